Source: an optimization exercise on an open RTL-to-GDS flow (aim: small area). Production flows keep margins and buffers that such runs may drop.
In this exercise RTL edits were held to simulation tests only and were not proved equivalent to the original.
Runs are listed by start time; runs that overlapped did not see each other's results, and the first one shown may already differ from the original design.
Some runs may be left out. An edit can pass the tests and still lose a function that they never use.
Power and IR drop assume default switching activity.

--- design/flow/config.mk ---
export PLATFORM = sky130hd
export DESIGN_NAME = issue_stage_top
export DESIGN_NICKNAME = issue_stage_top
export VERILOG_FILES = /design/flow/design.v
export SDC_FILE = /design/flow/constraint.sdc
export NUM_CORES = 4
export LEC_CHECK = 0
export CAP_MARGIN = 20
export CORE_MARGIN = 2
export CORE_UTILIZATION = 40
export CTS_BUF_LIST = sky130_fd_sc_hd__clkbuf_4
export CTS_CLUSTER_SIZE = 16
export SLEW_MARGIN = 20
--- design/flow/constraint.sdc ---
create_clock -name core_clock -period 5.5 [get_ports {clk}]
set_input_delay 1.1000 -clock core_clock [delete_from_list [all_inputs] [get_ports {clk}]]
set_output_delay 1.1000 -clock core_clock [all_outputs]
set_load 0.01 [all_outputs]
--- design/flow/design.v ---
`timescale 1ns/1ps
module fu_fifo #(
    parameter int unsigned W = (4 + 6 + 2 * 64)
)(
    input  logic          clk,
    input  logic          reset,
    input  logic          wr_i,
    input  logic [W-1:0]  pkt_i,
    output logic          full_o,
    input  logic          rd_en_i,
    output logic [W-1:0]  pkt_o,
    output logic          empty_o
);
    logic [W-1:0] mem [4];
    logic [3:0]   hp_q;
    logic [1:0]   tp_q;
    logic [2:0]   cnt_q;
    logic         rd;
    assign empty_o = (cnt_q == 3'd0);
    assign full_o  = cnt_q[2];
    assign rd      = rd_en_i && !empty_o;
    always_ff @(posedge clk or posedge reset) begin
        if (reset) begin
            hp_q  <= 4'b0001;
            tp_q  <= '0;
            cnt_q <= '0;
        end else begin
            if (rd)   hp_q <= {hp_q[2:0], hp_q[3]};
            if (wr_i) tp_q <= tp_q + 2'd1;
            case ({wr_i, rd})
                2'b10:   cnt_q <= cnt_q + 3'd1;
                2'b01:   cnt_q <= cnt_q - 3'd1;
                default: cnt_q <= cnt_q;
            endcase
        end
    end
    always_ff @(posedge clk) begin
        if (wr_i) mem[tp_q] <= pkt_i;
    end
    assign pkt_o = ({W{hp_q[0]}} & mem[0]) | ({W{hp_q[1]}} & mem[1])
                 | ({W{hp_q[2]}} & mem[2]) | ({W{hp_q[3]}} & mem[3]);
endmodule
`timescale 1ns/1ps
module fu_fifo_bank (
    input  logic                                 clk,
    input  logic                                 reset,
    input  logic [2*(4 + 6 + 2 * 64)-1:0]    issue_pkt_i,
    input  logic [6-1:0]                   fu_sel0_i,
    input  logic [6-1:0]                   fu_sel1_i,
    output logic [6-1:0]                   fu_full_o,
    input  logic [6-1:0]                   fu_rd_en_i,
    output logic [6*(4 + 6 + 2 * 64)-1:0]         fu_pkt_o,
    output logic [6-1:0]                   fu_empty_o
);
    localparam int PB = (4 + 6 + 2 * 64);
    localparam int LB = PB - 4;
    logic [PB-1:0] slot0, slot1;
    assign slot0 = issue_pkt_i[0 +: PB];
    assign slot1 = issue_pkt_i[PB +: PB];
    for (genvar u = 0; u < 3; u++) begin : g_alu
        logic [PB-1:0] wpkt;
        assign wpkt = ({PB{fu_sel0_i[u]}} & slot0) | ({PB{fu_sel1_i[u]}} & slot1);
        fu_fifo #(.W(PB)) i_fu_fifo (
            .clk     (clk),
            .reset   (reset),
            .wr_i    (fu_sel0_i[u] | fu_sel1_i[u]),
            .pkt_i   (wpkt),
            .full_o  (fu_full_o[u]),
            .rd_en_i (fu_rd_en_i[u]),
            .pkt_o   (fu_pkt_o[u*PB +: PB]),
            .empty_o (fu_empty_o[u])
        );
    end
    for (genvar u = 3; u < 5; u++) begin : g_fixed
        logic [LB-1:0] wpkt;
        assign wpkt = ({LB{fu_sel0_i[u]}} & slot0[LB-1:0]) | ({LB{fu_sel1_i[u]}} & slot1[LB-1:0]);
        fu_fifo #(.W(LB)) i_fu_fifo (
            .clk     (clk),
            .reset   (reset),
            .wr_i    (fu_sel0_i[u] | fu_sel1_i[u]),
            .pkt_i   (wpkt),
            .full_o  (fu_full_o[u]),
            .rd_en_i (fu_rd_en_i[u]),
            .pkt_o   (fu_pkt_o[u*PB +: LB]),
            .empty_o (fu_empty_o[u])
        );
        assign fu_pkt_o[u*PB + LB +: 4] = (u == 3) ? 4'd6 : 4'd7;
    end
    begin : g_br
        localparam int u = 5;
        logic [LB:0] wpkt, rpkt;
        assign wpkt = ({(LB+1){fu_sel0_i[u]}} & slot0[LB:0]) | ({(LB+1){fu_sel1_i[u]}} & slot1[LB:0]);
        fu_fifo #(.W(LB+1)) i_fu_fifo (
            .clk     (clk),
            .reset   (reset),
            .wr_i    (fu_sel0_i[u] | fu_sel1_i[u]),
            .pkt_i   (wpkt),
            .full_o  (fu_full_o[u]),
            .rd_en_i (fu_rd_en_i[u]),
            .pkt_o   (rpkt),
            .empty_o (fu_empty_o[u])
        );
        assign fu_pkt_o[u*PB +: PB] = {3'b100, rpkt};
    end
endmodule
`timescale 1ns/1ps
module issue_dispatch (
    input  logic                                 clk,
    input  logic                                 reset,
    input  logic [2-1:0]              issue_valid_i,
    input  logic [2*(4 + 6 + 2 * 64)-1:0]    issue_pkt_i,
    input  logic [6-1:0]                   fu_full_i,
    output logic [6-1:0]                   fu_sel0_o,
    output logic [6-1:0]                   fu_sel1_o,
    output logic                                 stall_o
);
    localparam logic [3:0] OP_MUL = 4'd6;
    localparam logic [3:0] OP_LD  = 4'd7;
    localparam logic [3:0] OP_BEQ = 4'd8;
    localparam logic [3:0] OP_BNE = 4'd9;
    localparam int ALU0    = 0;
    localparam int ALU1    = 1;
    localparam int ALU2    = 2;
    localparam int MUL0    = 3;
    localparam int LOAD0   = 4;
    localparam int BRANCH0 = 5;
    logic [6-1:0]            slot_cand  [2];
    logic [3:0]                    slot_op    [2];
    logic [2-1:0]       pending;
    logic [2-1:0]       accepted;
    logic [2-1:0]       done_q, done_d;
    logic [6-1:0]            free_ok;
    logic [6-1:0]            sel [2];
    logic [6-1:0]            taken;
    always_comb begin
        for (int s = 0; s < 2; s++) begin
            slot_op[s]   = issue_pkt_i[s*(4 + 6 + 2 * 64) + (4 + 6 + 2 * 64) - 4 +: 4];
            slot_cand[s] = '0;
            case (slot_op[s])
                OP_MUL:         slot_cand[s][MUL0]    = 1'b1;
                OP_LD:          slot_cand[s][LOAD0]   = 1'b1;
                OP_BEQ, OP_BNE: slot_cand[s][BRANCH0] = 1'b1;
                default: begin
                    slot_cand[s][ALU0] = 1'b1;
                    slot_cand[s][ALU1] = 1'b1;
                    slot_cand[s][ALU2] = 1'b1;
                end
            endcase
        end
    end
    assign pending = issue_valid_i & ~done_q;
    assign free_ok = ~fu_full_i;
    always_comb begin
        taken    = '0;
        accepted = '0;
        for (int s = 0; s < 2; s++) begin
            sel[s] = '0;
            for (int q = 0; q < 6; q++) begin
                if (pending[s] && !accepted[s] && slot_cand[s][q] &&
                    free_ok[q] && !taken[q]) begin
                    sel[s][q]   = 1'b1;
                    taken[q]    = 1'b1;
                    accepted[s] = 1'b1;
                end
            end
        end
    end
    assign fu_sel0_o = sel[0];
    assign fu_sel1_o = sel[1];
    assign stall_o = |(pending & ~accepted);
    assign done_d = stall_o ? (done_q | accepted) : '0;
    always_ff @(posedge clk or posedge reset) begin
        if (reset) begin
            done_q <= '0;
        end else begin
            done_q <= done_d;
        end
    end
endmodule
`timescale 1ns/1ps
module issue_stage_top (
    input  logic                                 clk,
    input  logic                                 reset,
    input  logic [2-1:0]              issue_valid_i,
    input  logic [2*(4 + 6 + 2 * 64)-1:0]    issue_pkt_i,
    output logic                                 stall_o,
    input  logic [6-1:0]                   fu_rd_en_i,
    output logic [6*(4 + 6 + 2 * 64)-1:0]         fu_pkt_o,
    output logic [6-1:0]                   fu_empty_o
);
    logic [6-1:0] fu_sel0, fu_sel1, fu_full;
    issue_dispatch i_issue_dispatch (
        .clk           (clk),
        .reset         (reset),
        .issue_valid_i (issue_valid_i),
        .issue_pkt_i   (issue_pkt_i),
        .fu_full_i     (fu_full),
        .fu_sel0_o     (fu_sel0),
        .fu_sel1_o     (fu_sel1),
        .stall_o       (stall_o)
    );
    fu_fifo_bank i_fu_fifo_bank (
        .clk         (clk),
        .reset       (reset),
        .issue_pkt_i (issue_pkt_i),
        .fu_sel0_i   (fu_sel0),
        .fu_sel1_i   (fu_sel1),
        .fu_full_o   (fu_full),
        .fu_rd_en_i  (fu_rd_en_i),
        .fu_pkt_o    (fu_pkt_o),
        .fu_empty_o  (fu_empty_o)
    );
endmodule
--- design/flow/run.sh ---
#!/bin/bash
# synth_recipe.tcl (not shown) runs the flow's synth.tcl, then flattens the netlist and writes it again
# the make line also repeats each setting of config.mk as NAME=value (left out here)
make -C /OpenROAD-flow-scripts/flow DESIGN_CONFIG=/design/flow/config.mk WORK_HOME=/design/flow/orfs CLKGATE_MAP_FILE= SYNTH_SCRIPT=/design/flow/synth_recipe.tcl finish
==> flow_summary_export.csv, run 1 <==
group,metric,value,unit
timing,fmax,182,MHz
power_and_ir_drop,pwr_density_cell,366,nW/um^2
synthesis,synth_edf_count,3268,
die,core.rowCount,206,
timing,rsz0062_at_grt,"false",
synthesis,synth_compound_area_frac,0.155,
placed_design,gp_congestion,0.824,
timing,worst_pin_slew,1.12,ns
timing,skew,0.104,ns
synthesis,ys_seq_area_frac,0.788,
timing,final-hold-violation-count,0,
worst_hold_path,hold_class,"in2reg",
synthesis,async_reset_ff_frac,0.0168,
synthesis,syn_area,126000,um^2
cts,clock_sinks,3324,
cts,cts_buffers,823,
power_and_ir_drop,max-vdd-ir-drop,194,uV
routing,drt.antenna.violating_nets,0,
cts,clk_pin_slew_worst_paths,0.07,ns
synthesis,ys_types,58,
flow_run,maxCapViolCount,0,
critical_path,r2r_cells,7,
global_routing,grt_max_degree,93,
timing,final_max_slew_viol_count,0,
layout,area_growth,22.8,%
synthesis,ys_warn_count,7,
global_routing,grt_pass1_wl,640000,um
layout,final_layout_size_suffix_gt1_frac,0.175,
synthesis,synth-simple-area-share,0.0292,
cts,clk_latency,1.59,ns
routing,drc,0,
routing,wire_per_inst,33.8,um
critical_path,end_kind,"output port",
synthesis,synth_area_leader_cell,"edfxtp_1",
layout,fin_cells,13900,
synthesis,ys_ff_latch,3324,
routing,avgViaCountPerCell,6.09,
global_routing,antenna_found_initial,28,
cts,cts_tree,"built",
synthesis,synth_ff_type,"edfxtp_1",
critical_path,r2r_start,"i_issue_dispatch.done_q[1]$_DFF_PP0_",
timing,layout_setup_ws,-0.00767,ns
critical_path,r2r_slack,1.73,ns
timing,period_needed,5.51,ns
power_and_ir_drop,leakagePower,54.5,nW
synthesis,synth_adder_area_share,0.00408,
critical_path,cp.arrival,4.41,ns
critical_path,worst-endpoint-required,4.40,ns
global_routing,gr-usage-all-layers,0.283,
timing,slew_headroom,0.253,
synthesis,synth_comb_area_leader,"compound AO/OA/AOI/OAI gates",
cts,h-tree-depth,6,
synthesis,synth_most_common_cell,"edfxtp_1",
routing,wl,470000,um
placed_design,dpl_worst_slack,0.0707,ns
placed_design,place_hpwl,303000,um
cts,cts_root_buffer,"clkbuf_4",
timing,finalCritPeriodShare,1.00,
global_routing,grt_overflow,0,
layout,final_net_count,9437,
layout,final_core_util,0.493,
critical_path,r2r-end,"i_fu_fifo_bank.g_fixed[3].i_fu_fifo.mem[3][73]$_DFFE_PP_",
critical_path,worstPathMaxFanout,9,
worst_hold_path,worstHoldStart,"fu_rd_en_i[1]",
layout,fill_cells,26300,
routing,drt_iter0_markers,10800,
die,die_y,566,um
critical_path,endpoint,"stall_o",
synthesis,synthCells,7433,
run_status,check-failures,"setup timing",
global_routing,grt_pass1_vias,82700,
timing,setup_violations,1,
die,core-area,315000,um^2
critical_path,crit_start,"issue_pkt_i[137]",
placed_design,post-place-cells,12400,
critical_path,cp-start-kind,"input pin",
synthesis,synth.top_cell.area_share,0.776,
die,die_x,566,um
run_status,outcome,"failed layout checks",
die,io_pins,1121,
critical_path,worst-setup-path-type,"in2out",
timing,tns,-0.00767,ns
synthesis,yosys.area_share.xor_xnor,0.00159,
synthesis,syn_avg_cell_area,17.0,um^2
synthesis,synth.top_cells.by_count,"3268 x edfxtp_1, 1635 x a22oi_1, 826 x nand2_1, 816 x a22o_1, 446 x clkbuf_1",
placed_design,io_buffers,1109,
routing,routed-via-count,84500,
synthesis,synth_top_cells_by_area,"edfxtp_1 78%, a22oi_1 9.7%, a22o_1 5.7%, nand2_1 2.5%, clkbuf_1 1.3%",
synthesis,synth.mux.area_fraction,0.00289,
cts,clockBufferDepth,4,
die,die_area,321000,um^2
routing,dr.pass1.iters,8,
die,start_util,0.402,
[metal layers]
metal	track usage	up-vias	routed length (um)
met2	0.446	5815	220000
li1	-	34500	-
met4	0.124	12	20400
met1	0.367	43400	174000
met5	0	-	75
met3	0.0763	794	54500
[worst max-delay path, cell delays in order]
cell	delay (ns)
clkdlybuf4s50_1	0.74
nor3b_2	0.69
o32ai_1	0.21
o31a_2	0.35
or3_1	0.38
o21bai_2	0.33
clkdlybuf4s50_1	0.61
[sequential cells by signal, indices dropped and copies added, names as in the netlist, 6 cells and up]
name and cells:
i_fu_fifo_bank.g_alu.i_fu_fifo.mem 1656, i_fu_fifo_bank.g_fixed.i_fu_fifo.mem 1072, i_fu_fifo_bank.g_br.i_fu_fifo.mem 540, i_fu_fifo_bank.g_alu.i_fu_fifo.hp_q 12, i_fu_fifo_bank.g_alu.i_fu_fifo.cnt_q 9, i_fu_fifo_bank.g_fixed.i_fu_fifo.hp_q 8
i_fu_fifo_bank.g_alu.i_fu_fifo.tp_q 6, i_fu_fifo_bank.g_fixed.i_fu_fifo.cnt_q 6
[logic make-up (layout without fill, tap and decap cells)]
| logic type | Yosys count | in the layout |
|---|---|---|
| compound gates | 2476 | 2476 |
| xor+xnor | 23 | 23 |
| fa+ha+maj | 38 | 38 |
| buf+inv | 619 | 2885 |
| flops | 3324 | 3324 |
| mux | 33 | 33 |
| other cells | 2 | 29 |
| simple gates | 918 | 918 |
[cells in the final DEF (no fill, tap or decap), drive strengths merged, types with 6 or more instances in the layout]
cell type         n
edfxtp         3268
a22oi          1635
clkbuf         1202
clkdlybuf4s50  1109
nand2           826
a22o            816
buf             315
clkinv          172
inv              78
dfrtp            50
ha               30
mux2             28
and2             20
diode            18
xnor2            15
nand2b           13
conb             11
nor3             11
nor2              9
xor2              8
a21oi             6
fa                6
bufinv            6
dfstp             6
nand3             6
nor3b             6
[where the power goes]
| group | leakage [nW] | switching, mW | total [mW] | internal [mW] |
|---|---|---|---|---|
| registers | 31.5 | 0.512 | 30.9 | 30.4 |
| logic | 16.7 | 3.83 | 5.29 | 1.46 |
| clock network | 6.23 | 10.2 | 20.6 | 10.4 |
| total | 54.5 | 14.5 | 56.8 | 42.3 |
[cell type report]
cell class | instances | area, um^2 | area share
multi-input combinational | 3499 | 24600 | 0.159
timing repair buffer | 1425 | 15000 | 0.0965
tap | 4160 | 5200 | 0.0335
clock inverter | 216 | 1510 | 0.00974
sequential | 3324 | 99600 | 0.642
inverter | 42 | 158 | 0.00102
antenna | 18 | 45.0 | 0.000290
clock buffer | 1202 | 9020 | 0.0582
[worst min path at each step]
stage,cells after the start,end
after floorplan,1,i_fu_fifo_bank.g_fixed[3].i_fu_fifo.cnt_q[0]$_DFFE_PP0P_
after global placement,1,i_fu_fifo_bank.g_alu[0].i_fu_fifo.cnt_q[0]$_DFFE_PP0P_
after detailed placement,1,i_fu_fifo_bank.g_alu[2].i_fu_fifo.cnt_q[0]$_DFFE_PP0P_
after CTS,3,i_fu_fifo_bank.g_alu[1].i_fu_fifo.hp_q[3]$_DFFE_PP0P_
after global routing,3,i_fu_fifo_bank.g_alu[1].i_fu_fifo.hp_q[3]$_DFFE_PP0P_
final,3,i_fu_fifo_bank.g_alu[1].i_fu_fifo.hp_q[1]$_DFFE_PP0P_
[per-stage QoR]
step / hold slack [ns] / total power, mW / instance area [um^2]
after floorplan: 0.469 / 34.0 / 127000
after global placement: 0.481 / 36.3 / 144000
after detailed placement: 0.492 / 36.6 / 144000
after CTS: 0.170 / 57.1 / 155000
after global routing: 0.272 / 58.9 / 155000
final: 0.362 / 56.8 / 155000
[what timing repair did]
| item | in CTS | in global routing |
|---|---|---|
| hold endpoints to repair | 18 | 0 |
| gates resized for setup | 4 | 2 |
| endpoints found under the setup margin | 2 | 2 |
| hold buffers | 1 | 0 |
| setup buffers | 1 | 4 |
| cloned | 0 | 0 |
| pin swaps | 1 | 2 |
==> run 2, diff against run 1 <==
--- a/design/flow/config.mk
+++ b/design/flow/config.mk
@@ -7,7 +7,8 @@
 export LEC_CHECK = 0
 export CAP_MARGIN = 20
 export CORE_MARGIN = 2
-export CORE_UTILIZATION = 40
-export CTS_BUF_LIST = sky130_fd_sc_hd__clkbuf_4
-export CTS_CLUSTER_SIZE = 16
+export CORE_UTILIZATION = 55
+export CTS_BUF_LIST = sky130_fd_sc_hd__clkbuf_8
+export PLACE_DENSITY = 0.65
+export SETUP_SLACK_MARGIN = 0.2
 export SLEW_MARGIN = 20
==> flow_summary_export.csv, run 2 <==
group,metric,value,unit
synthesis,syn_area,126000,um^2
cts,clk_latency,1.08,ns
cts,cts_buffers,555,
cts,cts_hold_buf,0,
global_routing,grt_overflow,0,
critical_path,worstPathMaxFanout,8,
flow_run,maxCapViolCount,0,
layout,final_cell_mix,"3268 x edfxtp_1, 1635 x a22oi_1, 1108 x clkdlybuf4s50_1",
power_and_ir_drop,pwr_density_cell,364,nW/um^2
layout,fin_cells,12200,
layout,multi_input_area,24600,um^2
die,start_util,0.555,
worst_hold_path,hold_depth,1,
global_routing,antenna_found_initial,16,
timing,hold_slack,0.503,ns
synthesis,synth_area_leader_cell,"edfxtp_1",
layout,largestRegisters,"i_fu_fifo_bank.g_alu.i_fu_fifo.mem x1656, i_fu_fifo_bank.g_fixed.i_fu_fifo.mem x1072, i_fu_fifo_bank.g_br.i_fu_fifo.mem x540",
layout,top_register,"i_fu_fifo_bank.g_alu.i_fu_fifo.mem",
timing,slew_headroom,0.123,
routing,dr.pass1.iters,8,
global_routing,grt_pass1_wl,608000,um
die,die_y,483,um
layout,fill_cells,15600,
layout,final_net_count,9075,
run_status,outcome,"finished clean",
synthesis,synth_top_cells_by_area,"edfxtp_1 78%, a22oi_1 9.7%, a22o_1 5.7%, nand2_1 2.5%, clkbuf_1 1.3%",
critical_path,worst-setup-path-type,"in2out",
synthesis,ys_ff_latch,3324,
timing,period_needed,5.20,ns
synthesis,ys_types,58,
synthesis,ys_seq_area_frac,0.788,
synthesis,ys_warn_count,7,
timing,setup_violations,0,
routing,avgViaCountPerCell,6.79,
cts,cts_setup_buffers,0,
routing,wire_per_inst,36.4,um
layout,largest_reg_flops,1656,
global_routing,grt_max_degree,136,
synthesis,synth.top_cells.by_count,"3268 x edfxtp_1, 1635 x a22oi_1, 826 x nand2_1, 816 x a22o_1, 446 x clkbuf_1",
power_and_ir_drop,power,55.3,mW
worst_hold_path,hold_class,"reg2reg",
placed_design,gp_congestion,0.842,
die,core.rowCount,175,
routing,routed-via-count,82500,
cts,clk_pin_slew_worst_paths,0.05,ns
timing,final-hold-violation-count,0,
layout,seq_area,99600,um^2
synthesis,syn_avg_cell_area,17.0,um^2
cts,clockBufferDepth,4,
routing,drt_iter0_markers,10400,
placed_design,io_buffers,1109,
timing,skew,0.0607,ns
cts,cts_tree,"built",
critical_path,r2r_cells,6,
die,io_pins,1121,
timing,worst_pin_slew,1.32,ns
layout,final_layout_size_suffix_gt1_frac,0.104,
synthesis,synth.top_cell.area_share,0.776,
placed_design,dpl_worst_slack,0.101,ns
layout,area_growth,20.0,%
global_routing,grt_pass1_vias,79800,
timing,layout_setup_ws,0.296,ns
cts,cts_root_buffer,"clkbuf_8",
critical_path,cp-start-kind,"input pin",
timing,fmax,192,MHz
power_and_ir_drop,max-vdd-ir-drop,249,uV
global_routing,gr-usage-all-layers,0.369,
routing,drc,0,
synthesis,synth_edf_count,3268,
cts,h-tree-depth,6,
layout,layout_commonest_cell,"edfxtp_1",
synthesis,synth_most_common_cell,"edfxtp_1",
power_and_ir_drop,leakagePower,53.2,nW
cts,clock_sinks,3324,
placed_design,place_area,142000,um^2
timing,rsz0062_at_grt,"false",
layout,final_area,152000,um^2
synthesis,synthCells,7433,
critical_path,worst-endpoint-required,4.40,ns
die,core-area,228000,um^2
placed_design,place_hpwl,278000,um
layout,final_core_util,0.666,
timing,final_max_slew_viol_count,0,
critical_path,cp.arrival,4.10,ns
die,die_x,483,um
synthesis,synth_ff_type,"edfxtp_1",
routing,drt.antenna.violating_nets,0,
timing,finalCritPeriodShare,0.946,
die,die_area,234000,um^2
synthesis,async_reset_ff_frac,0.0168,
critical_path,end_kind,"output port",
routing,wl,442000,um
timing,tns,0,ns
placed_design,post-place-cells,11200,
## run 2: cell count changes in the layout (fill, tap and decap cells not counted), sizes merged
cell,change
buf,-93
inv,+172
clkinv,-47
clkdlybuf4s50,-1
clkinvlp,+11
dlymetal6s2s,+1
bufinv,-2
dlygate4sd3,-1
clkbuf,-625
## run 2: critical path, cell delays in order
cell             delay [ns]
clkdlybuf4s50_1        0.65
nor3b_4                0.46
o32ai_1                0.15
o31a_2                 0.34
or3_1                  0.38
o21bai_2               0.30
buf_4                  0.17
clkdlybuf4s50_1        0.54
## run 2: repair_timing
action | in CTS | in global routing
resized for setup | 2 | 2
endpoints found under the setup margin | 1 | 1
pin swaps | 0 | 0
cloned | 0 | 0
## run 2: final timing paths
kind	start	slack, ns	end
worst max-delay path	issue_pkt_i[137]	0.30	stall_o
worst min-delay path	i_fu_fifo_bank.g_fixed[4].i_fu_fifo.cnt_q[0]$_DFFE_PP0P_	0.50	i_fu_fifo_bank.g_fixed[4].i_fu_fifo.cnt_q[0]$_DFFE_PP0P_
worst max register to register	i_fu_fifo_bank.g_alu[0].i_fu_fifo.cnt_q[2]$_DFFE_PP0P_	1.97	i_fu_fifo_bank.g_alu[2].i_fu_fifo.mem[1][98]$_DFFE_PP_
worst min register to register	i_fu_fifo_bank.g_fixed[4].i_fu_fifo.cnt_q[0]$_DFFE_PP0P_	0.50	i_fu_fifo_bank.g_fixed[4].i_fu_fifo.cnt_q[0]$_DFFE_PP0P_
max in group asynchronous	reset	4.05	i_fu_fifo_bank.g_alu[2].i_fu_fifo.hp_q[0]$_DFFE_PP1P_
min in group asynchronous	reset	0.52	i_fu_fifo_bank.g_fixed[3].i_fu_fifo.hp_q[2]$_DFFE_PP0P_
## run 2: where the power goes
part	internal (mW)	switching, mW	leakage, nW
Clock	9.83	9.43	5.57
Combinational	1.38	3.68	16.2
Sequential	30.4	0.542	31.5
## run 2: cell families (layout without fill, tap and decap cells)
group / after synthesis / count (layout) / share of synthesized area
xor+xnor: 23 / 23 / 0.00159
flops: 3324 / 3324 / 0.788
simple gates: 918 / 918 / 0.0292
compound gates: 2476 / 2476 / 0.155
other cells: 2 / 29 / 0.0000594
fa+ha+maj: 38 / 38 / 0.00408
mux: 33 / 33 / 0.00289
buf+inv: 619 / 2300 / 0.0196
## run 2: cell type report
cell class | count | share of cell area
Antenna cell | 18 | 0.000297
Clock buffer | 577 | 0.0523
Clock inverter | 350 | 0.0102
Inverter | 42 | 0.00104
Multi-Input combinational cell | 3499 | 0.162
Sequential cell | 3324 | 0.657
Tap cell | 3009 | 0.0248
Timing Repair Buffer | 1331 | 0.0925
## run 2: routing by layer
layer / part of all wire / vias to the layer above / global-route usage / wire length (um)
met2: 0.46 / 6021 / 0.568 / 204000
li1: - / 33200 / - / -
met1: 0.35 / 42200 / 0.483 / 157000
met3: 0.12 / 997 / 0.103 / 54900
met5: 0.000045 / - / 0 / 20
met4: 0.060 / 4 / 0.193 / 26700
==> run 3, diff against run 2 <==
--- a/design/flow/design.v
+++ b/design/flow/design.v
@@ -11,22 +11,24 @@
     output logic [W-1:0]  pkt_o,
     output logic          empty_o
 );
-    logic [W-1:0] mem [4];
-    logic [3:0]   hp_q;
-    logic [1:0]   tp_q;
+    logic [W-1:0] ent_q [4];
     logic [2:0]   cnt_q;
     logic         rd;
+    logic [2:0]   wpos;
+    logic [3:0]   wr_e, sh_e, keep_e;
     assign empty_o = (cnt_q == 3'd0);
     assign full_o  = cnt_q[2];
     assign rd      = rd_en_i && !empty_o;
+    assign wpos    = cnt_q - {2'b0, rd};
+    for (genvar i = 0; i < 4; i++) begin : g_sel
+        assign wr_e[i]   = wr_i && (wpos == 3'(i));
+        assign sh_e[i]   = rd && !wr_e[i];
+        assign keep_e[i] = !rd && !wr_e[i];
+    end
     always_ff @(posedge clk or posedge reset) begin
         if (reset) begin
-            hp_q  <= 4'b0001;
-            tp_q  <= '0;
             cnt_q <= '0;
         end else begin
-            if (rd)   hp_q <= {hp_q[2:0], hp_q[3]};
-            if (wr_i) tp_q <= tp_q + 2'd1;
             case ({wr_i, rd})
                 2'b10:   cnt_q <= cnt_q + 3'd1;
                 2'b01:   cnt_q <= cnt_q - 3'd1;
@@ -35,10 +37,14 @@
         end
     end
     always_ff @(posedge clk) begin
-        if (wr_i) mem[tp_q] <= pkt_i;
-    end
-    assign pkt_o = ({W{hp_q[0]}} & mem[0]) | ({W{hp_q[1]}} & mem[1])
-                 | ({W{hp_q[2]}} & mem[2]) | ({W{hp_q[3]}} & mem[3]);
+        for (int i = 0; i < 3; i++) begin
+            ent_q[i] <= ({W{keep_e[i]}} & ent_q[i])
+                      | ({W{sh_e[i]}}   & ent_q[i+1])
+                      | ({W{wr_e[i]}}   & pkt_i);
+        end
+        ent_q[3] <= ({W{keep_e[3]}} & ent_q[3]) | ({W{wr_e[3]}} & pkt_i);
+    end
+    assign pkt_o = ent_q[0];
 endmodule
 `timescale 1ns/1ps
 module fu_fifo_bank (
==> design/flow/flow/run.sh (new file) <==
#!/bin/bash
# Own layout flow: the standard ORFS flow with three changes:
#  - synthesis is synth_recipe.tcl with only the ABC mapping script swapped
#    for an area-oriented one (flow/area.script); registers are untouched
#  - port buffers use the smallest buffer cell
#  - clock tree built from small clock buffers, without dummy loads
# Every tool's output goes to a log file in this folder.
set -euo pipefail
W=$PWD
F=$W/flow

# Synthesis script: the standard flow's, sourcing ORFS's synth.tcl with the abc call
# pointed at our script
sed "s#log_cmd abc {\*}\$abc_args#set abc_args [lreplace \$abc_args 1 1 $F/area.script]\n  log_cmd abc {*}\$abc_args#" \
    "$FLOW_HOME/scripts/synth.tcl" > "$W/own_synth_core.tcl"
grep -q "area.script" "$W/own_synth_core.tcl"
sed "s#\$::env(SCRIPTS_DIR)/synth.tcl#$W/own_synth_core.tcl#" "$W/synth_recipe.tcl" > "$W/own_synth.tcl"
grep -q "own_synth_core.tcl" "$W/own_synth.tcl"

ARGS=(
  "SYNTH_SCRIPT=$W/own_synth.tcl"
  "BUFFER_PORTS_ARGS=-buffer_cell sky130_fd_sc_hd__buf_1"
)
if [[ -f $F/cts_args ]]; then
  ARGS+=("CTS_ARGS=$(cat $F/cts_args)")
fi

bash "$W/standard.sh" "${ARGS[@]}" finish > "$W/own_flow_make.log" 2>&1
==> design/flow/flow/area.script (new file) <==
strash
dch -f
&get -n
&dch -f
&nf -p -R 1000
&put
topo
stime -c
==> design/flow/flow/cts_args (new file) <==
-sink_clustering_enable -repair_clock_nets -dont_use_dummy_load -buf_list {sky130_fd_sc_hd__clkbuf_16} -sink_clustering_size 24 -sink_clustering_max_diameter 80
==> design/flow/standard.sh (new file) <==
#!/bin/bash
# synth_recipe.tcl (not shown) runs the flow's synth.tcl, then flattens the netlist and writes it again
# the make line also repeats each setting of config.mk as NAME=value (left out here)
make -C /OpenROAD-flow-scripts/flow DESIGN_CONFIG=/design/flow/config.mk WORK_HOME=/design/flow/orfs CLKGATE_MAP_FILE= SYNTH_SCRIPT=/design/flow/synth_recipe.tcl "${@:-finish}"
==> design/flow/config.mk (replaced) <==
export PLATFORM = sky130hd
export DESIGN_NAME = issue_stage_top
export DESIGN_NICKNAME = issue_stage_top
export VERILOG_FILES = /design/flow/design.v
export SDC_FILE = /design/flow/constraint.sdc
export NUM_CORES = 4
export LEC_CHECK = 0
export CAP_MARGIN = 20
export CORE_MARGIN = 2
export CORE_UTILIZATION = 50
export PLACE_DENSITY = 0.62
export SLEW_MARGIN = 20
removed: design/flow/run.sh
==> flow_summary_export.csv, run 3 <==
group,metric,value,unit
die,core-area,222000,um^2
cts,clk_pin_slew_worst_paths,0.09,ns
critical_path,end_kind,"output port",
global_routing,grt_busiest_layer,"met2",
layout,layout_commonest_cell,"o21ai_0",
synthesis,synth-simple-area-share,0.0342,
critical_path,worstPathCellList,"buf_1, buf_4, nor2b_1, a2111oi_0, buf_4, and2_4, a2111o_1, nor2_1, and2_4, or4_1, nor4_1, buf_4, nand2_1, nand2_1, buf_1",
run_status,outcome,"finished clean",
cts,cts_hold_buf,0,
critical_path,worst-endpoint-required,4.40,ns
flow_run,maxCapViolCount,0,
cts,cts_tree,"built",
layout,top_register,"i_fu_fifo_bank.g_alu.i_fu_fifo.ent_q",
routing,routed-via-count,108000,
critical_path,slowest_delay,0.57,ns
layout,largestRegisters,"i_fu_fifo_bank.g_alu.i_fu_fifo.ent_q x1656, i_fu_fifo_bank.g_fixed.i_fu_fifo.ent_q x1072, i_fu_fifo_bank.g_br.i_fu_fifo.ent_q x540",
placed_design,io_buffers,1109,
global_routing,use_met2,0.644,
die,start_util,0.502,
power_and_ir_drop,leakagePower,39.5,nW
layout,final_core_util,0.573,
critical_path,worstPathMaxFanout,4,
cts,cts_root_buffer,"clkbuf_16",
die,core.rowCount,173,
timing,worst_pin_slew,1.21,ns
critical_path,worst-setup-path-type,"in2out",
global_routing,met3_usage,0.132,
critical_path,cp.arrival,4.10,ns
synthesis,synth_ff_type,"dfxtp_1",
synthesis,ys_seq_area_frac,0.591,
synthesis,syn_avg_cell_area,10.2,um^2
placed_design,gp_congestion,0.899,
cts,clock_sinks,3288,
power_and_ir_drop,max-vdd-ir-drop,496,uV
synthesis,ys_warn_count,10,
timing,finalCritPeriodShare,0.945,
synthesis,synth_area_leader_cell,"dfxtp_1",
synthesis,syn_area,112000,um^2
timing,slew_headroom,0.194,
timing,tns,0,ns
timing,period_needed,5.20,ns
routing,drt.antenna.violating_nets,0,
power_and_ir_drop,pwr_density_cell,463,nW/um^2
layout,final_area,127000,um^2
placed_design,place_hpwl,305000,um
worst_hold_path,hold_class,"in2async",
global_routing,grt_pass1_vias,103000,
routing,wl,506000,um
synthesis,synthCells,10900,
timing,fmax,192,MHz
layout,final_net_count,12700,
timing,skew,0.0543,ns
synthesis,synth_comb_area_leader,"compound AO/OA/AOI/OAI gates",
cts,cts_buffers,160,
cts,clockBufferDepth,3,
synthesis,synth_top_cells_by_area,"dfxtp_1 59%, a22oi_1 22%, o21ai_0 15%, nand2_1 2.8%, dfrtp_1 0.45%",
global_routing,grtUsageMet1,0.513,
global_routing,grt_pass1_wl,722000,um
layout,final_layout_size_suffix_gt1_frac,0.0385,
layout,area_growth,14.0,%
timing,final_max_slew_viol_count,0,
global_routing,grt_overflow,0,
cts,clk_latency,0.86,ns
die,die_area,227000,um^2
routing,avgViaCountPerCell,7.02,
synthesis,ys_ff_latch,3288,
timing,rsz0062_at_grt,"false",
routing,dr.pass1.iters,7,
synthesis,ys_types,30,
die,die_x,476,um
critical_path,crit_slowest_cell,"a2111oi_0",
cts,post_cts_resized,0,
synthesis,yosys.area_share.xor_xnor,0.00188,
timing,layout_setup_ws,0.301,ns
routing,wire_per_inst,32.9,um
synthesis,synth_most_common_cell,"o21ai_0",
synthesis,synth.top_cells.by_count,"3274 x o21ai_0, 3268 x a22oi_1, 3268 x dfxtp_1, 837 x nand2_1",
layout,final_cell_mix,"3274 x o21ai_0, 3268 x a22oi_1, 3268 x dfxtp_1",
die,io_pins,1121,
cts,cts_setup_buffers,0,
cts,h-tree-depth,4,
placed_design,dpl_worst_slack,0.350,ns
placed_design,place_area,123000,um^2
synthesis,synth.mux.area_fraction,0,
global_routing,antenna_found_initial,20,
synthesis,synth_edf_count,0,
synthesis,async_reset_ff_frac,0.00608,
routing,drt_iter0_markers,13800,
die,die_y,476,um
critical_path,cp-start-kind,"input pin",
synthesis,synth_compound_area_frac,0.368,
critical_path,crit_buf_inv,5,
critical_path,crit_top_cell,"buf_4",
synthesis,synth.top_cell.area_share,0.587,
timing,setup_violations,0,
global_routing,grt_max_degree,139,
timing,final-hold-violation-count,0,
routing,drc,0,
synthesis,synth_adder_area_share,0.00310,
layout,largest_reg_flops,1656,
critical_path,crit_family,"simple AND/OR/NAND/NOR gates",
global_routing,gr-usage-all-layers,0.424,
==> run 3: cell count changes after synthesis, sizes merged, moves of 25 or more <==
cell / previous run / this run
a22o: 816 / 0
a22oi: 1635 / 3268
buf: 131 / 17
clkbuf: 446 / 0
clkinv: 0 / 25
dfrtp: 50 / 20
dfxtp: 0 / 3268
edfxtp: 3268 / 0
inv: 42 / 0
mux2: 28 / 0
o21ai: 5 / 3274
==> run 3: worst paths after layout <==
check / cells past startpoint / end / slack, ns / start
min: 2 / i_fu_fifo_bank.g_alu[0].i_fu_fifo.cnt_q[0]$_DFFE_PP0P_ / 0.14 / reset
min reg2reg: 2 / i_fu_fifo_bank.g_alu[1].i_fu_fifo.ent_q[3][56]$_DFF_P_ / 0.45 / i_fu_fifo_bank.g_alu[1].i_fu_fifo.ent_q[3][56]$_DFF_P_
max reg2reg: 11 / i_fu_fifo_bank.g_alu[2].i_fu_fifo.ent_q[1][31]$_DFF_P_ / 0.80 / i_fu_fifo_bank.g_alu[2].i_fu_fifo.cnt_q[2]$_DFFE_PP0P_
max in group asynchronous: 3 / i_fu_fifo_bank.g_br.i_fu_fifo.cnt_q[1]$_DFFE_PP0P_ / 4.96 / reset
min in group core_clock: 2 / i_fu_fifo_bank.g_alu[1].i_fu_fifo.ent_q[3][56]$_DFF_P_ / 0.45 / i_fu_fifo_bank.g_alu[1].i_fu_fifo.ent_q[3][56]$_DFF_P_
max: 15 / stall_o / 0.30 / issue_pkt_i[274]
==> run 3: cell families (layout without fill, tap and decap cells) <==
logic type      Yosys count  after routing
other cells               2             21
flops                  3288           3288
buf+inv                  42           1539
xor+xnor                 24             24
compound gates         6559           6559
simple gates            957            957
fa+ha+maj                24             24
==> run 3: metrics by stage <==
stage	power (mW)	std cells	hold WS, ns
2_1_floorplan	35.8	10900	0.425
3_3_place_gp	45.4	15200	0.433
3_5_place_dp	45.8	15200	0.442
4_1_cts	58.1	15400	0.313
5_1_grt	60.4	15400	0.137
6_report	58.9	15400	0.137
==> run 3: layout make-up <==
| type | instances | area, um^2 |
|---|---|---|
| fill | 19500 | 94900 |
| tap | 2975 | 3720 |
| inverter | 25 | 93.8 |
| sequential | 3288 | 65900 |
| multi-input combinational | 7575 | 46000 |
| antenna | 10 | 25.0 |
| timing repair buffer | 1354 | 7420 |
| clock buffer | 160 | 4000 |
==> run 3: metal layers <==
layer / part of all wire / up-vias
li1: - / 45900
met1: 0.36 / 53000
met2: 0.43 / 7389
met3: 0.13 / 1639
met4: 0.078 / 6
met5: 0.00046 / -
==> run 3: report_power, final <==
group	switching, mW	leakage (nW)	total (mW)	internal, mW
logic	14.1	10.9	18.0	3.88
clock network	7.60	1.97	12.8	5.21
registers	1.70	26.6	28.2	26.5
total	23.4	39.5	58.9	35.5
==> run 3: worst register-to-register path: stages, from the launching register on <==
cell and delay (ns):
dfrtp_1 0.54, nor3_1 0.91, nor2b_1 0.39, ha_1 0.31, ha_1 0.19, xnor2_1 0.25, nor2b_1 0.30, nand2b_4 0.15
nor2b_4 0.83, buf_4 0.48, a22oi_1 0.14, o21ai_0 0.11
==> run 4, diff against run 3 <==
--- a/design/flow/config.mk
+++ b/design/flow/config.mk
@@ -5,8 +5,9 @@
 export SDC_FILE = /design/flow/constraint.sdc
 export NUM_CORES = 4
 export LEC_CHECK = 0
-export CAP_MARGIN = 20
+export CAP_MARGIN = 5
 export CORE_MARGIN = 2
 export CORE_UTILIZATION = 50
+export GPL_TIMING_DRIVEN = 0
 export PLACE_DENSITY = 0.62
-export SLEW_MARGIN = 20
+export SLEW_MARGIN = 5
==> flow_summary_export.csv, run 4 <==
group,metric,value,unit
run_status,outcome,"failed layout checks",
run_status,check-failures,"setup timing",
synthesis,synth-simple-area-share,0.0342,
routing,drt.antenna.violating_nets,0,
synthesis,synth_edf_count,0,
timing,skew,0.0635,ns
synthesis,synth.top_cell.area_share,0.587,
cts,clock_sinks,3288,
critical_path,crit_top_cell,"and2_4",
routing,wire_per_inst,34.1,um
power_and_ir_drop,leakagePower,42.3,nW
placed_design,io_buffers,1109,
die,start_util,0.502,
timing,worst_pin_slew,1.15,ns
cts,cts_tree,"built",
timing,hold_slack,0.285,ns
timing,slew_headroom,0.237,
die,die_y,476,um
synthesis,async_reset_ff_frac,0.00608,
timing,layout_setup_ws,-0.134,ns
placed_design,gp_congestion,0.843,
timing,fmax,178,MHz
layout,final_layout_size_suffix_gt1_frac,0.0578,
synthesis,syn_area,112000,um^2
layout,fin_cells,15600,
critical_path,worstPathCellList,"buf_1, nand3b_1, nand3_4, and2_4, a2111o_1, nor2_4, and2_4, buf_16, nor3_1, and2_4, buf_16, nor4_2, nand2_1, nand2_1, buf_1",
critical_path,crit_buf_inv,4,
power_and_ir_drop,switchingPower,24.7,mW
critical_path,r2r_slack,0.20,ns
critical_path,crit_start,"issue_pkt_i[137]",
timing,finalCritPeriodShare,1.02,
synthesis,synth_most_common_cell,"o21ai_0",
synthesis,syn_avg_cell_area,10.2,um^2
critical_path,worst-endpoint-required,4.40,ns
timing,period_needed,5.63,ns
critical_path,crit_family,"simple AND/OR/NAND/NOR gates",
layout,largestRegisters,"i_fu_fifo_bank.g_alu.i_fu_fifo.ent_q x1656, i_fu_fifo_bank.g_fixed.i_fu_fifo.ent_q x1072, i_fu_fifo_bank.g_br.i_fu_fifo.ent_q x540",
layout,final_cell_mix,"3274 x o21ai_0, 3268 x a22oi_1, 3268 x dfxtp_1",
timing,final_max_slew_viol_count,0,
synthesis,synth.mux.area_fraction,0,
die,die_area,227000,um^2
cts,cts_hold_buf,0,
global_routing,grt_pass1_vias,105000,
synthesis,ys_types,30,
layout,top_register,"i_fu_fifo_bank.g_alu.i_fu_fifo.ent_q",
synthesis,synth_compound_area_frac,0.368,
critical_path,r2r_cells,13,
synthesis,synthCells,10900,
critical_path,worstPathMaxFanout,41,
synthesis,yosys.area_share.xor_xnor,0.00188,
synthesis,synth_adder_area_share,0.00310,
die,core-area,222000,um^2
global_routing,grt_overflow,0,
synthesis,synth_comb_area_leader,"compound AO/OA/AOI/OAI gates",
critical_path,crit_slowest_cell,"a2111o_1",
cts,cts_root_buffer,"clkbuf_16",
placed_design,place_hpwl,361000,um
critical_path,worst-setup-path-type,"in2out",
synthesis,ys_warn_count,10,
routing,avgViaCountPerCell,7.12,
cts,cts_buffers,161,
power_and_ir_drop,p_seq_frac,0.451,
synthesis,synth_area_leader_cell,"dfxtp_1",
synthesis,ys_ff_latch,3288,
critical_path,cp-start-kind,"input pin",
synthesis,ys_seq_area_frac,0.591,
power_and_ir_drop,max-vdd-ir-drop,658,uV
layout,area_growth,19.4,%
layout,final_core_util,0.600,
synthesis,synth_top_cells_by_area,"dfxtp_1 59%, a22oi_1 22%, o21ai_0 15%, nand2_1 2.8%, dfrtp_1 0.45%",
critical_path,r2r-end,"i_fu_fifo_bank.g_alu[0].i_fu_fifo.ent_q[1][90]$_DFF_P_",
cts,clockBufferDepth,3,
power_and_ir_drop,pwr_density_cell,466,nW/um^2
cts,clk_latency,0.88,ns
critical_path,endpoint,"stall_o",
timing,setup_violations,1,
global_routing,grt_pass1_wl,754000,um
power_and_ir_drop,p_int,37.4,mW
cts,h-tree-depth,4,
synthesis,synth_ff_type,"dfxtp_1",
timing,rsz0062_at_grt,"true",
global_routing,grt_max_degree,59,
routing,drc,0,
routing,drt_iter0_markers,15600,
layout,final_net_count,13000,
routing,wl,534000,um
placed_design,post-place-cells,15400,
routing,routed-via-count,111000,
global_routing,gr-usage-all-layers,0.447,
critical_path,cp.arrival,4.53,ns
critical_path,end_kind,"output port",
power_and_ir_drop,p_sw_frac,0.398,
die,core.rowCount,173,
critical_path,r2r_start,"i_fu_fifo_bank.g_alu[0].i_fu_fifo.cnt_q[2]$_DFFE_PP0P_",
cts,clk_pin_slew_worst_paths,0.10,ns
flow_run,maxCapViolCount,0,
critical_path,cp.depth,15,
layout,layout_commonest_cell,"o21ai_0",
global_routing,antenna_found_initial,29,
die,io_pins,1121,
power_and_ir_drop,clkPwrFrac,0.207,
power_and_ir_drop,combPwrFrac,0.342,
routing,dr.pass1.iters,6,
timing,final-hold-violation-count,0,
synthesis,synth.top_cells.by_count,"3274 x o21ai_0, 3268 x a22oi_1, 3268 x dfxtp_1, 837 x nand2_1",
critical_path,slowest_delay,0.38,ns
die,die_x,476,um
layout,largest_reg_flops,1656,
worst_hold_path,hold_class,"in2async",
run 4: cell count changes in the layout (fill, tap and decap cells not counted), moves of 4 or more:
cell	delta
buf_6	+38
buf_12	+56
buf_8	+60
nor2b_2	+4
buf_4	-60
nor2b_1	-5
diode_2	+7
buf_16	+142
run 4: how the worst min path moves through the flow:
stage | from | end | slack, ns | depth (start not counted)
CTS | reset | i_fu_fifo_bank.g_alu[0].i_fu_fifo.cnt_q[0]$_DFFE_PP0P_ | 0.26 | 2
detailed placement | i_fu_fifo_bank.g_alu[0].i_fu_fifo.ent_q[3][34]$_DFF_P_ | i_fu_fifo_bank.g_alu[0].i_fu_fifo.ent_q[3][34]$_DFF_P_ | 0.44 | 2
floorplan | i_fu_fifo_bank.g_alu[0].i_fu_fifo.ent_q[3][0]$_DFF_P_ | i_fu_fifo_bank.g_alu[0].i_fu_fifo.ent_q[3][0]$_DFF_P_ | 0.43 | 2
global placement | i_fu_fifo_bank.g_alu[2].i_fu_fifo.ent_q[3][104]$_DFF_P_ | i_fu_fifo_bank.g_alu[2].i_fu_fifo.ent_q[3][104]$_DFF_P_ | 0.43 | 2
global route | reset | i_fu_fifo_bank.g_alu[1].i_fu_fifo.cnt_q[0]$_DFFE_PP0P_ | 0.32 | 2
finish | reset | i_fu_fifo_bank.g_alu[0].i_fu_fifo.cnt_q[2]$_DFFE_PP0P_ | 0.28 | 2
run 4: metrics by stage:
stage | total power, mW | instance area [um^2] | setup TNS, ns | setup slack, ns
after floorplan | 35.8 | 112000 | - | -7.66
after global placement | 43.7 | 120000 | - | -60.44
after detailed placement | 48.4 | 129000 | -740.55 | -1.39
after CTS | 60.9 | 133000 | 0 | 0.0000169
after global routing | 63.3 | 133000 | -0.219 | -0.219
final | 62.1 | 133000 | -0.134 | -0.134
run 4: power groups by stage:
stage	Combinational, mW	Sequential (mW)	Clock, mW
finish	21.2	28.0	12.9
global route	21.4	28.3	13.7
CTS	20.1	27.9	12.9
detailed placement	20.0	28.4	0
global placement	15.6	28.2	0
floorplan	7.15	28.7	0
run 4: layer usage:
layer  vias to the layer above  share of wire  track usage
met1                     54300           0.35        0.535
met4                        14          0.085        0.321
met3                      2126           0.14        0.160
li1                      46500              -            -
met5                         -        0.00017      0.00210
met2                      8465           0.42        0.664
run 4: worst register-to-register path, delay by kind of cell, from the launching register on:
kind            cells  cell delay (ns)
flops               1             0.63
xor+xnor            1             0.28
buf+inv             3             1.05
compound gates      2             0.42
simple gates        5             2.37
fa+ha+maj           2             0.43
run 4: logic make-up (layout without fill, tap and decap cells):
group	count (synthesis)	after routing
adder cells (fa/ha/maj)	24	24
XOR/XNOR	24	24
buffers and inverters	42	1776
flip-flops	3288	3288
other	2	28
AO/OA/AOI/OAI	6559	6559
AND/OR/NAND/NOR	957	960
run 4: cell type report:
class | instances | area, um^2
Inverter | 25 | 93.8
Antenna cell | 17 | 42.5
Sequential cell | 3288 | 65900
Tap cell | 2975 | 3720
Timing Repair Buffer | 1573 | 13200
Clock buffer | 161 | 4030
Fill cell | 18800 | 88900
Buffer | 17 | 128
Multi-Input combinational cell | 7578 | 46100
run 4: what timing repair did:
action	CTS	global route
endpoints found under the setup margin	354	84
setup buffers	5	0
resized for setup	13	6
pin swaps	4	1
gates cloned	3	0
==> run 5, diff against run 4 <==
==> design/flow/flow/cts_args (replaced) <==
-sink_clustering_enable -repair_clock_nets -dont_use_dummy_load -buf_list {sky130_fd_sc_hd__clkbuf_16} -sink_clustering_size 28 -sink_clustering_max_diameter 60
==> design/flow/config.mk (replaced) <==
export PLATFORM = sky130hd
export DESIGN_NAME = issue_stage_top
export DESIGN_NICKNAME = issue_stage_top
export VERILOG_FILES = /design/flow/design.v
export SDC_FILE = /design/flow/constraint.sdc
export NUM_CORES = 4
export LEC_CHECK = 0
export CAP_MARGIN = 20
export CORE_MARGIN = 2
export CORE_UTILIZATION = 62
export PLACE_DENSITY = 0.72
export SLEW_MARGIN = 20
==> flow_summary_export.csv, run 5 <==
group,metric,value,unit
timing,skew,0.0853,ns
die,io_pins,1121,
synthesis,synth_adder_area_share,0.00310,
routing,drt.antenna.violating_nets,0,
routing,wl,503000,um
timing,final_max_slew_viol_count,0,
global_routing,grt_pass1_vias,107000,
routing,avgViaCountPerCell,7.60,
synthesis,synth.mux.area_fraction,0,
cts,clock_sinks,3288,
cts,cts_setup_buffers,0,
layout,largestRegisters,"i_fu_fifo_bank.g_alu.i_fu_fifo.ent_q x1656, i_fu_fifo_bank.g_fixed.i_fu_fifo.ent_q x1072, i_fu_fifo_bank.g_br.i_fu_fifo.ent_q x540",
critical_path,worst-endpoint-required,4.40,ns
timing,hold_slack,0.263,ns
placed_design,gp_congestion,0.924,
placed_design,place_hpwl,287000,um
critical_path,worstPathMaxFanout,5,
synthesis,synth.top_cell.area_share,0.587,
routing,drc,0,
global_routing,grt_overflow,0,
synthesis,synth_edf_count,0,
die,core-area,179000,um^2
timing,rsz0062_at_grt,"false",
cts,cts_tree,"built",
die,die_y,428,um
synthesis,syn_area,112000,um^2
synthesis,ys_ff_latch,3288,
synthesis,synth_top_cells_by_area,"dfxtp_1 59%, a22oi_1 22%, o21ai_0 15%, nand2_1 2.8%, dfrtp_1 0.45%",
global_routing,grt_max_degree,139,
synthesis,syn_avg_cell_area,10.2,um^2
critical_path,slowest_delay,0.59,ns
cts,clk_pin_slew_worst_paths,0.10,ns
critical_path,worstPathCellList,"buf_1, nor2_1, nand2_1, clkinv_1, a2111oi_0, and2_4, a2111o_1, nor2_1, and2_4, or4_1, nor4_1, buf_4, nand2_1, nand2_1, buf_1",
placed_design,io_buffers,1109,
power_and_ir_drop,pwr_density_cell,473,nW/um^2
synthesis,yosys.area_share.xor_xnor,0.00188,
synthesis,synth_ff_type,"dfxtp_1",
die,core.rowCount,155,
power_and_ir_drop,max-vdd-ir-drop,1890,uV
run_status,outcome,"finished clean",
timing,slew_headroom,0.135,
flow_run,maxCapViolCount,0,
layout,fill_cells,13900,
layout,final_net_count,12700,
die,die_x,428,um
worst_hold_path,hold_class,"in2async",
synthesis,synth_compound_area_frac,0.368,
global_routing,antenna_found_initial,20,
synthesis,synthCells,10900,
critical_path,cp.arrival,3.97,ns
placed_design,place_area,122000,um^2
critical_path,crit_family,"simple AND/OR/NAND/NOR gates",
synthesis,ys_seq_area_frac,0.591,
power_and_ir_drop,power,59.8,mW
die,die_area,183000,um^2
layout,area_growth,13.4,%
layout,largest_reg_flops,1656,
routing,wire_per_inst,34.1,um
synthesis,ys_warn_count,10,
cts,cts_root_buffer,"clkbuf_16",
layout,final_area,126000,um^2
cts,post_cts_resized,0,
synthesis,synth-simple-area-share,0.0342,
critical_path,end_kind,"output port",
critical_path,cp-start-kind,"input pin",
global_routing,grt_pass1_wl,718000,um
critical_path,crit_slowest_cell,"a2111oi_0",
synthesis,synth_most_common_cell,"o21ai_0",
global_routing,gr-usage-all-layers,0.523,
routing,drt_iter0_markers,18200,
timing,tns,0,ns
die,start_util,0.625,
layout,layout_commonest_cell,"o21ai_0",
cts,cts_hold_buf,0,
synthesis,ys_types,30,
timing,setup_violations,0,
critical_path,worst-setup-path-type,"in2out",
cts,clockBufferDepth,3,
timing,fmax,197,MHz
timing,worst_pin_slew,1.30,ns
timing,finalCritPeriodShare,0.921,
timing,final-hold-violation-count,0,
timing,period_needed,5.07,ns
routing,routed-via-count,112000,
layout,top_register,"i_fu_fifo_bank.g_alu.i_fu_fifo.ent_q",
cts,cts_buffers,177,
cts,h-tree-depth,4,
power_and_ir_drop,leakagePower,39.5,nW
layout,final_layout_size_suffix_gt1_frac,0.0372,
cts,clk_latency,0.92,ns
layout,final_cell_mix,"3274 x o21ai_0, 3268 x a22oi_1, 3268 x dfxtp_1",
synthesis,synth_comb_area_leader,"compound AO/OA/AOI/OAI gates",
synthesis,async_reset_ff_frac,0.00608,
routing,dr.pass1.iters,7,
synthesis,synth.top_cells.by_count,"3274 x o21ai_0, 3268 x a22oi_1, 3268 x dfxtp_1, 837 x nand2_1",
critical_path,crit_top_cell,"nand2_1",
synthesis,synth_area_leader_cell,"dfxtp_1",
critical_path,crit_buf_inv,4,
==> run 5: cell families after synthesis <==
family | after synthesis
XOR/XNOR | 24
AND/OR/NAND/NOR | 957
buffers and inverters | 42
other | 2
flip-flops | 3288
adder cells (fa/ha/maj) | 24
AO/OA/AOI/OAI | 6559
==> run 5: worst paths after layout <==
check,startpoint,end,slack (ns),depth (start not counted)
setup / recovery,issue_pkt_i[274],stall_o,0.43,15
hold / removal,reset,i_fu_fifo_bank.g_br.i_fu_fifo.cnt_q[1]$_DFFE_PP0P_,0.26,2
setup reg to reg,i_fu_fifo_bank.g_fixed[3].i_fu_fifo.cnt_q[2]$_DFFE_PP0P_,i_fu_fifo_bank.g_fixed[3].i_fu_fifo.ent_q[2][64]$_DFF_P_,0.82,10
hold reg to reg,i_fu_fifo_bank.g_alu[2].i_fu_fifo.ent_q[3][96]$_DFF_P_,i_fu_fifo_bank.g_alu[2].i_fu_fifo.ent_q[3][96]$_DFF_P_,0.45,2
max in group asynchronous,reset,i_fu_fifo_bank.g_alu[2].i_fu_fifo.cnt_q[1]$_DFFE_PP0P_,4.77,2
min in group core_clock,i_fu_fifo_bank.g_alu[2].i_fu_fifo.ent_q[3][96]$_DFF_P_,i_fu_fifo_bank.g_alu[2].i_fu_fifo.ent_q[3][96]$_DFF_P_,0.45,2
==> run 5: final cells by class <==
class / instances / area (um^2) / area share
flip-flops and latches: 3288 / 65900 / 0.521
repair buffers: 1319 / 7060 / 0.0558
clock buffers: 177 / 4430 / 0.0350
well taps: 2355 / 2950 / 0.0233
multi-input cells: 7575 / 46000 / 0.364
inverters: 25 / 93.8 / 0.000742
diodes: 10 / 25.0 / 0.000198
==> run 5: stage by stage <==
stage                     std cells  utilization  worst slack (ns)
after floorplan               10900            -             -7.66
after global placement        14600        0.683             0.486
after detailed placement      14600        0.683             0.572
after CTS                     14700        0.708             0.617
after global routing          14700        0.708             0.327
final                         14700        0.708             0.434
==> run 5: where the power goes <==
group	internal (mW)	total (mW)	switching [mW]
clock	5.72	13.4	7.65
sequential	26.5	28.2	1.70
combinational	3.76	18.3	14.6
==> run 5: metal layers <==
metal / track usage / vias up / routed length [um]
li1: - / 45900 / -
met1: 0.607 / 53400 / 163000
met2: 0.751 / 9979 / 206000
met3: 0.201 / 2751 / 80500
met4: 0.461 / 20 / 53700
met5: 0.00781 / - / 234
==> run 6, diff against run 5 <==
==> design/flow/flow/cts_args (replaced) <==
-sink_clustering_enable -repair_clock_nets -dont_use_dummy_load -buf_list {sky130_fd_sc_hd__clkbuf_16} -sink_clustering_size 26 -sink_clustering_max_diameter 90
==> design/flow/config.mk (replaced) <==
export PLATFORM = sky130hd
export DESIGN_NAME = issue_stage_top
export DESIGN_NICKNAME = issue_stage_top
export VERILOG_FILES = /design/flow/design.v
export SDC_FILE = /design/flow/constraint.sdc
export NUM_CORES = 4
export LEC_CHECK = 0
export CAP_MARGIN = 10
export CORE_MARGIN = 2
export CORE_UTILIZATION = 50
export PLACE_DENSITY = 0.62
export SLEW_MARGIN = 10
==> flow_summary_export.csv, run 6 <==
group,metric,value,unit
placed_design,gp_congestion,0.899,
cts,cts_buffers,147,
critical_path,r2r_slack,0.77,ns
global_routing,grt_pass1_vias,103000,
critical_path,worstPathMaxFanout,4,
layout,layout_commonest_cell,"o21ai_0",
timing,tns,0,ns
routing,routed-via-count,108000,
timing,setup_violations,0,
timing,finalCritPeriodShare,0.942,
routing,dr.pass1.iters,9,
cts,cts_hold_buf,0,
synthesis,ys_ff_latch,3288,
routing,drc,0,
synthesis,synth_edf_count,0,
run_status,outcome,"finished clean",
cts,cts_tree,"built",
flow_run,maxCapViolCount,0,
critical_path,end_kind,"output port",
critical_path,r2r_start,"i_fu_fifo_bank.g_alu[2].i_fu_fifo.cnt_q[2]$_DFFE_PP0P_",
timing,slew_headroom,0.121,
synthesis,synth.top_cells.by_count,"3274 x o21ai_0, 3268 x a22oi_1, 3268 x dfxtp_1, 837 x nand2_1",
placed_design,io_buffers,1109,
synthesis,syn_avg_cell_area,10.2,um^2
routing,wl,507000,um
placed_design,place_hpwl,305000,um
synthesis,synth_most_common_cell,"o21ai_0",
power_and_ir_drop,max-vdd-ir-drop,503,uV
cts,h-tree-depth,4,
synthesis,async_reset_ff_frac,0.00608,
timing,final_max_slew_viol_count,0,
layout,top_register,"i_fu_fifo_bank.g_alu.i_fu_fifo.ent_q",
cts,post_cts_resized,0,
cts,cts_root_buffer,"clkbuf_16",
timing,rsz0062_at_grt,"false",
die,start_util,0.502,
timing,skew,0.0612,ns
timing,worst_pin_slew,1.32,ns
power_and_ir_drop,leakagePower,39.3,nW
critical_path,cp-start-kind,"input pin",
layout,largest_reg_flops,1656,
routing,drt.antenna.violating_nets,0,
synthesis,synthCells,10900,
routing,avgViaCountPerCell,7.02,
critical_path,cp.arrival,4.08,ns
critical_path,r2r-end,"i_fu_fifo_bank.g_alu[2].i_fu_fifo.ent_q[1][31]$_DFF_P_",
die,core.rowCount,173,
critical_path,worst-endpoint-required,4.40,ns
timing,fmax,193,MHz
critical_path,r2r_cells,11,
die,die_area,227000,um^2
timing,period_needed,5.18,ns
cts,clk_pin_slew_worst_paths,0.10,ns
synthesis,synth_top_cells_by_area,"dfxtp_1 59%, a22oi_1 22%, o21ai_0 15%, nand2_1 2.8%, dfrtp_1 0.45%",
global_routing,grt_overflow,0,
synthesis,synth_area_leader_cell,"dfxtp_1",
global_routing,grt_pass1_wl,723000,um
cts,clk_latency,0.85,ns
global_routing,antenna_found_initial,23,
layout,final_layout_size_suffix_gt1_frac,0.0374,
power_and_ir_drop,power,58.4,mW
die,io_pins,1121,
timing,layout_setup_ws,0.316,ns
critical_path,worst-setup-path-type,"in2out",
routing,drt_iter0_markers,14200,
synthesis,ys_warn_count,10,
layout,final_cell_mix,"3274 x o21ai_0, 3268 x a22oi_1, 3268 x dfxtp_1",
die,die_x,476,um
layout,final_net_count,12700,
power_and_ir_drop,pwr_density_cell,461,nW/um^2
layout,area_growth,13.7,%
synthesis,synth.top_cell.area_share,0.587,
cts,clock_sinks,3288,
layout,largestRegisters,"i_fu_fifo_bank.g_alu.i_fu_fifo.ent_q x1656, i_fu_fifo_bank.g_fixed.i_fu_fifo.ent_q x1072, i_fu_fifo_bank.g_br.i_fu_fifo.ent_q x540",
global_routing,grt_max_degree,139,
placed_design,dpl_worst_slack,0.350,ns
routing,wire_per_inst,33.0,um
die,die_y,476,um
global_routing,gr-usage-all-layers,0.424,
cts,cts_setup_buffers,0,
cts,clockBufferDepth,3,
synthesis,synth_ff_type,"dfxtp_1",
timing,final-hold-violation-count,0,
synthesis,ys_seq_area_frac,0.591,
synthesis,syn_area,112000,um^2
synthesis,ys_types,30,
die,core-area,222000,um^2
worst_hold_path,hold_class,"in2async",
==> run 6: critical path, cell delays in order <==
cell	delay, ns
buf_1	0.10
buf_4	0.15
nor2b_1	0.14
a2111oi_0	0.57
buf_4	0.20
and2_4	0.13
a2111o_1	0.14
nor2_1	0.06
and2_4	0.17
or4_1	0.46
nor4_1	0.33
buf_4	0.18
nand2_1	0.06
nand2_1	0.12
buf_1	0.17
==> run 6: how the worst max path moves through the flow <==
stage	start	to	cells after the start	slack, ns
after floorplan	issue_pkt_i[137]	stall_o	6	-7.66
after global placement	issue_pkt_i[274]	stall_o	15	0.23
after detailed placement	issue_pkt_i[274]	stall_o	15	0.35
after CTS	issue_pkt_i[274]	stall_o	15	0.33
after global routing	issue_pkt_i[274]	stall_o	15	0.15
final	issue_pkt_i[274]	stall_o	15	0.32
==> run 6: where the power goes <==
part / internal, mW / switching, mW / leakage, nW
clock network: 4.82 / 7.51 / 1.81
registers: 26.5 / 1.69 / 26.6
logic: 3.87 / 14.1 / 10.9
total: 35.1 / 23.3 / 39.3
==> run 6: cell families after synthesis <==
family	count (synthesis)	share of synthesized area
buffers and inverters	42	0.00199
AND/OR/NAND/NOR	957	0.0342
flip-flops	3288	0.591
XOR/XNOR	24	0.00188
adder cells (fa/ha/maj)	24	0.00310
AO/OA/AOI/OAI	6559	0.368
other	2	0.0000673
==> run 6: metrics by stage <==
step           utilization  cells  hold WS (ns)  instance area, um^2
2_1_floorplan            -  10900         0.425               112000
3_3_place_gp         0.554  15200         0.433               123000
3_5_place_dp         0.554  15200         0.442               123000
4_1_cts              0.571  15400         0.324               127000
5_1_grt              0.571  15400         0.367               127000
6_report             0.571  15400         0.323               127000
==> run 6: layer usage <==
metal,global-route usage,part of all wire
met1,0.517,0.36
met2,0.645,0.43
met3,0.130,0.13
met4,0.283,0.077
met5,0.00441,0.00035
==> run 6: layout make-up <==
cell class	count	area [um^2]
Fill cell	19600	95300
Sequential cell	3288	65900
Multi-Input combinational cell	7575	46000
Timing Repair Buffer	1352	7360
Tap cell	2975	3720
Clock buffer	147	3680
Inverter	25	93.8
Antenna cell	7	17.5
==> run 7, diff against run 6 <==
--- a/design/flow/design.v
+++ b/design/flow/design.v
@@ -38,9 +38,9 @@
     end
     always_ff @(posedge clk) begin
         for (int i = 0; i < 3; i++) begin
-            ent_q[i] <= ({W{keep_e[i]}} & ent_q[i])
-                      | ({W{sh_e[i]}}   & ent_q[i+1])
-                      | ({W{wr_e[i]}}   & pkt_i);
+            ent_q[i] <= (ent_q[i]   | {W{!keep_e[i]}})
+                      & (ent_q[i+1] | {W{!sh_e[i]}})
+                      & (pkt_i      | {W{!wr_e[i]}});
         end
         ent_q[3] <= ({W{keep_e[3]}} & ent_q[3]) | ({W{wr_e[3]}} & pkt_i);
     end
@@ -65,7 +65,7 @@
     assign slot1 = issue_pkt_i[PB +: PB];
     for (genvar u = 0; u < 3; u++) begin : g_alu
         logic [PB-1:0] wpkt;
-        assign wpkt = ({PB{fu_sel0_i[u]}} & slot0) | ({PB{fu_sel1_i[u]}} & slot1);
+        assign wpkt = (slot0 | {PB{!fu_sel0_i[u]}}) & (slot1 | {PB{!fu_sel1_i[u]}});
         fu_fifo #(.W(PB)) i_fu_fifo (
             .clk     (clk),
             .reset   (reset),
@@ -79,7 +79,7 @@
     end
     for (genvar u = 3; u < 5; u++) begin : g_fixed
         logic [LB-1:0] wpkt;
-        assign wpkt = ({LB{fu_sel0_i[u]}} & slot0[LB-1:0]) | ({LB{fu_sel1_i[u]}} & slot1[LB-1:0]);
+        assign wpkt = (slot0[LB-1:0] | {LB{!fu_sel0_i[u]}}) & (slot1[LB-1:0] | {LB{!fu_sel1_i[u]}});
         fu_fifo #(.W(LB)) i_fu_fifo (
             .clk     (clk),
             .reset   (reset),
@@ -95,7 +95,7 @@
     begin : g_br
         localparam int u = 5;
         logic [LB:0] wpkt, rpkt;
-        assign wpkt = ({(LB+1){fu_sel0_i[u]}} & slot0[LB:0]) | ({(LB+1){fu_sel1_i[u]}} & slot1[LB:0]);
+        assign wpkt = (slot0[LB:0] | {(LB+1){!fu_sel0_i[u]}}) & (slot1[LB:0] | {(LB+1){!fu_sel1_i[u]}});
         fu_fifo #(.W(LB+1)) i_fu_fifo (
             .clk     (clk),
             .reset   (reset),
==> flow_summary_export.csv, run 7 <==
group,metric,value,unit
run_status,outcome,"finished clean",
synthesis,synthCells,11000,
synthesis,synth_area_leader_cell,"dfxtp_1",
critical_path,worst-setup-path-type,"in2out",
routing,drt.antenna.violating_nets,0,
cts,h-tree-depth,4,
global_routing,grt_pass1_vias,105000,
timing,worst_pin_slew,1.19,ns
worst_hold_path,hold_class,"in2async",
cts,cts_buffers,146,
timing,period_needed,4.55,ns
timing,skew,0.0524,ns
critical_path,worst-endpoint-required,4.40,ns
synthesis,synth_most_common_cell,"dfxtp_1",
global_routing,antenna_found_initial,5,
die,die_y,469,um
routing,dr.pass1.iters,6,
critical_path,cp-start-kind,"input pin",
synthesis,synth.top_cell.area_share,0.604,
cts,post_cts_resized,0,
layout,final_area,124000,um^2
synthesis,ys_warn_count,10,
synthesis,syn_area,108000,um^2
synthesis,ys_seq_area_frac,0.609,
power_and_ir_drop,pwr_density_cell,692,nW/um^2
cts,clock_sinks,3288,
placed_design,place_hpwl,312000,um
cts,cts_root_buffer,"clkbuf_16",
timing,final-hold-violation-count,0,
layout,top_register,"i_fu_fifo_bank.g_alu.i_fu_fifo.ent_q",
routing,drt_iter0_markers,13800,
layout,final_net_count,12800,
layout,fill_cells,18800,
cts,cts_setup_buffers,0,
placed_design,io_buffers,1109,
critical_path,end_kind,"output port",
critical_path,cp.arrival,3.45,ns
global_routing,grt_max_degree,139,
timing,final_max_slew_viol_count,0,
layout,layout_commonest_cell,"dfxtp_1",
die,io_pins,1121,
synthesis,ys_ff_latch,3288,
synthesis,syn_avg_cell_area,9.87,um^2
layout,final_layout_size_suffix_gt1_frac,0.0425,
die,die_x,469,um
layout,largest_reg_flops,1656,
timing,fmax,220,MHz
timing,setup_violations,0,
synthesis,synth_top_cells_by_area,"dfxtp_1 60%, o22ai_1 18%, a21oi_1 10%, o21ai_0 3.8%, nand2_1 3.4%",
cts,cts_tree,"built",
die,start_util,0.504,
cts,clk_latency,0.86,ns
cts,cts_hold_buf,0,
routing,wire_per_inst,32.1,um
synthesis,synth.top_cells.by_count,"3268 x dfxtp_1, 3067 x o22ai_1, 2253 x a21oi_1, 977 x nand2_1, 824 x o21ai_0",
power_and_ir_drop,leakagePower,44.0,nW
timing,slew_headroom,0.203,
routing,routed-via-count,109000,
synthesis,ys_types,33,
global_routing,grt_overflow,0,
power_and_ir_drop,max-vdd-ir-drop,517,uV
die,die_area,220000,um^2
global_routing,grt_pass1_wl,710000,um
synthesis,synth_edf_count,0,
global_routing,gr-usage-all-layers,0.424,
routing,avgViaCountPerCell,7.12,
die,core.rowCount,170,
placed_design,place_area,121000,um^2
cts,clk_pin_slew_worst_paths,0.08,ns
timing,finalCritPeriodShare,0.828,
die,core-area,215000,um^2
routing,wl,493000,um
timing,rsz0062_at_grt,"false",
placed_design,gp_congestion,0.889,
critical_path,worstPathMaxFanout,6,
cts,clockBufferDepth,3,
layout,final_cell_mix,"3268 x dfxtp_1, 3067 x o22ai_1, 2251 x a21oi_1",
layout,area_growth,14.7,%
layout,largestRegisters,"i_fu_fifo_bank.g_alu.i_fu_fifo.ent_q x1656, i_fu_fifo_bank.g_fixed.i_fu_fifo.ent_q x1072, i_fu_fifo_bank.g_br.i_fu_fifo.ent_q x540",
synthesis,async_reset_ff_frac,0.00608,
flow_run,maxCapViolCount,0,
routing,drc,0,
synthesis,synth_ff_type,"dfxtp_1",
timing,hold_slack,0.312,ns
[run 7: cell types whose count changed after synthesis, moves of 68 or more]
cell      delta
a21oi_1   +2245
nand2_1    +140
a22oi_1   -3268
o21ai_0   -2450
o221a_1    +134
o22ai_1   +3067
a211oi_1    +68
nor2_1     +130
[run 7: report_power, final]
part | switching, mW | leakage [nW] | total, mW | internal, mW
Clock | 7.49 | 1.80 | 12.3 | 4.78
Sequential | 6.40 | 27.5 | 41.1 | 34.7
Combinational | 21.7 | 14.8 | 32.6 | 10.9
[run 7: cell type report]
cell class | instances | area (um^2) | share of cell area
clock buffer | 146 | 3650 | 0.0294
multi-input combinational | 7650 | 42800 | 0.344
sequential | 3288 | 65900 | 0.531
antenna | 3 | 7.51 | 0.0000604
inverter | 20 | 75.1 | 0.000604
timing repair buffer | 1407 | 8200 | 0.0660
tap | 2838 | 3550 | 0.0286
[run 7: routing by layer]
metal  wire length [um]  GRT usage
met4              42500      0.314
met5                 13   0.000865
met2             211000      0.641
met3              61900      0.123
met1             178000      0.514
[run 7: critical path, stage by stage]
cell and delay [ns]:
buf_1 0.19, nand3b_1 0.24, and3b_1 0.31, nand2b_4 0.20, nand2_4 0.07, nor2_4 0.15
a211oi_2 0.13, nand2_4 0.14, nand4_1 0.10, nor4bb_1 0.44, nand2_1 0.14, nand2_1 0.09
buf_1 0.15
[run 7: worst paths after layout]
| path | slack [ns] | startpoint | end | depth (start not counted) |
|---|---|---|---|---|
| worst min register to register | 0.46 | i_fu_fifo_bank.g_fixed[4].i_fu_fifo.ent_q[3][78]$_DFF_P_ | i_fu_fifo_bank.g_fixed[4].i_fu_fifo.ent_q[3][78]$_DFF_P_ | 2 |
| min in group core_clock | 0.46 | i_fu_fifo_bank.g_fixed[4].i_fu_fifo.ent_q[3][78]$_DFF_P_ | i_fu_fifo_bank.g_fixed[4].i_fu_fifo.ent_q[3][78]$_DFF_P_ | 2 |
| worst min-delay path | 0.31 | reset | i_issue_dispatch.done_q[0]$_DFF_PP0_ | 2 |
| max in group asynchronous | 4.76 | reset | i_fu_fifo_bank.g_fixed[4].i_fu_fifo.cnt_q[0]$_DFFE_PP0P_ | 2 |
| worst max-delay path | 0.95 | issue_pkt_i[137] | stall_o | 13 |
| worst max register to register | 1.04 | i_fu_fifo_bank.g_fixed[4].i_fu_fifo.cnt_q[2]$_DFFE_PP0P_ | i_fu_fifo_bank.g_fixed[4].i_fu_fifo.ent_q[0][130]$_DFF_P_ | 12 |
[run 7: stage by stage]
stage               utilization  setup slack [ns]  TNS [ns]  cells  total power, mW
detailed placement        0.561             0.915         0  15200             72.7
floorplan                     -             -2.06  -4604.15  11000             57.7
global placement          0.561              1.01         0  15200             71.3
finish                    0.578             0.947         0  15400             86.0
CTS                       0.578             0.957         0  15300             84.6
global route              0.578             0.849         0  15400             89.5
[run 7: cell families (layout without fill, tap and decap cells)]
logic type | after synthesis | after routing | share of synthesized area
XOR/XNOR | 24 | 24 | 0.00194
AO/OA/AOI/OAI | 6347 | 6347 | 0.338
other | 2 | 14 | 0.0000694
adder cells (fa/ha/maj) | 24 | 24 | 0.00319
flip-flops | 3288 | 3288 | 0.609
AND/OR/NAND/NOR | 1244 | 1244 | 0.0458
buffers and inverters | 37 | 1573 | 0.00187
==> run 8, diff against run 7 <==
==> design/flow/flow/area.script (replaced) <==
strash
dch -f
dch -f
&get -n
&dch -f
&nf -p -R 1000
&put
topo
stime -c
==> flow_summary_export.csv, run 8 <==
group,metric,value,unit
run_status,outcome,"finished clean",
timing,fmax,214,MHz
die,die_x,468,um
global_routing,grt_overflow,0,
power_and_ir_drop,max-vdd-ir-drop,443,uV
placed_design,place_hpwl,319000,um
layout,area_growth,15.1,%
critical_path,cp.arrival,5.34,ns
global_routing,grt_busiest_layer,"met2",
global_routing,use_met2,0.617,
layout,largestRegisters,"i_fu_fifo_bank.g_alu.i_fu_fifo.ent_q x1656, i_fu_fifo_bank.g_fixed.i_fu_fifo.ent_q x1072, i_fu_fifo_bank.g_br.i_fu_fifo.ent_q x540",
cts,cts_hold_buf,0,
routing,wl,482000,um
layout,top_register,"i_fu_fifo_bank.g_alu.i_fu_fifo.ent_q",
synthesis,ys_warn_count,10,
global_routing,grt_pass1_vias,103000,
synthesis,ys_types,34,
timing,worst_pin_slew,1.23,ns
synthesis,syn_avg_cell_area,9.86,um^2
cts,h-tree-depth,4,
power_and_ir_drop,power,86.0,mW
timing,setup_violations,0,
synthesis,synth.top_cell.area_share,0.609,
cts,clk_pin_slew_worst_paths,0.10,ns
cts,cts_buffers,146,
critical_path,end_kind,"flip-flop",
timing,rsz0062_at_grt,"false",
global_routing,gr-usage-all-layers,0.417,
routing,wire_per_inst,31.3,um
global_routing,grtUsageMet1,0.527,
critical_path,worstPathMaxFanout,75,
synthesis,synth_top_cells_by_area,"dfxtp_1 61%, o22ai_1 19%, a21oi_1 11%, o21ai_0 3.9%, nand2_1 3.0%",
layout,final_core_util,0.578,
critical_path,cp-start-kind,"flip-flop",
cts,clock_sinks,3288,
layout,final_layout_size_suffix_gt1_frac,0.0488,
synthesis,async_reset_ff_frac,0.00608,
timing,finalCritPeriodShare,0.850,
die,io_pins,1121,
placed_design,gp_congestion,0.907,
routing,avgViaCountPerCell,7.07,
worst_hold_path,hold_class,"in2async",
synthesis,ys_ff_latch,3288,
routing,drt.antenna.violating_nets,0,
global_routing,met3_usage,0.129,
die,die_area,219000,um^2
routing,routed-via-count,109000,
critical_path,worst-setup-path-type,"reg2reg",
power_and_ir_drop,leakagePower,44.1,nW
timing,skew,0.0552,ns
global_routing,grt_max_degree,139,
synthesis,ys_seq_area_frac,0.613,
cts,cts_root_buffer,"clkbuf_16",
timing,layout_setup_ws,0.823,ns
placed_design,dpl_worst_slack,0.806,ns
global_routing,grt_pass1_wl,691000,um
timing,period_needed,4.68,ns
timing,hold_slack,0.363,ns
timing,final_max_slew_viol_count,0,
synthesis,syn_area,107000,um^2
die,core-area,214000,um^2
synthesis,synthCells,10900,
routing,dr.pass1.iters,6,
synthesis,synth_edf_count,0,
layout,largest_reg_flops,1656,
power_and_ir_drop,pwr_density_cell,695,nW/um^2
synthesis,synth.top_cells.by_count,"3268 x dfxtp_1, 3268 x o22ai_1, 2454 x a21oi_1, 851 x nand2_1, 828 x o21ai_0",
critical_path,worst-endpoint-required,6.16,ns
die,die_y,468,um
flow_run,maxCapViolCount,0,
layout,final_net_count,12800,
die,start_util,0.502,
cts,cts_setup_buffers,0,
placed_design,io_buffers,1109,
layout,fill_cells,19000,
global_routing,antenna_found_initial,6,
routing,drt_iter0_markers,13800,
layout,final_cell_mix,"3268 x o22ai_1, 3268 x dfxtp_1, 2452 x a21oi_1",
synthesis,synth_area_leader_cell,"dfxtp_1",
cts,clk_latency,0.87,ns
die,core.rowCount,170,
cts,clockBufferDepth,3,
timing,slew_headroom,0.179,
routing,drc,0,
cts,cts_tree,"built",
timing,final-hold-violation-count,0,
synthesis,synth_ff_type,"dfxtp_1",
cts,post_cts_resized,0,
==> run 8: cell count changes in the layout (fill, tap and decap cells not counted), moves of 6 or more <==
cell and change:
a211oi_1 -67, o22ai_1 +201, buf_12 -21, nand2_1 -132, buf_4 +105, nand2_4 +6, a21oi_1 +201, o221a_1 -134
nor2_1 -128
==> run 8: per-layer routing <==
layer,part of all wire,routed length (um)
met5,0.000091,44
met4,0.074,35500
met3,0.13,64500
met2,0.43,205000
met1,0.37,177000
==> run 8: report_power, final <==
group / switching, mW / internal [mW]
clock: 7.47 / 4.78
combinational: 21.6 / 11.0
sequential: 6.45 / 34.7
total: 35.5 / 50.5
==> run 8: cell families after synthesis <==
logic type | Yosys count | share of synthesized area
compound gates | 6552 | 0.343
flops | 3288 | 0.613
simple gates | 974 | 0.0362
buf+inv | 36 | 0.00185
xor+xnor | 24 | 0.00196
fa+ha+maj | 24 | 0.00321
other cells | 2 | 0.0000699
==> run 8: worst max-delay path: stages (launching register included) <==
cell      delay (ns)
dfrtp_1         0.42
nor3_1          0.65
nand2b_1        0.46
clkinv_1        0.38
ha_1            0.30
ha_1            0.20
xnor2_1         0.13
o21ai_0         0.15
or3_4           0.65
buf_4           0.78
o21ai_0         0.26
==> run 8: worst paths after layout <==
kind	start	endpoint	slack, ns	cells after the start
worst max-delay path	i_fu_fifo_bank.g_fixed[3].i_fu_fifo.cnt_q[0]$_DFFE_PP0P_	i_fu_fifo_bank.g_fixed[3].i_fu_fifo.ent_q[3][27]$_DFF_P_	0.82	10
max in group asynchronous	reset	i_fu_fifo_bank.g_alu[2].i_fu_fifo.cnt_q[2]$_DFFE_PP0P_	4.60	2
worst min-delay path	reset	i_fu_fifo_bank.g_alu[0].i_fu_fifo.cnt_q[0]$_DFFE_PP0P_	0.36	2
min in group core_clock	i_fu_fifo_bank.g_br.i_fu_fifo.ent_q[3][95]$_DFF_P_	i_fu_fifo_bank.g_br.i_fu_fifo.ent_q[3][95]$_DFF_P_	0.46	2
worst min register to register	i_fu_fifo_bank.g_br.i_fu_fifo.ent_q[3][95]$_DFF_P_	i_fu_fifo_bank.g_br.i_fu_fifo.ent_q[3][95]$_DFF_P_	0.46	2
worst max register to register	i_fu_fifo_bank.g_fixed[3].i_fu_fifo.cnt_q[0]$_DFFE_PP0P_	i_fu_fifo_bank.g_fixed[3].i_fu_fifo.ent_q[3][27]$_DFF_P_	0.82	10
==> run 8: per-stage QoR <==
stage | setup TNS (ns) | std cells | cell area [um^2]
floorplan | -4257.26 | 10900 | 108000
global placement | 0 | 15200 | 120000
detailed placement | 0 | 15200 | 120000
CTS | 0 | 15400 | 124000
global route | 0 | 15400 | 124000
finish | 0 | 15400 | 124000
==> run 8: final cells by class <==
cell class                      count  area, um^2  area share
Sequential cell                  3288       65900       0.533
Multi-Input combinational cell   7585       41900       0.339
Timing Repair Buffer             1491        8570      0.0693
Clock buffer                      146        3650      0.0295
Tap cell                         2838        3550      0.0287
Inverter                           19        71.3    0.000577
Antenna cell                        7        17.5    0.000142
==> run 9, diff against run 8 <==
--- a/design/flow/config.mk
+++ b/design/flow/config.mk
@@ -7,6 +7,7 @@
 export LEC_CHECK = 0
 export CAP_MARGIN = 10
 export CORE_MARGIN = 2
-export CORE_UTILIZATION = 50
-export PLACE_DENSITY = 0.62
+export CORE_UTILIZATION = 55
+export GPL_ROUTABILITY_DRIVEN = 0
+export PLACE_DENSITY = 0.66
 export SLEW_MARGIN = 10
==> flow_summary_export.csv, run 9 <==
group,metric,value,unit
cts,post_cts_resized,0,
die,die_x,446,um
critical_path,worst-setup-path-type,"in2out",
power_and_ir_drop,leakagePower,43.8,nW
critical_path,cp.arrival,3.75,ns
cts,clockBufferDepth,3,
power_and_ir_drop,pwr_density_cell,702,nW/um^2
synthesis,synth_top_cells_by_area,"dfxtp_1 61%, o22ai_1 19%, a21oi_1 11%, o21ai_0 3.9%, nand2_1 3.0%",
layout,largestRegisters,"i_fu_fifo_bank.g_alu.i_fu_fifo.ent_q x1656, i_fu_fifo_bank.g_fixed.i_fu_fifo.ent_q x1072, i_fu_fifo_bank.g_br.i_fu_fifo.ent_q x540",
die,die_y,446,um
run_status,outcome,"finished clean",
critical_path,crit_start,"issue_pkt_i[274]",
flow_run,maxCapViolCount,0,
placed_design,post-place-cells,14800,
timing,final_max_slew_viol_count,0,
die,die_area,199000,um^2
layout,seq_area,65900,um^2
timing,rsz0062_at_grt,"false",
timing,final-hold-violation-count,0,
global_routing,antenna_found_initial,9,
critical_path,r2r_start,"i_fu_fifo_bank.g_fixed[3].i_fu_fifo.cnt_q[2]$_DFFE_PP0P_",
critical_path,r2r_cells,11,
layout,area_growth,14.3,%
placed_design,io_buffers,1109,
critical_path,slowest_delay,0.85,ns
critical_path,r2r_slack,0.81,ns
critical_path,crit_buf_inv,3,
cts,cts_hold_buf,0,
synthesis,synth_area_leader_cell,"dfxtp_1",
placed_design,place_area,119000,um^2
worst_hold_path,hold_class,"in2async",
synthesis,synth.top_cells.by_count,"3268 x dfxtp_1, 3268 x o22ai_1, 2454 x a21oi_1, 851 x nand2_1, 828 x o21ai_0",
layout,multi_input_area,41900,um^2
synthesis,synth_ff_type,"dfxtp_1",
cts,clk_pin_slew_worst_paths,0.10,ns
routing,dr.pass1.iters,7,
routing,drc,0,
critical_path,worstPathCellList,"buf_1, nor2b_1, nand3b_1, nand4b_1, or3_4, buf_4, and4b_1, and4_1, nand2_1, nand2_1, buf_1",
global_routing,grt_pass1_vias,106000,
global_routing,grt_pass1_wl,712000,um
die,core-area,195000,um^2
synthesis,ys_types,34,
global_routing,grt_busiest_layer,"met2",
critical_path,crit_family,"simple AND/OR/NAND/NOR gates",
power_and_ir_drop,max-vdd-ir-drop,471,uV
layout,final_layout_size_suffix_gt1_frac,0.0417,
critical_path,r2r-end,"i_fu_fifo_bank.g_fixed[3].i_fu_fifo.ent_q[3][69]$_DFF_P_",
critical_path,worstPathMaxFanout,60,
routing,wire_per_inst,33.1,um
timing,finalCritPeriodShare,0.881,
timing,worst_pin_slew,1.23,ns
cts,cts_root_buffer,"clkbuf_16",
global_routing,grt_max_degree,139,
layout,final_net_count,12700,
synthesis,synthCells,10900,
synthesis,ys_ff_latch,3288,
critical_path,cp-start-kind,"input pin",
critical_path,crit_slowest_cell,"buf_4",
timing,fmax,206,MHz
die,core.rowCount,162,
power_and_ir_drop,power,86.2,mW
synthesis,async_reset_ff_frac,0.00608,
synthesis,ys_seq_area_frac,0.613,
synthesis,ys_warn_count,10,
layout,fin_cells,15000,
placed_design,place_hpwl,310000,um
routing,wl,496000,um
global_routing,gr-usage-all-layers,0.475,
synthesis,syn_avg_cell_area,9.86,um^2
cts,clk_latency,0.88,ns
layout,final_area,123000,um^2
layout,largest_reg_flops,1656,
routing,drt.antenna.violating_nets,0,
synthesis,synth.top_cell.area_share,0.609,
global_routing,grt_overflow,0,
synthesis,synth_edf_count,0,
global_routing,grtUsageMet1,0.569,
cts,cts_buffers,145,
synthesis,syn_area,107000,um^2
layout,fill_cells,16500,
routing,avgViaCountPerCell,7.46,
timing,period_needed,4.85,ns
timing,hold_slack,0.303,ns
routing,drt_iter0_markers,16100,
cts,h-tree-depth,4,
global_routing,use_met2,0.697,
layout,final_cell_mix,"3268 x o22ai_1, 3268 x dfxtp_1, 2452 x a21oi_1",
critical_path,worst-endpoint-required,4.40,ns
die,start_util,0.552,
routing,routed-via-count,112000,
layout,top_register,"i_fu_fifo_bank.g_alu.i_fu_fifo.ent_q",
cts,cts_setup_buffers,0,
timing,slew_headroom,0.179,
cts,clock_sinks,3288,
die,io_pins,1121,
timing,skew,0.0690,ns
global_routing,met3_usage,0.153,
cts,cts_tree,"built",
critical_path,end_kind,"output port",
timing,setup_violations,0,
-- run 9: area by class of cell --
| type | instances | area share |
|---|---|---|
| repair buffers | 1399 | 0.0660 |
| well taps | 2542 | 0.0259 |
| flip-flops and latches | 3288 | 0.537 |
| diodes | 8 | 0.000163 |
| multi-input cells | 7585 | 0.341 |
| clock buffers | 145 | 0.0295 |
| inverters | 19 | 0.000581 |
-- run 9: report_power, final --
| part | internal, mW | leakage, nW | switching [mW] |
|---|---|---|---|
| Sequential | 34.7 | 27.5 | 6.52 |
| Clock | 4.75 | 1.79 | 7.44 |
| Combinational | 10.8 | 14.5 | 22.1 |
| Total | 50.2 | 43.8 | 36.0 |
-- run 9: logic make-up after synthesis --
group / after synthesis / synth area share
compound gates: 6552 / 0.343
flops: 3288 / 0.613
simple gates: 974 / 0.0362
buf+inv: 36 / 0.00185
xor+xnor: 24 / 0.00196
fa+ha+maj: 24 / 0.00321
other cells: 2 / 0.0000699
-- run 9: worst max path at each step --
stage | end | depth (start not counted)
2_1_floorplan | i_fu_fifo_bank.g_alu[2].i_fu_fifo.ent_q[2][137]$_DFF_P_ | 11
3_3_place_gp | i_fu_fifo_bank.g_fixed[3].i_fu_fifo.ent_q[3][69]$_DFF_P_ | 11
3_5_place_dp | i_fu_fifo_bank.g_fixed[3].i_fu_fifo.ent_q[3][69]$_DFF_P_ | 11
4_1_cts | stall_o | 11
5_1_grt | stall_o | 11
6_report | stall_o | 11
-- run 9: metrics by stage --
step                       TNS, ns  setup slack [ns]  utilization
final                            0             0.655        0.631
after global routing             0             0.593        0.631
after floorplan           -4257.26             -1.91            -
after detailed placement         0             0.512        0.613
after CTS                        0             0.803        0.631
after global placement           0             0.575        0.613
-- run 9: routing by layer --
layer	share of wire	vias to the layer above
met5	0.000075	-
met4	0.10	6
met3	0.14	2326
met2	0.42	9229
met1	0.34	53900
li1	-	46200
-- run 9: worst register-to-register path, stage by stage (launching register included) --
cell	delay, ns
dfrtp_1	0.53
nor3_1	0.23
nand2b_1	0.39
clkinv_1	0.37
ha_1	0.29
ha_1	0.19
xnor2_1	0.12
o21ai_0	0.16
or3_4	0.20
buf_4	0.78
buf_4	0.92
o21ai_0	0.38
==> run 10, diff against run 9 <==
--- a/design/flow/config.mk
+++ b/design/flow/config.mk
@@ -7,7 +7,7 @@
 export LEC_CHECK = 0
 export CAP_MARGIN = 10
 export CORE_MARGIN = 2
-export CORE_UTILIZATION = 55
+export CORE_UTILIZATION = 60
 export GPL_ROUTABILITY_DRIVEN = 0
-export PLACE_DENSITY = 0.66
+export PLACE_DENSITY = 0.7
 export SLEW_MARGIN = 10
==> flow_summary_export.csv, run 10 <==
group,metric,value,unit
power_and_ir_drop,leakagePower,44.0,nW
die,core.rowCount,155,
synthesis,ys_warn_count,10,
timing,hold_slack,0.338,ns
routing,wire_per_inst,32.0,um
layout,top_register,"i_fu_fifo_bank.g_alu.i_fu_fifo.ent_q",
routing,wl,475000,um
synthesis,syn_area,107000,um^2
critical_path,endpoint,"i_fu_fifo_bank.g_br.i_fu_fifo.ent_q[1][89]$_DFF_P_",
layout,final_layout_size_suffix_gt1_frac,0.0447,
cts,post_cts_resized,0,
critical_path,r2r_start,"i_fu_fifo_bank.g_br.i_fu_fifo.cnt_q[2]$_DFFE_PP0P_",
routing,drt.antenna.violating_nets,0,
synthesis,synth_ff_type,"dfxtp_1",
power_and_ir_drop,max-vdd-ir-drop,732,uV
synthesis,synth_edf_count,0,
timing,fmax,206,MHz
global_routing,antenna_found_initial,12,
timing,period_needed,4.86,ns
global_routing,grtUsageMet1,0.587,
cts,cts_tree,"built",
layout,seq_area,65900,um^2
timing,final_max_slew_viol_count,0,
critical_path,end_kind,"flip-flop",
die,io_pins,1121,
layout,final_cell_mix,"3268 x o22ai_1, 3268 x dfxtp_1, 2452 x a21oi_1",
timing,finalCritPeriodShare,0.884,
layout,fin_cells,14800,
critical_path,cp-start-kind,"flip-flop",
cts,clk_latency,0.90,ns
placed_design,io_buffers,1109,
run_status,outcome,"finished clean",
routing,drc,0,
critical_path,r2r_cells,11,
placed_design,place_hpwl,301000,um
critical_path,worstPathMaxFanout,32,
cts,cts_setup_buffers,0,
cts,cts_buffers,145,
timing,slew_headroom,0.0983,
cts,cts_hold_buf,0,
routing,drt_iter0_markers,15500,
critical_path,worst-endpoint-required,6.31,ns
timing,worst_pin_slew,1.35,ns
timing,rsz0062_at_grt,"false",
synthesis,synthCells,10900,
cts,clockBufferDepth,3,
timing,setup_violations,0,
critical_path,crit_start,"i_fu_fifo_bank.g_br.i_fu_fifo.cnt_q[2]$_DFFE_PP0P_",
critical_path,r2r-end,"i_fu_fifo_bank.g_br.i_fu_fifo.ent_q[1][89]$_DFF_P_",
routing,dr.pass1.iters,9,
synthesis,synth_area_leader_cell,"dfxtp_1",
critical_path,worst-setup-path-type,"reg2reg",
layout,largestRegisters,"i_fu_fifo_bank.g_alu.i_fu_fifo.ent_q x1656, i_fu_fifo_bank.g_fixed.i_fu_fifo.ent_q x1072, i_fu_fifo_bank.g_br.i_fu_fifo.ent_q x540",
layout,area_growth,14.4,%
synthesis,ys_seq_area_frac,0.613,
power_and_ir_drop,pwr_density_cell,702,nW/um^2
global_routing,grt_pass1_wl,685000,um
global_routing,use_met2,0.716,
timing,skew,0.0782,ns
critical_path,r2r_slack,0.64,ns
placed_design,post-place-cells,14700,
global_routing,grt_overflow,0,
global_routing,gr-usage-all-layers,0.496,
die,die_x,427,um
layout,multi_input_area,41900,um^2
flow_run,maxCapViolCount,0,
synthesis,syn_avg_cell_area,9.86,um^2
cts,h-tree-depth,4,
synthesis,synth.top_cells.by_count,"3268 x dfxtp_1, 3268 x o22ai_1, 2454 x a21oi_1, 851 x nand2_1, 828 x o21ai_0",
synthesis,synth_top_cells_by_area,"dfxtp_1 61%, o22ai_1 19%, a21oi_1 11%, o21ai_0 3.9%, nand2_1 3.0%",
cts,clk_pin_slew_worst_paths,0.10,ns
layout,largest_reg_flops,1656,
global_routing,grt_max_degree,136,
worst_hold_path,hold_class,"in2async",
global_routing,grt_pass1_vias,105000,
die,start_util,0.603,
synthesis,synth.top_cell.area_share,0.609,
cts,clock_sinks,3288,
synthesis,ys_ff_latch,3288,
global_routing,met3_usage,0.164,
global_routing,grt_busiest_layer,"met2",
synthesis,async_reset_ff_frac,0.00608,
synthesis,ys_types,34,
cts,cts_root_buffer,"clkbuf_16",
routing,routed-via-count,111000,
timing,final-hold-violation-count,0,
die,core-area,178000,um^2
layout,fill_cells,14200,
critical_path,cp.arrival,5.67,ns
die,die_y,427,um
layout,final_net_count,12800,
routing,avgViaCountPerCell,7.50,
die,die_area,183000,um^2
==> run 10: logic make-up after synthesis <==
| family | count (synthesis) | share of synthesized area |
|---|---|---|
| other cells | 2 | 0.0000699 |
| buf+inv | 36 | 0.00185 |
| simple gates | 974 | 0.0362 |
| flops | 3288 | 0.613 |
| fa+ha+maj | 24 | 0.00321 |
| compound gates | 6552 | 0.343 |
| xor+xnor | 24 | 0.00196 |
==> run 10: report_power, final <==
| part | switching (mW) | total, mW | internal [mW] |
|---|---|---|---|
| combinational | 22.1 | 33.1 | 11.0 |
| clock | 7.39 | 12.1 | 4.75 |
| sequential | 6.40 | 41.1 | 34.7 |
==> run 10: stage by stage <==
stage | util | worst slack [ns] | power (mW) | TNS, ns | cell area [um^2]
CTS | 0.690 | 1.08 | 84.1 | 0 | 123000
global placement | 0.669 | 0.959 | 70.8 | 0 | 119000
global route | 0.690 | 0.699 | 89.5 | 0 | 123000
detailed placement | 0.669 | 0.797 | 72.4 | 0 | 119000
floorplan | - | -1.91 | 57.7 | -4257.26 | 108000
finish | 0.690 | 0.637 | 86.3 | 0 | 123000
==> run 10: how the worst min path moves through the flow <==
stage / from / end
2_1_floorplan: i_fu_fifo_bank.g_alu[0].i_fu_fifo.ent_q[3][0]$_DFF_P_ / i_fu_fifo_bank.g_alu[0].i_fu_fifo.ent_q[3][0]$_DFF_P_
3_3_place_gp: i_fu_fifo_bank.g_alu[0].i_fu_fifo.ent_q[3][108]$_DFF_P_ / i_fu_fifo_bank.g_alu[0].i_fu_fifo.ent_q[3][108]$_DFF_P_
3_5_place_dp: i_fu_fifo_bank.g_alu[2].i_fu_fifo.ent_q[3][46]$_DFF_P_ / i_fu_fifo_bank.g_alu[2].i_fu_fifo.ent_q[3][46]$_DFF_P_
4_1_cts: reset / i_fu_fifo_bank.g_alu[0].i_fu_fifo.cnt_q[1]$_DFFE_PP0P_
5_1_grt: reset / i_fu_fifo_bank.g_alu[2].i_fu_fifo.cnt_q[2]$_DFFE_PP0P_
6_report: reset / i_fu_fifo_bank.g_alu[0].i_fu_fifo.cnt_q[2]$_DFFE_PP0P_
==> run 10: critical path, stage by stage, from the launching register on <==
cell and delay [ns]:
dfrtp_1 0.65, nor3_2 1.12, nor2b_1 0.52, ha_1 0.36
ha_1 0.18, xor2_1 0.15, nor3_1 0.42, nand2_1 0.24
nand2b_4 0.50, buf_4 0.33, o22ai_1 0.14, a21oi_1 0.15
==> run 10: cell type report <==
| type | count | area share |
|---|---|---|
| sequential | 3288 | 0.536 |
| multi-input combinational | 7585 | 0.341 |
| timing repair buffer | 1437 | 0.0686 |
| clock buffer | 145 | 0.0295 |
| tap | 2355 | 0.0240 |
| inverter | 19 | 0.000580 |
| antenna | 8 | 0.000163 |
==> run 10: metal layers <==
| metal | wire length (um) | vias up |
|---|---|---|
| li1 | - | 46300 |
| met1 | 158000 | 53100 |
| met2 | 197000 | 9309 |
| met3 | 68300 | 2540 |
| met4 | 51000 | 10 |
| met5 | 186 | - |

-- port drivers added, routing unchanged --
The flow's constraints put no driver on any port. The routed layouts listed below were extracted and timed again, unchanged, in two steps.
Step 1 (the two cells are an assumption about what drives the block):
set clk [get_ports {clk}]
set_driving_cell -lib_cell sky130_fd_sc_hd__clkbuf_16 $clk
set_driving_cell -lib_cell sky130_fd_sc_hd__buf_2 [delete_from_list [all_inputs] $clk]
Step 2, shift: input delay + t, output delay - t, t = (earliest + latest rising clock arrival at the registers) / 2. This alone moves slack from input paths to output paths.
Slacks: ideal / step 1 / step 2; pairs: ideal / step 1.
run	t, ns	setup slack, ns	hold slack, ns	latest minus earliest clock arrival (ns)	slew at the worst register clock pin (ns)
run 1	1.669	-0.008 / -0.041 / -0.041	0.362 / 0.307 / 0.504	0.168 / 0.168	0.08 / 0.08
run 2	1.146	0.296 / 0.196 / 0.196	0.503 / 0.441 / 0.503	0.066 / 0.066	0.06 / 0.06
run 3	0.944	0.301 / 0.280 / 0.280	0.137 / 0.055 / 0.453	0.068 / 0.067	0.10 / 0.10
run 4	0.939	-0.134 / -0.158 / -0.749	0.285 / 0.205 / 0.457	0.072 / 0.072	0.10 / 0.10
run 5	0.985	0.434 / 0.410 / 0.193	0.263 / 0.179 / 0.455	0.086 / 0.086	0.11 / 0.11
run 6	0.923	0.316 / 0.296 / 0.296	0.323 / 0.245 / 0.457	0.069 / 0.070	0.11 / 0.11
run 7	0.935	0.947 / 0.866 / 0.840	0.312 / 0.235 / 0.461	0.065 / 0.065	0.11 / 0.11
run 8	0.934	0.823 / 0.823 / 0.639	0.363 / 0.288 / 0.459	0.056 / 0.056	0.11 / 0.11
run 9	0.940	0.655 / 0.632 / 0.325	0.303 / 0.228 / 0.460	0.069 / 0.069	0.11 / 0.11
run 10	0.958	0.637 / 0.637 / 0.629	0.338 / 0.266 / 0.462	0.079 / 0.079	0.11 / 0.11
For run 4, which loses most, drivers alone change the setup slack by -0.024 ns; drivers and shift together by -0.615 ns.
